This design comes from an exercise in tuning for small area on the open sky130 flow, not from production work.
Where RTL was checked, it was by simulation tests only, not by an equivalence proof against the original.
Runs are listed by start time; runs that overlapped did not see each other's results, and the first one shown may already differ from the original design.
Some runs may be left out. An edit can pass the tests and still lose a function that they never use.
No functional check of the RTL was part of runs 2 to 5.
Power and IR drop assume default switching activity.

===== flow/config.mk =====
export PLATFORM = sky130hd
export DESIGN_NAME = csr_unit
export DESIGN_NICKNAME = csr_unit
export VERILOG_FILES = /design/flow/design.v
export SDC_FILE = /design/flow/constraint.sdc
export NUM_CORES = 4
export LEC_CHECK = 0
export CAP_MARGIN = 20
export CORE_MARGIN = 2
export CORE_UTILIZATION = 40
export SLEW_MARGIN = 20

===== flow/constraint.sdc =====
create_clock -name core_clock -period 5.0 [get_ports {s_clk_i}]
set_input_delay 1.0000 -clock core_clock [delete_from_list [all_inputs] [get_ports {s_clk_i}]]
set_output_delay 1.0000 -clock core_clock [all_outputs]
set_load 0.01 [all_outputs]

===== flow/design.v =====
`timescale 1ns/10ps
package csr_pkg;
    localparam int xlen = 32;
    typedef enum logic [11:0] {
        csr_mstatus   = 12'h300,
        csr_misa      = 12'h301,
        csr_mie       = 12'h304,
        csr_mtvec     = 12'h305,
        csr_mscratch  = 12'h340,
        csr_mepc      = 12'h341,
        csr_mcause    = 12'h342,
        csr_mtval     = 12'h343,
        csr_mip       = 12'h344,
        csr_mcycle    = 12'hB00,
        csr_minstret  = 12'hB02,
        csr_mcycleh   = 12'hB80,
        csr_minstreth = 12'hB82,
        csr_mhartid   = 12'hF14
    } csr_addr_e;
    typedef enum logic [11:0] {
        sys_ecall  = 12'h000,
        sys_ebreak = 12'h001,
        sys_mret   = 12'h302
    } sys_imm_e;
    typedef enum logic [1:0] {
        unit_none,
        unit_alu,
        unit_lsu,
        unit_csr
    } unit_e;
    typedef enum logic [1:0] {
        fun_sys,
        fun_rw,
        fun_rs,
        fun_rc
    } csr_fun_e;
    typedef enum logic [1:0] {
        imiscon_none,
        imiscon_ille,
        imiscon_ferr,
        imiscon_pmav
    } imiscon_e;
    typedef enum logic [4:0] {
        exc_iaccess = 5'd1,
        exc_illegal = 5'd2,
        exc_ebreak  = 5'd3,
        exc_lmisal  = 5'd4,
        exc_laccess = 5'd5,
        exc_smisal  = 5'd6,
        exc_saccess = 5'd7,
        exc_ecall   = 5'd11
    } exc_code_e;
    typedef enum logic [4:0] {
        int_msi = 5'd3,
        int_mti = 5'd7,
        int_mei = 5'd11
    } int_code_e;
    localparam logic [1:0] lsu_half = 2'd1;  
    localparam logic [1:0] lsu_word = 2'd2;
    localparam int irq_msi_bit      = 3;
    localparam int irq_mti_bit      = 7;
    localparam int irq_mei_bit      = 11;
    localparam int mstatus_mie_bit  = 3;
    localparam int mstatus_mpie_bit = 7;
    localparam logic [xlen-1:0] misa_val         = 32'h4000_1104;  
    localparam logic [xlen-1:0] mie_mask         = 32'h0000_0888;  
    localparam logic [xlen-1:0] mstatus_rd_fixed = 32'h0000_1800;  
endpackage
`timescale 1ns/10ps
import csr_pkg::*;
module csr_decode (
    input  logic [1:0]               unit_i,
    input  logic [3:0]      function_i,
    input  logic [11:0]     payload_i,
    input  logic [csr_pkg::xlen-1:0] val_i,
    input  logic [1:0]               imiscon_i,
    input  logic            hresp_i,
    input  logic            stall_i,
    input  logic            flush_i,
    input  logic            rstpp_i,
    output logic            csr_wr_o,
    output logic [11:0]               csr_addr_o,
    output logic [1:0]               csr_fun_o,
    output logic            mret_o,
    output logic            commit_o,
    output logic            exception_o,
    output logic            exc_active_ready_o,
    output csr_pkg::exc_code_e       exc_code_o
);
    logic is_lsu;
    logic pmav;
    logic sys_op;
    logic misaligned;
    logic e_iacc;
    logic e_ill;
    logic e_ecall;
    logic e_ebreak;
    logic e_misal;
    logic e_lsacc;
    logic execute;
    assign is_lsu     = (unit_i == unit_lsu);
    assign pmav       = (imiscon_i == imiscon_pmav);
    assign misaligned = ((function_i[1:0] == lsu_half) & val_i[0]) |
                        ((function_i[1:0] == lsu_word) & (|val_i[1:0]));
    always_comb begin : strobe_gen
        sys_op   = (unit_i == unit_csr) & (function_i[2:0] == 3'b000);
        csr_wr_o = (unit_i == unit_csr) & (function_i[1:0] != fun_sys) & ~flush_i;
        mret_o   = sys_op & (payload_i == sys_mret) & ~flush_i;
    end
    assign e_iacc   = (imiscon_i == imiscon_ferr) | (pmav & ~is_lsu);
    assign e_ill    = (imiscon_i == imiscon_ille);
    assign e_ecall  = sys_op & (payload_i == sys_ecall);
    assign e_ebreak = sys_op & (payload_i == sys_ebreak);
    assign e_misal  = is_lsu & misaligned;
    assign e_lsacc  = is_lsu & (hresp_i | pmav);
    assign exception_o = e_iacc | e_ill | e_ecall | e_ebreak | e_misal | e_lsacc;
    assign execute     = ((unit_i != unit_none) | e_iacc | e_ill) & ~rstpp_i;
    assign exc_active_ready_o = exception_o & execute;
    assign commit_o   = (unit_i != unit_none) & ~stall_i & ~flush_i;  
    assign csr_addr_o = payload_i;
    assign csr_fun_o  = function_i[1:0];
    always_comb begin : exc_prio
        if (e_iacc) begin
            exc_code_o = exc_iaccess;
        end else if (e_ill) begin
            exc_code_o = exc_illegal;
        end else if (e_ecall) begin
            exc_code_o = exc_ecall;
        end else if (e_ebreak) begin
            exc_code_o = exc_ebreak;
        end else if (e_misal) begin
            exc_code_o = function_i[3] ? exc_smisal : exc_lmisal;
        end else begin
            exc_code_o = function_i[3] ? exc_saccess : exc_laccess;
        end
    end
endmodule
`timescale 1ns/10ps
import csr_pkg::*;
module csr_trap_ctrl (
    input  logic [csr_pkg::xlen-1:0] mie_i,
    input  logic [csr_pkg::xlen-1:0] mip_i,
    input  logic            mstatus_mie_i,
    input  logic [csr_pkg::xlen-1:0] mtvec_i,
    input  logic            interrupted_i,
    input  logic            exc_active_ready_i,
    output logic            int_pending_o,
    output csr_pkg::int_code_e       int_code_o,
    output logic            trap_take_o,
    output logic            exc_take_o,
    output logic [csr_pkg::xlen-1:0] exc_trap_o,
    output logic [csr_pkg::xlen-1:0] int_trap_o
);
    logic [xlen-1:0] pend;
    logic [xlen-1:0] int_vect;
    assign pend          = mie_i & mip_i;
    assign int_pending_o = (|pend) & mstatus_mie_i;
    always_comb begin : int_rank
        if (pend[irq_mei_bit]) begin
            int_code_o = int_mei;
        end else if (pend[irq_msi_bit]) begin
            int_code_o = int_msi;
        end else begin
            int_code_o = int_mti;
        end
    end
    assign trap_take_o = interrupted_i | exc_active_ready_i;
    assign exc_take_o  = exc_active_ready_i & ~interrupted_i;
    assign exc_trap_o = {mtvec_i[xlen-1:2], 2'b00};
    assign int_vect   = exc_trap_o + {{(xlen-7){1'b0}}, int_code_o, 2'b00};
    assign int_trap_o = mtvec_i[0] ? int_vect : exc_trap_o;  
endmodule
`timescale 1ns/10ps
import csr_pkg::*;
module csr_counters (
    input  logic            s_clk_i,
    input  logic            arst_n_i,
    input  logic            csr_wr_i,
    input  logic [11:0]               csr_addr_i,
    input  logic [csr_pkg::xlen-1:0] wdata_i,
    input  logic            commit_i,
    output logic [63:0]     mcycle_o,
    output logic [63:0]     minstret_o
);
    logic [63:0] mcycle_q;
    logic [63:0] minstret_q;
    function automatic logic [63:0] cnt_next(
        input logic [63:0]     cur,
        input logic            inc,
        input logic            wr_lo,
        input logic            wr_hi,
        input logic [xlen-1:0] wdata
    );
        logic [63:0] nxt;
        nxt = inc ? cur + 64'd1 : cur;
        if (wr_lo) begin
            nxt[xlen-1:0] = wdata;
        end
        if (wr_hi) begin
            nxt[63:xlen] = wdata;
        end
        cnt_next = nxt;
    endfunction
    always_ff @(posedge s_clk_i or negedge arst_n_i) begin
        if (!arst_n_i) begin
            mcycle_q   <= '0;
            minstret_q <= '0;
        end else begin
            mcycle_q   <= cnt_next(mcycle_q, 1'b1,
                                   csr_wr_i & (csr_addr_i == csr_mcycle),
                                   csr_wr_i & (csr_addr_i == csr_mcycleh), wdata_i);
            minstret_q <= cnt_next(minstret_q, commit_i,
                                   csr_wr_i & (csr_addr_i == csr_minstret),
                                   csr_wr_i & (csr_addr_i == csr_minstreth), wdata_i);
        end
    end
    assign mcycle_o   = mcycle_q;
    assign minstret_o = minstret_q;
endmodule
`timescale 1ns/10ps
import csr_pkg::*;
module csr_regs (
    input  logic            s_clk_i,
    input  logic            arst_n_i,
    input  logic            csr_wr_i,
    input  logic [11:0]               csr_addr_i,
    input  logic [1:0]               csr_fun_i,
    input  logic            mret_i,
    input  logic            trap_take_i,
    input  logic            exc_take_i,
    input  logic            interrupted_i,
    input  csr_pkg::int_code_e       int_code_i,
    input  csr_pkg::exc_code_e       exc_code_i,
    input  logic [csr_pkg::xlen-1:0] val_i,
    input  logic [csr_pkg::xlen-1:0] pc_i,
    input  logic            int_meip_i,
    input  logic            int_mtip_i,
    input  logic            int_msip_i,
    input  logic [63:0]     mcycle_i,
    input  logic [63:0]     minstret_i,
    output logic [csr_pkg::xlen-1:0] rdata_o,
    output logic [csr_pkg::xlen-1:0] wdata_o,
    output logic [csr_pkg::xlen-1:0] mie_o,
    output logic [csr_pkg::xlen-1:0] mip_o,
    output logic            mstatus_mie_o,
    output logic [csr_pkg::xlen-1:0] mtvec_o,
    output logic [csr_pkg::xlen-1:0] mepc_o
);
    logic [xlen-1:0] mstatus_q;
    logic [xlen-1:0] mie_q;
    logic [xlen-1:0] mip_q;
    logic [xlen-1:0] mip_d;
    logic [xlen-1:0] mtvec_q;
    logic [xlen-1:0] mscratch_q;
    logic [xlen-1:0] mepc_q;
    logic [xlen-1:0] mcause_q;
    logic [xlen-1:0] mtval_q;
    logic [4:0]      cause_code;
    always_comb begin : rd_mux
        case (csr_addr_i)
            csr_mstatus:   rdata_o = mstatus_q | mstatus_rd_fixed;
            csr_misa:      rdata_o = misa_val;
            csr_mie:       rdata_o = mie_q;
            csr_mtvec:     rdata_o = mtvec_q;
            csr_mscratch:  rdata_o = mscratch_q;
            csr_mepc:      rdata_o = mepc_q;
            csr_mcause:    rdata_o = mcause_q;
            csr_mtval:     rdata_o = mtval_q;
            csr_mip:       rdata_o = mip_q;
            csr_mcycle:    rdata_o = mcycle_i[xlen-1:0];
            csr_mcycleh:   rdata_o = mcycle_i[63:xlen];
            csr_minstret:  rdata_o = minstret_i[xlen-1:0];
            csr_minstreth: rdata_o = minstret_i[63:xlen];
            default:       rdata_o = '0;  
        endcase
    end
    always_comb begin : rmw
        case (csr_fun_i)
            fun_rw:  wdata_o = val_i;
            fun_rs:  wdata_o = val_i | rdata_o;
            fun_rc:  wdata_o = ~val_i & rdata_o;
            default: wdata_o = rdata_o;
        endcase
    end
    always_comb begin : mip_sample
        mip_d              = '0;
        mip_d[irq_mei_bit] = int_meip_i;
        mip_d[irq_mti_bit] = int_mtip_i;
        mip_d[irq_msi_bit] = int_msip_i;
    end
    always_comb begin : cause_sel
        if (interrupted_i) begin
            cause_code = int_code_i;
        end else begin
            cause_code = exc_code_i;
        end
    end
    always_ff @(posedge s_clk_i or negedge arst_n_i) begin
        if (!arst_n_i) begin
            mstatus_q <= '0;
            mepc_q    <= '0;
            mcause_q  <= '0;
            mtval_q   <= '0;
        end else begin
            if (trap_take_i) begin
                mstatus_q[mstatus_mpie_bit] <= mstatus_q[mstatus_mie_bit];
                mstatus_q[mstatus_mie_bit]  <= 1'b0;
                mepc_q   <= pc_i;
                mcause_q <= {interrupted_i, {(xlen-6){1'b0}}, cause_code};
            end else if (mret_i) begin
                mstatus_q[mstatus_mpie_bit] <= 1'b1;
                mstatus_q[mstatus_mie_bit]  <= mstatus_q[mstatus_mpie_bit];
            end else if (csr_wr_i) begin
                if (csr_addr_i == csr_mstatus) begin
                    mstatus_q <= wdata_o & mie_mask & ~mstatus_rd_fixed;  
                end
                if (csr_addr_i == csr_mepc) begin
                    mepc_q <= wdata_o;
                end
                if (csr_addr_i == csr_mcause) begin
                    mcause_q <= wdata_o;
                end
            end
            if (exc_take_i) begin
                mtval_q <= val_i;
            end else if (csr_wr_i && (csr_addr_i == csr_mtval)) begin
                mtval_q <= wdata_o;
            end
        end
    end
    always_ff @(posedge s_clk_i or negedge arst_n_i) begin
        if (!arst_n_i) begin
            mie_q      <= '0;
            mip_q      <= '0;
            mtvec_q    <= '0;
            mscratch_q <= '0;
        end else begin
            mip_q <= mip_d;
            if (csr_wr_i && (csr_addr_i == csr_mie)) begin
                mie_q <= wdata_o & mie_mask;
            end
            if (csr_wr_i && (csr_addr_i == csr_mtvec)) begin
                mtvec_q <= {wdata_o[xlen-1:2], 1'b0, wdata_o[0]};  
            end
            if (csr_wr_i && (csr_addr_i == csr_mscratch)) begin
                mscratch_q <= wdata_o;
            end
        end
    end
    assign mie_o         = mie_q;
    assign mip_o         = mip_q;
    assign mstatus_mie_o = mstatus_q[mstatus_mie_bit];
    assign mtvec_o       = mtvec_q;
    assign mepc_o        = mepc_q;
endmodule
`timescale 1ns/10ps
import csr_pkg::*;
module csr_unit (
    input  logic            s_clk_i,
    input  logic            arst_n_i,
    input  logic [1:0]               unit_i,
    input  logic [3:0]      function_i,
    input  logic [11:0]     payload_i,
    input  logic [csr_pkg::xlen-1:0] val_i,
    input  logic [csr_pkg::xlen-1:0] pc_i,
    input  logic [1:0]               imiscon_i,
    input  logic            hresp_i,
    input  logic            stall_i,
    input  logic            flush_i,
    input  logic            rstpp_i,
    input  logic            interrupted_i,
    input  logic            int_meip_i,
    input  logic            int_mtip_i,
    input  logic            int_msip_i,
    output logic [csr_pkg::xlen-1:0] csr_rdata_o,
    output logic [csr_pkg::xlen-1:0] exc_trap_o,
    output logic [csr_pkg::xlen-1:0] int_trap_o,
    output logic [csr_pkg::xlen-1:0] mepc_o,
    output logic            treturn_o,
    output logic            int_pending_o,
    output logic            exception_o
);
    logic            csr_wr;
    logic [11:0]     csr_addr;
    logic [1:0]      csr_fun;
    logic            mret;
    logic            commit;
    logic            exc_active_ready;
    csr_pkg::exc_code_e       exc_code;
    csr_pkg::int_code_e       int_code;
    logic            trap_take;
    logic            exc_take;
    logic [xlen-1:0] mie;
    logic [xlen-1:0] mip;
    logic            mstatus_mie;
    logic [xlen-1:0] mtvec;
    logic [xlen-1:0] wdata;
    logic [63:0]     mcycle;
    logic [63:0]     minstret;
    assign treturn_o = mret;
    csr_decode u_decode (
        .unit_i(unit_i), .function_i(function_i), .payload_i(payload_i), .val_i(val_i),
        .imiscon_i(imiscon_i), .hresp_i(hresp_i), .stall_i(stall_i), .flush_i(flush_i),
        .rstpp_i(rstpp_i), .csr_wr_o(csr_wr), .csr_addr_o(csr_addr), .csr_fun_o(csr_fun),
        .mret_o(mret), .commit_o(commit), .exception_o(exception_o),
        .exc_active_ready_o(exc_active_ready), .exc_code_o(exc_code)
    );
    csr_trap_ctrl u_trap_ctrl (
        .mie_i(mie), .mip_i(mip), .mstatus_mie_i(mstatus_mie), .mtvec_i(mtvec),
        .interrupted_i(interrupted_i), .exc_active_ready_i(exc_active_ready),
        .int_pending_o(int_pending_o), .int_code_o(int_code), .trap_take_o(trap_take),
        .exc_take_o(exc_take), .exc_trap_o(exc_trap_o), .int_trap_o(int_trap_o)
    );
    csr_regs u_regs (
        .s_clk_i(s_clk_i), .arst_n_i(arst_n_i), .csr_wr_i(csr_wr), .csr_addr_i(csr_addr),
        .csr_fun_i(csr_fun), .mret_i(mret), .trap_take_i(trap_take), .exc_take_i(exc_take),
        .interrupted_i(interrupted_i), .int_code_i(int_code), .exc_code_i(exc_code),
        .val_i(val_i), .pc_i(pc_i), .int_meip_i(int_meip_i), .int_mtip_i(int_mtip_i),
        .int_msip_i(int_msip_i), .mcycle_i(mcycle), .minstret_i(minstret),
        .rdata_o(csr_rdata_o), .wdata_o(wdata), .mie_o(mie), .mip_o(mip),
        .mstatus_mie_o(mstatus_mie), .mtvec_o(mtvec), .mepc_o(mepc_o)
    );
    csr_counters u_counters (
        .s_clk_i(s_clk_i), .arst_n_i(arst_n_i), .csr_wr_i(csr_wr), .csr_addr_i(csr_addr),
        .wdata_i(wdata), .commit_i(commit), .mcycle_o(mcycle), .minstret_o(minstret)
    );
endmodule

===== flow/run.sh =====
#!/bin/bash
# synth_recipe.tcl (not shown) runs the flow's synth.tcl, then flattens the netlist and writes it again
# the make line also repeats each setting of config.mk as NAME=value (left out here)
make -C /OpenROAD-flow-scripts/flow DESIGN_CONFIG=/design/flow/config.mk WORK_HOME=/design/flow/orfs CLKGATE_MAP_FILE= SYNTH_SCRIPT=/design/flow/synth_recipe.tcl finish

==> implementation parameters, run 1 <==
Parameter                              Value

Floorplanning
  I/O pin count ... around 230
  Core ar. ... ~0.047 mm²
  Placement Rows ... 79
  Initial cell density of the core ... 40.65%
  Die area ... 0.04927 mm²
  Die Y ... 222.0 µm
  Horizontal die dimension ... approximately 220 µm

Timing
  Measured slew at the worst slew-check pin ... 1.104 ns
  Setup Skew ... 0.02255 ns
  Slew Viols, Final ... 0
  Worst max-slew margin expressed relative to the limit ... about a quarter
  Worst hold slack after final layout ... around 0.47 ns
  Maximum clock frequency ... about 200 MHz
  Period Utilization, post-route ... a little over nine tenths
  Final number of hold-violating endpoints ... 0
  Unrepaired setup endpoints after global routing ... false
  Tmin final ... 4.914 ns
  Count of endpoints failing setup in the final report ... 0

Route
  Average vias per placed instance ... approximately 6.3
  Detailed-routing iteration count for the pre-antenna-repair pass ... 6
  Number of DRC violations after detailed-routing iteration 0 ... around 2500
  Number of nets with antenna violations after detailed routing ... 0
  Remaining routing DRC violations ... 0
  Wirelength, routed ... just under 90000 µm
  Total number of vias ... 18787
  Routed length per placed instance ... a little under 30 µm

Clock tree
  Deepest level of the CTS H-tree ... 2
  Clock latency of the later-clocked register in the worst-skew pair ... approximately 0.57 ns
  Worst-case clock buffer depth ... 3
  Reg clk slew, reported paths ... 0.06 ns
  Number of hold buffers added after cts ... 0
  Root buffer selected by CTS ... clkbuf_16
  TritonCTS clock tree ... built
  Number of clock buffers inserted by TritonCTS ... 37
  Clk sinks ... 295

Hold path
  Kind of path behind the tightest hold check ... reg2reg
  Sink of the worst hold path ... u_regs.mscratch_q[12]
  Cells on Worst Hold Path ... 2
  Origin of the worst min-delay path ... u_regs.mscratch_q[12]

Yosys
  FFs w/ async S/R, synth ... 100.0%
  Register area share after synthesis ... 38.84%
  Post-synthesis area per instance ... roughly 9 µm²
  Netlist Area Pre-Place ... between 0.015 and 0.02 mm²
  Post-synth cell types ... about 100
  Gate count after technology mapping ... between 2000 and 2500
  Seq cells post-synth ... 295
  Most used DFF post-synth ... dfrtp_1
  Yosys warning count ... 4
  Number of flops mapped to enable cells by yosys ... 0

Cells and area
  Summed area of non-filler cells in the final layout ... 0.02334 mm²
  Layout filler cell count ... ~4400
  Total Nets Final ... ~2500
  Area delta synth->final ... 22.81%
  Proportion of layout cells with a drive suffix above 1 ... roughly an eighth

Critical path
  Number of cells traversed by the worst register-to-register path ... 7
  Startpoint types ... primary input
  Critical path type ... in2out
  Critical path data required time ... 4.00 ns
  End of the worst register-to-register path ... u_counters.mcycle_q[62]
  Startpoint of the worst register-to-register path ... u_counters.mcycle_q[2]
  Worst endpoint data arrival time ... ~3.9 ns
  Maximum fanout encountered on the critical timing path ... 15
  Worst Setup End Kind ... output pin
  Register-to-Register Setup Slack ... 1.57 ns

Placed design
  Instance area after placement ... between 0.02 and 0.025 mm²
  Number of buffers added on ports ... 220
  Total half-perimeter wirelength after legalization and detailed placement ... about 65000 µm
  Global placer's final weighted congestion ... just over 1

GRT
  Maximum number of pins on one net before global-route repair ... ~100
  Gr ovfl total ... 0
  Wire length of the first global-routing pass ... 127000 µm
  Via count of the first global-routing pass ... approximately 18000
  Number of antenna violations at the first check in global routing ... 2
  Overall track demand over capacity in global routing ... approximately a third

Power
  Max VDD drop ... roughly 190 µV
  Total power divided by cell area ... 260.8 mW/mm²
  Static Leakage ... ~9.7 nW
  Tot Pwr ... 6.087 mW

Flow run
  Number of maximum-capacitance constraint violations ... 0

Status
  Status ... complete, no violations
-- metrics by stage --
stage | TNS, ns | cells | setup WS (ns) | util [%]
5_1_grt | 0 | 2986 | 0.005532 | 49.91
4_1_cts | 0 | 2985 | 0.006456 | 49.86
3_5_place_dp | -0.1248 | 2922 | -0.1039 | 47.43
3_3_place_gp | -0.03942 | 2922 | -0.03053 | 47.43
2_1_floorplan | 0 | 2148 | 1.423 | -
6_report | 0 | 2988 | 0.08554 | 49.92
-- area by class of cell --
| cell class | count | area [µm²] | area share [%] |
|---|---|---|---|
| inverters | 38 | 142.6 | 0.6111 |
| repair buffers | 350 | 3373 | 14.45 |
| multi-input cells | 1633 | 10560 | 45.23 |
| clock buffers | 52 | 1022 | 4.380 |
| flip-flops and latches | 295 | 7382 | 31.63 |
| clock inverters | 11 | 97.59 | 0.4181 |
| well taps | 607 | 759.5 | 3.254 |
| diodes | 2 | 5.005 | 0.02144 |
-- kinds of logic after synthesis --
logic type | after synthesis | synth area share (%)
and+or+nand+nor | 881 | 24.05
AOI/OAI and AO/OA | 501 | 18.83
adders and majority gates | 5 | 0.3292
other | 1 | 0.01973
DFF | 295 | 38.84
xor gates and xnor gates | 159 | 7.328
buffers and inverters | 220 | 5.919
muxes | 83 | 4.681
-- worst max-delay path by stage --
stage,startpoint,end,slack (ns),cells after the start
after floorplan,payload_i[5],csr_rdata_o[18],1.42,6
after global placement,payload_i[6],csr_rdata_o[4],-0.03,9
after detailed placement,payload_i[6],csr_rdata_o[4],-0.10,9
after CTS,u_regs.mie_q[11],int_trap_o[26],0.006,12
after global routing,payload_i[9],csr_rdata_o[23],0.006,8
final,payload_i[11],csr_rdata_o[23],0.09,8
-- layer usage --
metal  global-route usage, %  wire, µm
met1                   47.03     34950
met4                   19.38      5203
met3                   8.110      9631
met5                 0.09775         0
met2                   52.57     37570
-- Yosys cell counts (all sizes together) (11+ instances only) --
library cell  number  share of area, %
nor4              22               1.2
mux2              27               1.6
a31oi             18              0.59
and4              14              0.66
nor2             160               3.2
o211ai            31               1.3
a21oi            100               2.9
dfrtp            295                39
or3               23              0.78
buf              111               3.8
o221ai            19              0.91
a211oi            25               1.1
clkbuf            71               1.4
nor3              44               1.7
a21o              13              0.51
xor2              59               2.7
nor4b             11              0.93
o22ai             25              0.86
mux2i             55               3.0
nand2            334               6.6
o21ai            135               3.9
a22oi             43               2.0
inv               38              0.75
and3              37               1.2
nand4             93               3.1
nand3             89               2.4
xnor2            100               4.6
-- flip-flops by register name, indices dropped and copies added, names as in the netlist, 31 cells and up --
name / count
u_counters.mcycle_q: 64
u_counters.minstret_q: 64
u_regs.mcause_q: 32
u_regs.mepc_q: 32
u_regs.mscratch_q: 32
u_regs.mtval_q: 32
u_regs.mtvec_q: 31
-- what timing repair did --
item	in CTS	in global routing
setup buffers	0	1
setup endpoints to repair	3	8
gates resized for setup	3	6
pin swaps	0	1
-- power by group --
part | total [mW] | switching [mW] | internal [mW]
logic | 0.835 | 0.519 | 0.316
clock network | 2.61 | 1.13 | 1.48
registers | 2.64 | 0.141 | 2.50
-- critical path: stages --
cell	delay, ns
clkdlybuf4s50_1	0.46
and4bb_2	0.56
buf_4	0.30
nand3_1	0.09
buf_4	0.22
o2111ai_1	0.43
or3_1	0.25
clkdlybuf4s50_1	0.57
-- layout by cell type, fill, tap and decap left out, types with 11 or more instances in the layout --
cell / instances
a211oi_1: 19
a21o_1: 13
a21oi_1: 93
a22oi_1: 39
a31oi_1: 18
and3_1: 36
and4_1: 13
buf_12: 15
buf_4: 115
clkbuf_1: 11
clkbuf_16: 37
clkdlybuf4s50_1: 215
dfrtp_1: 295
inv_1: 38
mux2_2: 25
mux2i_1: 54
nand2_1: 328
nand3_1: 87
nand4_1: 91
nor2_1: 156
nor3_1: 31
nor4_1: 11
o211ai_1: 27
o21ai_0: 85
o21ai_1: 40
o221ai_1: 18
o22ai_1: 24
or3_1: 22
xnor2_1: 100
xor2_1: 59
==> run 2, diff against run 1 <==
==> flow/design.v (replaced) <==
`timescale 1ns/10ps
package csr_pkg;
    localparam int xlen = 32;
    typedef enum logic [11:0] {
        csr_mstatus   = 12'h300,
        csr_misa      = 12'h301,
        csr_mie       = 12'h304,
        csr_mtvec     = 12'h305,
        csr_mscratch  = 12'h340,
        csr_mepc      = 12'h341,
        csr_mcause    = 12'h342,
        csr_mtval     = 12'h343,
        csr_mip       = 12'h344,
        csr_mcycle    = 12'hB00,
        csr_minstret  = 12'hB02,
        csr_mcycleh   = 12'hB80,
        csr_minstreth = 12'hB82,
        csr_mhartid   = 12'hF14
    } csr_addr_e;
    typedef enum logic [11:0] {
        sys_ecall  = 12'h000,
        sys_ebreak = 12'h001,
        sys_mret   = 12'h302
    } sys_imm_e;
    typedef enum logic [1:0] {
        unit_none,
        unit_alu,
        unit_lsu,
        unit_csr
    } unit_e;
    typedef enum logic [1:0] {
        fun_sys,
        fun_rw,
        fun_rs,
        fun_rc
    } csr_fun_e;
    typedef enum logic [1:0] {
        imiscon_none,
        imiscon_ille,
        imiscon_ferr,
        imiscon_pmav
    } imiscon_e;
    typedef enum logic [4:0] {
        exc_iaccess = 5'd1,
        exc_illegal = 5'd2,
        exc_ebreak  = 5'd3,
        exc_lmisal  = 5'd4,
        exc_laccess = 5'd5,
        exc_smisal  = 5'd6,
        exc_saccess = 5'd7,
        exc_ecall   = 5'd11
    } exc_code_e;
    typedef enum logic [4:0] {
        int_msi = 5'd3,
        int_mti = 5'd7,
        int_mei = 5'd11
    } int_code_e;
    localparam logic [1:0] lsu_half = 2'd1;  
    localparam logic [1:0] lsu_word = 2'd2;
    localparam int irq_msi_bit      = 3;
    localparam int irq_mti_bit      = 7;
    localparam int irq_mei_bit      = 11;
    localparam int mstatus_mie_bit  = 3;
    localparam int mstatus_mpie_bit = 7;
    localparam logic [xlen-1:0] misa_val         = 32'h4000_1104;  
    localparam logic [xlen-1:0] mie_mask         = 32'h0000_0888;  
    localparam logic [xlen-1:0] mstatus_rd_fixed = 32'h0000_1800;  
endpackage
`timescale 1ns/10ps
`timescale 1ns/10ps
`timescale 1ns/10ps
`timescale 1ns/10ps
`timescale 1ns/10ps
module csr_unit (
    input  logic        s_clk_i,
    input  logic        arst_n_i,
    input  logic [1:0]  unit_i,
    input  logic [3:0]  function_i,
    input  logic [11:0] payload_i,
    input  logic [31:0] val_i,
    input  logic [31:0] pc_i,
    input  logic [1:0]  imiscon_i,
    input  logic        hresp_i,
    input  logic        stall_i,
    input  logic        flush_i,
    input  logic        rstpp_i,
    input  logic        interrupted_i,
    input  logic        int_meip_i,
    input  logic        int_mtip_i,
    input  logic        int_msip_i,
    output logic [31:0] csr_rdata_o,
    output logic [31:0] exc_trap_o,
    output logic [31:0] int_trap_o,
    output logic [31:0] mepc_o,
    output logic        treturn_o,
    output logic        int_pending_o,
    output logic        exception_o
);
    logic       is_csr, is_lsu, sys_op, csr_wr, mret;
    logic [1:0] fun;
    logic       pmav, e_iacc, e_ill, e_ecall, e_ebreak, e_misal, e_lsacc, misal;
    logic       exc_ready, trap, exc_take, commit;
    logic [4:0] exc_code, int_code, cause_code;
    assign fun    = function_i[1:0];
    assign is_csr = (unit_i == 2'd3);
    assign is_lsu = (unit_i == 2'd2);
    assign sys_op = is_csr & (function_i[2:0] == 3'd0);
    assign csr_wr = is_csr & (fun != 2'd0) & ~flush_i;
    assign mret   = sys_op & (payload_i == 12'h302) & ~flush_i;
    assign treturn_o = mret;
    assign misal    = ((fun == 2'd1) & val_i[0]) | ((fun == 2'd2) & (val_i[1:0] != 2'd0));
    assign pmav     = (imiscon_i == 2'd3);
    assign e_iacc   = (imiscon_i == 2'd2) | (pmav & ~is_lsu);
    assign e_ill    = (imiscon_i == 2'd1);
    assign e_ecall  = sys_op & (payload_i == 12'h000);
    assign e_ebreak = sys_op & (payload_i == 12'h001);
    assign e_misal  = is_lsu & misal;
    assign e_lsacc  = is_lsu & (hresp_i | pmav);
    assign exception_o = e_iacc | e_ill | e_ecall | e_ebreak | e_misal | e_lsacc;
    assign exc_ready = exception_o & ~rstpp_i;
    assign trap      = interrupted_i | exc_ready;
    assign exc_take  = exc_ready & ~interrupted_i;
    assign commit    = (unit_i != 2'd0) & ~stall_i & ~flush_i;
    always_comb begin
        if (e_iacc)        exc_code = 5'd1;
        else if (e_ill)    exc_code = 5'd2;
        else if (e_ecall)  exc_code = 5'd11;
        else if (e_ebreak) exc_code = 5'd3;
        else if (e_misal)  exc_code = function_i[3] ? 5'd6 : 5'd4;
        else               exc_code = function_i[3] ? 5'd7 : 5'd5;
    end
    logic a_mstatus, a_misa, a_mie, a_mtvec, a_mscratch, a_mepc, a_mcause, a_mtval, a_mip;
    logic a_cyc_lo, a_cyc_hi, a_ins_lo, a_ins_hi;
    assign a_mstatus  = (payload_i == 12'h300);
    assign a_misa     = (payload_i == 12'h301);
    assign a_mie      = (payload_i == 12'h304);
    assign a_mtvec    = (payload_i == 12'h305);
    assign a_mscratch = (payload_i == 12'h340);
    assign a_mepc     = (payload_i == 12'h341);
    assign a_mcause   = (payload_i == 12'h342);
    assign a_mtval    = (payload_i == 12'h343);
    assign a_mip      = (payload_i == 12'h344);
    assign a_cyc_lo   = (payload_i == 12'hB00);
    assign a_cyc_hi   = (payload_i == 12'hB80);
    assign a_ins_lo   = (payload_i == 12'hB02);
    assign a_ins_hi   = (payload_i == 12'hB82);
    logic        mie_b, mpie_b;           
    logic [2:0]  mie_q;                   
    logic [2:0]  mip_q;                   
    logic [31:0] mtvec_q;                 
    logic [31:0] mepc_q;
    logic [31:0] mscratch_q, mcause_q, mtval_q;
    logic        mscratch_v, mcause_v, mtval_v;
    logic [31:0] cyc_lo, cyc_hi, ins_lo, ins_hi;
    logic [31:0] rdata, wdata;
    assign rdata =
          ({32{a_mstatus}}  & {19'd0, 2'b11, 3'd0, mpie_b, 3'd0, mie_b, 3'd0})
        | ({32{a_misa}}     & 32'h4000_1104)
        | ({32{a_mie}}      & {20'd0, mie_q[2], 3'd0, mie_q[1], 3'd0, mie_q[0], 3'd0})
        | ({32{a_mtvec}}    & mtvec_q)
        | ({32{a_mscratch & mscratch_v}} & mscratch_q)
        | ({32{a_mepc}}     & mepc_q)
        | ({32{a_mcause & mcause_v}}     & mcause_q)
        | ({32{a_mtval & mtval_v}}       & mtval_q)
        | ({32{a_mip}}      & {20'd0, mip_q[2], 3'd0, mip_q[1], 3'd0, mip_q[0], 3'd0})
        | ({32{a_cyc_lo}}   & cyc_lo)
        | ({32{a_cyc_hi}}   & cyc_hi)
        | ({32{a_ins_lo}}   & ins_lo)
        | ({32{a_ins_hi}}   & ins_hi);
    assign csr_rdata_o = rdata;
    assign wdata = fun[1] ? (fun[0] ? (rdata & ~val_i) : (rdata | val_i)) : val_i;
    logic [2:0] pend;
    assign pend          = mie_q & mip_q;
    assign int_pending_o = (|pend) & mie_b;
    assign int_code      = pend[2] ? 5'd11 : (pend[0] ? 5'd3 : 5'd7);
    assign cause_code    = interrupted_i ? int_code : exc_code;
    assign exc_trap_o = {mtvec_q[31:2], 2'b00};
    logic [3:0] vadd;
    logic [4:0] vlow;
    assign vadd = mtvec_q[0] ? int_code[3:0] : 4'd0;
    assign vlow = {1'b0, mtvec_q[5:2]} + {1'b0, vadd};
    assign int_trap_o = {mtvec_q[31:6] + {25'd0, vlow[4]}, vlow[3:0], 2'b00};
    logic [32:0] cyc_lo_inc, ins_lo_inc;
    assign cyc_lo_inc = {1'b0, cyc_lo} + 33'd1;
    assign ins_lo_inc = {1'b0, ins_lo} + {32'd0, commit};
    logic wr_mscratch, wr_mcause, wr_mtval;
    assign wr_mscratch = csr_wr & a_mscratch;
    assign wr_mcause   = csr_wr & a_mcause;
    assign wr_mtval    = csr_wr & a_mtval;
    always_ff @(posedge s_clk_i or negedge arst_n_i) begin
        if (!arst_n_i) begin
            mie_b      <= 1'b0;
            mpie_b     <= 1'b0;
            mie_q      <= '0;
            mip_q      <= '0;
            mtvec_q    <= '0;
            mepc_q     <= '0;
            mscratch_v <= 1'b0;
            mcause_v   <= 1'b0;
            mtval_v    <= 1'b0;
            cyc_lo     <= '0;
            cyc_hi     <= '0;
            ins_lo     <= '0;
            ins_hi     <= '0;
        end else begin
            mip_q <= {int_meip_i, int_mtip_i, int_msip_i};
            if (trap) begin
                mpie_b <= mie_b;
                mie_b  <= 1'b0;
                mepc_q <= pc_i;
            end else if (mret) begin
                mie_b  <= mpie_b;
                mpie_b <= 1'b1;
            end else if (csr_wr) begin
                if (a_mstatus) begin
                    mie_b  <= wdata[3];
                    mpie_b <= wdata[7];
                end
                if (a_mepc) mepc_q <= wdata;
            end
            if (csr_wr & a_mie)   mie_q   <= {wdata[11], wdata[7], wdata[3]};
            if (csr_wr & a_mtvec) mtvec_q <= {wdata[31:2], 1'b0, wdata[0]};
            if (wr_mscratch)           mscratch_v <= 1'b1;
            if (trap | wr_mcause)      mcause_v   <= 1'b1;
            if (exc_take | wr_mtval)   mtval_v    <= 1'b1;
            cyc_lo <= (csr_wr & a_cyc_lo) ? wdata : cyc_lo_inc[31:0];
            cyc_hi <= (csr_wr & a_cyc_hi) ? wdata : cyc_hi + {31'd0, cyc_lo_inc[32]};
            ins_lo <= (csr_wr & a_ins_lo) ? wdata : ins_lo_inc[31:0];
            ins_hi <= (csr_wr & a_ins_hi) ? wdata : ins_hi + {31'd0, ins_lo_inc[32]};
        end
    end
    always_ff @(posedge s_clk_i) begin
        if (wr_mscratch) mscratch_q <= wdata;
        if (trap)           mcause_q <= {interrupted_i, 26'd0, cause_code};
        else if (wr_mcause) mcause_q <= wdata;
        if (exc_take)       mtval_q <= val_i;
        else if (wr_mtval)  mtval_q <= wdata;
    end
    assign mepc_o = mepc_q;
endmodule
--- a/flow/config.mk
+++ b/flow/config.mk
@@ -10,2 +10,4 @@
 export CORE_UTILIZATION = 40
+export CTS_BUF_LIST = sky130_fd_sc_hd__clkbuf_2 sky130_fd_sc_hd__clkbuf_4 sky130_fd_sc_hd__clkbuf_8
+export CTS_CLUSTER_SIZE = 30
 export SLEW_MARGIN = 20
==> run 2 against run 1 <==
The layout now fails its checks (setup timing). Die area down 8.5%. Critical path type unchanged. Highest routed layer unchanged. Setup slack worse by 0.092 ns. Clock skew rose by 0.0031 ns. Routed wire length shrank 26%.
==> implementation parameters, run 2 <==
Parameter                              Value

Yosys
  Library cell with the largest summed area after synthesis ... dfrtp_1 (unchanged)
  Gate count after technology mapping ... 1837 (was 2145)
  Most common cell in the synthesized netlist ... nand2_1 (unchanged)
  Main area contributors after synthesis ... dfrtp_1, edfxtp_1, nand2_1 (was dfrtp_1, nand2_1, xnor2_1)
  Proportion of netlist area held by the largest area contributor ... 29.10% (was 38.84%)
  Post-synthesis area per instance ... 9.454 µm² (was 8.860 µm²)
  Fraction of the mapped netlist area in adder cells ... 1.052% (was 0.3292%)
  Share of the synthesized area in compound gates (AO/OA/AOI/OAI) ... 18.51% (was 18.83%)
  Post-synthesis simple-gate area fraction ... 18.37% (was 24.05%)
  Post-synth cell types ... 81 (was 104)
  Most common library cells after synthesis ... nand2_1, dfrtp_1, nand3_1 (was nand2_1, dfrtp_1, nor2_1)
  Number of flops mapped to enable cells by yosys ... 70 (was 0)
  Dominant combinational cell family by area after synthesis ... compound AO/OA/AOI/OAI gates (was simple AND/OR/NAND/NOR gates)
  Netlist Area Pre-Place ... 0.01737 mm² (was 0.01900 mm²)
  Yosys warning count ... 1 (was 4)
  FFs w/ async S/R, synth ... 67.79% (was 100.0%)
  Multiplexer share of the synthesized area ... 4.193% (was 4.681%)
  Most used DFF post-synth ... dfrtp_1 (unchanged)
  Xor and xnor fraction of the mapped netlist area ... 7.262% (was 7.328%)
  Seq cells post-synth ... 298 (was 295)
  Register area share after synthesis ... 44.20% (was 38.84%)

Clock tree
  Reg clk slew, reported paths ... 0.06 ns (about the same)
  Deepest level of the CTS H-tree ... 2 (unchanged)
  Worst-case clock buffer depth ... 3 (unchanged)
  TritonCTS clock tree ... built (unchanged)
  Root buffer selected by CTS ... clkbuf_8 (was clkbuf_16)
  Number of clock buffers inserted by TritonCTS ... 53 (was 37)
  Clock latency of the later-clocked register in the worst-skew pair ... 0.65 ns (was 0.57 ns)
  Clk sinks ... 298 (was 295)

Critical path
  Worst setup path endpoint ... csr_rdata_o[12] (was csr_rdata_o[23])
  Critical path type ... in2out (unchanged)
  Maximum fanout encountered on the critical timing path ... 10 (was 15)
  End of the worst register-to-register path ... cyc_hi[22] (was u_counters.mcycle_q[62])
  Startpoint of the worst register-to-register path ... cyc_lo[0] (was u_counters.mcycle_q[2])
  Worst endpoint data arrival time ... 4.01 ns (was 3.91 ns)
  Slowest-stage cell, CP ... clkdlybuf4s50_1 (unchanged)
  Crit path launch ... payload_i[0] (was payload_i[11])
  Critical path data required time ... 4.00 ns (about the same)
  Cell type group with the largest total delay on the critical path ... buffers and inverters (unchanged)
  Buffering stage count on the worst path with inverters included ... 5 (was 4)
  Cell-by-cell trace of the critical path ... clkdlybuf4s50_1, nor4b_1, buf_4, and4_1, a222oi_1, buf_4, and2_1, nand2_1, buf_4, clkdlybuf4s50_1 (was clkdlybuf4s50_1, and4bb_2, buf_4, nand3_1, buf_4, o2111ai_1, or3_1, clkdlybuf4s50_1)
  Worst path depth ... 10 (was 8)
  Startpoint types ... primary input (unchanged)
  Register-to-Register Setup Slack ... 1.03 ns (was 1.57 ns)
  Max stage delay on crit path ... 0.71 ns (was 0.57 ns)
  Number of cells traversed by the worst register-to-register path ... 16 (was 7)
  Most frequent cell on the critical path ... buf_4
  Worst Setup End Kind ... output pin (unchanged)

Flow run
  Number of maximum-capacitance constraint violations ... 0 (unchanged)

Cells and area
  Total Nets Final ... 2187 (was 2454)
  Most common cell after layout, fill and taps aside ... nand2_1 (unchanged)
  Proportion of layout cells with a drive suffix above 1 ... 14.00% (was 12.95%)
  Number of antenna repair diodes ... 0 (was 2)
  Most frequent cells in the layout ... nand2_1, clkdlybuf4s50_1, dfrtp_1, buf_4, nand3_1 (was nand2_1, dfrtp_1, clkdlybuf4s50_1, nor2_1, buf_4)
  Area delta synth->final ... 25.52% (was 22.81%)
  Layout filler cell count ... 4026 (was 4414)

Timing
  Slew Viols, Final ... 0 (unchanged)
  Tmin final ... 5.007 ns (was 4.914 ns)
  Unrepaired setup endpoints after global routing ... false (unchanged)
  Period Utilization, post-route ... 100.1% (was 98.29%)
  Setup Skew ... 0.02561 ns (was 0.02255 ns)
  Final number of hold-violating endpoints ... 0 (unchanged)
  Accumulated negative setup slack ... -0.006539 ns (was 0 ns)
  Count of endpoints failing setup in the final report ... 1 (was 0)
  Worst path setup slack after routing ... -0.006539 ns (was 0.08554 ns)
  Worst max-slew margin expressed relative to the limit ... 30.08% (was 26.38%)
  Measured slew at the worst slew-check pin ... 1.045 ns (was 1.104 ns)
  Maximum clock frequency ... 199.7 MHz (was 203.5 MHz)
  Worst hold slack after final layout ... 0.4545 ns (was 0.4743 ns)

Route
  Wirelength, routed ... 64730 µm (was 87350 µm)
  Total number of vias ... 15839 (was 18787)
  Routed metal-1 wirelength ... 27540 µm (was 34950 µm)
  Met2 Routed Length ... 29220 µm (was 37570 µm)
  Remaining routing DRC violations ... 0 (unchanged)
  Top layer reached by signal wires ... met4 (unchanged)
  Average vias per placed instance ... 5.853 (was 6.287)
  Detailed-routing iteration count for the pre-antenna-repair pass ... 7 (was 6)
  Routed length per placed instance ... 23.92 µm (was 29.23 µm)
  Number of nets with antenna violations after detailed routing ... 0 (unchanged)
  Routed wire length on met3 ... 6069 µm (was 9631 µm)
  Number of DRC violations after detailed-routing iteration 0 ... 1805 (was 2506)

Status
  Status ... finished with violations (was complete, no violations)
  Checks that blocked a clean result ... setup timing

GRT
  Maximum number of pins on one net before global-route repair ... 102 (was 101)
  Wire length of the first global-routing pass ... 95640 µm (was 127000 µm)
  Via count of the first global-routing pass ... 15083 (was 18030)
  Overall track demand over capacity in global routing ... 28.45% (was 35.15%)
  Number of antenna violations at the first check in global routing ... 2 (unchanged)
  Gr ovfl total ... 0 (unchanged)

Hold path
  Kind of path behind the tightest hold check ... in2async (was reg2reg)

Power
  Total power divided by cell area ... 264.5 mW/mm² (was 260.8 mW/mm²)
  Max VDD drop ... 183.4 µV (was 187.2 µV)
  Static Leakage ... 9.217 nW (was 9.659 nW)

Floorplanning
  I/O pin count ... 225 (unchanged)
  Placement Rows ... 76 (was 79)
  Initial cell density of the core ... 40.41% (was 40.65%)
  Horizontal die dimension ... 212.4 µm (was 222.0 µm)
  Core ar. ... 0.04298 mm² (was 0.04675 mm²)
  Die Y ... 212.4 µm (was 222.0 µm)
  Die area ... 0.04510 mm² (was 0.04927 mm²)

Placed design
  Global placer's final weighted congestion ... 0.9791 (was 1.018)
  Number of buffers added on ports ... 220 (unchanged)
  Total half-perimeter wirelength after legalization and detailed placement ... 46680 µm (was 65000 µm)
## run 2: changes by cell type in the layout (fill, tap and decap cells not counted), moves of 40 or more
cell and delta:
inv_1 +47, a22o_1 +40, nand2_1 -83, nor2_1 -90, dfrtp_1 -94, clkbuf_8 +64
nand4_1 -66, edfxtp_1 +70
## run 2: worst min-delay path by stage
stage / from / slack, ns / cells past startpoint / endpoint
6_report: arst_n_i / 0.45 / 1 / ins_hi[6]
2_1_floorplan: mcause_v / 0.43 / 1 / mcause_v
5_1_grt: mcause_q[15] / 0.48 / 1 / mcause_q[15]
3_5_place_dp: mcause_q[19] / 0.45 / 1 / mcause_q[19]
3_3_place_gp: mcause_q[8] / 0.44 / 1 / mcause_q[8]
4_1_cts: mcause_q[19] / 0.47 / 1 / mcause_q[19]
## run 2: where the power goes
part           switching, mW  total, mW  internal (mW)
Clock                   1.06       2.45           1.39
Sequential            0.0921       2.68           2.59
Combinational          0.376      0.637          0.261
Total                   1.53       5.77           4.24
## run 2: cell families (layout without fill, tap and decap cells)
family                     Yosys count  in the layout
AOI/OAI and AO/OA                  445            445
xor gates and xnor gates           144            144
adders and majority gates           14             14
buffers and inverters              235            516
DFF                                298            298
muxes                               71             71
other                                1              4
and+or+nand+nor                    629            629
## run 2: what timing repair did
| item | CTS | global route |
|---|---|---|
| setup buffers | 3 | 4 |
| hold buffers | 0 | 0 |
| gates resized for setup | 15 | 13 |
| pin swaps | 1 | 2 |
| endpoints found under the setup margin | 15 | 14 |
## run 2: through the flow
stage | worst slack (ns) | area [µm²] | std cells | total power, mW | util (%)
finish | -0.006539 | 21800 | 2706 | 5.767 | 50.72
global route | 0.002937 | 21800 | 2706 | 5.970 | 50.72
CTS | 0.003983 | 21720 | 2702 | 5.796 | 50.54
detailed placement | -0.007896 | 20520 | 2602 | 3.349 | 47.75
global placement | -0.0004254 | 20520 | 2601 | 3.339 | 47.74
floorplan | 0.7289 | 17380 | 1840 | 2.992 | -
## run 2: area by class of cell
class | count | area (µm²) | area share, %
Multi-Input combinational cell | 1307 | 8745 | 40.11
Tap cell | 585 | 732.0 | 3.358
Timing Repair Buffer | 334 | 3186 | 14.61
Inverter | 85 | 319.1 | 1.464
Clock buffer | 93 | 1117 | 5.125
Clock inverter | 4 | 22.52 | 0.1033
Sequential cell | 298 | 7679 | 35.22
## run 2: routing by layer
layer  global-route usage (%)  vias up
met5                        0        -
met3                    5.643      116
li1                         -     7129
met2                    44.25      809
met1                    39.78     7785
met4                    9.211        0
==> run 3, diff against run 2 <==
==> flow/flow/run.sh (new file) <==
#!/bin/bash
set -euo pipefail
cd "$(dirname "$0")/.."
W=$PWD
bash standard.sh synth SYNTH_SCRIPT="$W/flow/synth_area.tcl" > "$W/synth.log" 2>&1
bash standard.sh finish BUFFER_PORTS_ARGS="-buffer_cell sky130_fd_sc_hd__buf_1" > "$W/layout.log" 2>&1
==> flow/flow/area.abc (new file) <==
strash
&get -n
&st
&syn2
&dch -f
&nf -a
&put
topo
stime -c
==> flow/flow/synth_area.tcl (new file) <==
# The standard flow's synthesis script (synth_recipe.tcl) with one change: ABC maps the logic with
# flow/area.abc. Every synth call skips the fsm and share passes, as the standard flow's does.
set my_abc_script [file join [file dirname [file normalize [info script]]] area.abc]
proc synth {args} { yosys synth -nofsm -noshare {*}$args }
proc abc {args} {
  global my_abc_script
  set i [lsearch -exact $args -script]
  if { $i >= 0 } { lset args [expr {$i + 1}] $my_abc_script }
  yosys abc {*}$args
}
source $::env(SCRIPTS_DIR)/synth.tcl
# left out here: clear keep_hierarchy, flatten, clean up, hide names made inside functions, write 1_2_yosys.v
==> flow/standard.sh (new file) <==
#!/bin/bash
# synth_recipe.tcl (not shown) runs the flow's synth.tcl, then flattens the netlist and writes it again
# the make line also repeats each setting of config.mk as NAME=value (left out here)
make -C /OpenROAD-flow-scripts/flow DESIGN_CONFIG=/design/flow/config.mk WORK_HOME=/design/flow/orfs CLKGATE_MAP_FILE= SYNTH_SCRIPT=/design/flow/synth_recipe.tcl "${@:-finish}"
--- a/flow/config.mk
+++ b/flow/config.mk
@@ -10,4 +10,3 @@
 export CORE_UTILIZATION = 40
-export CTS_BUF_LIST = sky130_fd_sc_hd__clkbuf_2 sky130_fd_sc_hd__clkbuf_4 sky130_fd_sc_hd__clkbuf_8
-export CTS_CLUSTER_SIZE = 30
+export CTS_BUF_LIST = sky130_fd_sc_hd__clkbuf_4
 export SLEW_MARGIN = 20
removed: flow/run.sh
==> run 3 against run 2 <==
The run now finishes clean. Largest power group unchanged. Hold slack lost 0.12 ns. Largest cell class is now sequential cells. Synthesized cell count shrank 12%. Critical path depth rose by 5. Maximum frequency grew 4.8%.
==> implementation parameters, run 3 <==
Parameter                              Value

GRT
  Gr ovfl total ... 0 (unchanged)
  Number of antenna violations at the first check in global routing ... 1 (was 2)
  Overall track demand over capacity in global routing ... 28.67% (was 28.45%)
  Wire length of the first global-routing pass ... 89200 µm (was 95640 µm)
  Maximum number of pins on one net before global-route repair ... 81 (was 102)
  Via count of the first global-routing pass ... 14478 (was 15083)

Yosys
  Main area contributors after synthesis ... dfrtp_1, edfxtp_1, o21ai_0 (was dfrtp_1, edfxtp_1, nand2_1)
  Netlist Area Pre-Place ... 0.01573 mm² (was 0.01737 mm²)
  Multiplexer share of the synthesized area ... 2.872% (was 4.193%)
  Most used DFF post-synth ... dfrtp_1 (unchanged)
  Register area share after synthesis ... 48.82% (was 44.20%)
  FFs w/ async S/R, synth ... 67.79% (unchanged)
  Fraction of the mapped netlist area in adder cells ... 1.162% (was 1.052%)
  Xor and xnor fraction of the mapped netlist area ... 7.351% (was 7.262%)
  Post-synthesis simple-gate area fraction ... 18.72% (was 18.37%)
  Share of the synthesized area in compound gates (AO/OA/AOI/OAI) ... 17.78% (was 18.51%)
  Most common cell in the synthesized netlist ... dfrtp_1 (was nand2_1)
  Post-synthesis area per instance ... 9.768 µm² (was 9.454 µm²)
  Number of flops mapped to enable cells by yosys ... 70 (unchanged)
  Seq cells post-synth ... 298 (unchanged)
  Gate count after technology mapping ... 1610 (was 1837)
  Dominant combinational cell family by area after synthesis ... simple AND/OR/NAND/NOR gates (was compound AO/OA/AOI/OAI gates)
  Library cell with the largest summed area after synthesis ... dfrtp_1 (unchanged)
  Most common library cells after synthesis ... dfrtp_1, nand2_1, o21ai_0 (was nand2_1, dfrtp_1, nand3_1)
  Proportion of netlist area held by the largest area contributor ... 32.14% (was 29.10%)
  Yosys warning count ... 1 (unchanged)
  Post-synth cell types ... 52 (was 81)

Clock tree
  Number of clock buffers inserted by TritonCTS ... 82 (was 53)
  Reg clk slew, reported paths ... 0.06 ns (about the same)
  Deepest level of the CTS H-tree ... 3 (was 2)
  Clock latency of the later-clocked register in the worst-skew pair ... 0.77 ns (was 0.65 ns)
  Root buffer selected by CTS ... clkbuf_4 (was clkbuf_8)
  TritonCTS clock tree ... built (unchanged)
  Clk sinks ... 298 (unchanged)
  Number of hold buffers added after cts ... 0 (unchanged)
  Worst-case clock buffer depth ... 3 (unchanged)

Floorplanning
  Placement Rows ... 72 (was 76)
  Core ar. ... 0.03874 mm² (was 0.04298 mm²)
  Die area ... 0.04092 mm² (was 0.04510 mm²)
  Horizontal die dimension ... 202.3 µm (was 212.4 µm)
  I/O pin count ... 225 (unchanged)
  Die Y ... 202.3 µm (was 212.4 µm)
  Initial cell density of the core ... 40.60% (was 40.41%)

Timing
  Period Utilization, post-route ... 95.58% (was 100.1%)
  Tmin final ... 4.779 ns (was 5.007 ns)
  Worst path setup slack after routing ... 0.2210 ns (was -0.006539 ns)
  Count of endpoints failing setup in the final report ... 0 (was 1)
  Maximum clock frequency ... 209.2 MHz (was 199.7 MHz)
  Measured slew at the worst slew-check pin ... 1.097 ns (was 1.045 ns)
  Final number of hold-violating endpoints ... 0 (unchanged)
  Slew Viols, Final ... 0 (unchanged)
  Worst max-slew margin expressed relative to the limit ... 26.60% (was 30.08%)
  Setup Skew ... 0.04494 ns (was 0.02561 ns)

Route
  Remaining routing DRC violations ... 0 (unchanged)
  Number of nets with antenna violations after detailed routing ... 0 (unchanged)
  Total number of vias ... 15100 (was 15839)
  Average vias per placed instance ... 5.950 (was 5.853)
  Routed length per placed instance ... 23.42 µm (was 23.92 µm)
  Wirelength, routed ... 59440 µm (was 64730 µm)
  Detailed-routing iteration count for the pre-antenna-repair pass ... 6 (was 7)
  Number of DRC violations after detailed-routing iteration 0 ... 1763 (was 1805)

Status
  Status ... complete, no violations (was finished with violations)

Cells and area
  Fin util ... 48.50% (was 50.72%)
  Total Nets Final ... 2059 (was 2187)
  Most frequent cells in the layout ... buf_1, dfrtp_1, nand2_1, o21ai_0, clkbuf_4 (was nand2_1, clkdlybuf4s50_1, dfrtp_1, buf_4, nand3_1)
  Most common cell after layout, fill and taps aside ... buf_1 (was nand2_1)
  Area delta synth->final ... 19.46% (was 25.52%)
  Summed area of non-filler cells in the final layout ... 0.01879 mm² (was 0.02180 mm²)
  Proportion of layout cells with a drive suffix above 1 ... 11.34% (was 14.00%)

Critical path
  Startpoint types ... flop (was primary input)
  Maximum fanout encountered on the critical timing path ... 7 (was 10)
  Critical path data required time ... 4.00 ns (about the same)
  Critical path type ... reg2out (was in2out)
  Worst endpoint data arrival time ... 3.78 ns (was 4.01 ns)
  Worst Setup End Kind ... output pin (unchanged)

Power
  Static Leakage ... 7.579 nW (was 9.217 nW)
  Max VDD drop ... 119.2 µV (was 183.4 µV)
  Total power divided by cell area ... 290.8 mW/mm² (was 264.5 mW/mm²)

Placed design
  Number of buffers added on ports ... 220 (unchanged)
  Setup slack after placement ... 0.4469 ns (was -0.007896 ns)
  Global placer's final weighted congestion ... 0.9231 (was 0.9791)
  Total half-perimeter wirelength after legalization and detailed placement ... 41330 µm (was 46680 µm)
  Instance area after placement ... 0.01759 mm² (was 0.02052 mm²)

Flow run
  Number of maximum-capacitance constraint violations ... 0 (unchanged)

Hold path
  Kind of path behind the tightest hold check ... in2async (unchanged)
[run 3: what timing repair did]
action	in CTS	in global routing
gates resized for setup	4	8
endpoints found under the setup margin	10	17
setup buffers	0	2
pin swaps	0	1
[run 3: final timing paths]
path,from,end,slack [ns],depth (start not counted)
min in group core_clock,int_msip_i,mip_q[0],0.35,1
max,mtvec_q[0],int_trap_o[22],0.22,15
min reg2reg,mcause_q[25],mcause_q[25],0.46,2
max reg2reg,cyc_lo[9],cyc_hi[22],0.64,16
max in group asynchronous,arst_n_i,ins_hi[26],3.53,2
min,arst_n_i,mepc_q[3],0.34,1
[run 3: where the power goes]
group | switching [mW] | internal, mW
sequential | 0.0960 | 2.59
clock | 1.10 | 1.27
combinational | 0.277 | 0.134
total | 1.47 | 3.99
[run 3: logic make-up after synthesis]
kind of cell,after synthesis
adder cells (fa/ha/maj),14
AO/OA/AOI/OAI,440
other,1
flip-flops,298
buffers and inverters,103
multiplexers,45
AND/OR/NAND/NOR,577
XOR/XNOR,132
[run 3: final cells by class]
class | count | area (µm²)
Antenna cell | 1 | 2.502
Clock buffer | 128 | 960.9
Clock inverter | 24 | 147.6
Fill cell | 3795 | 19950
Inverter | 69 | 259.0
Multi-Input combinational cell | 1212 | 7657
Sequential cell | 298 | 7682
Tap cell | 518 | 648.1
Timing Repair Buffer | 288 | 1429
[run 3: metrics by stage]
step / power [mW] / hold slack [ns] / TNS, ns / std cells
finish: 5.464 / 0.3391 / 0 / 2538
CTS: 5.498 / 0.2926 / 0 / 2534
floorplan: 2.902 / 0.4254 / 0 / 1613
global placement: 3.132 / 0.4341 / 0 / 2382
global route: 5.696 / 0.3320 / -0.1616 / 2538
detailed placement: 3.138 / 0.4420 / 0 / 2382
[run 3: per-layer routing]
metal / share of wire, % / GRT usage, % / vias to the layer above
li1: - / - / 6790
met1: 43 / 39.72 / 7419
met5: 0 / 0 / -
met4: 3.2 / 11.05 / 0
met2: 46 / 44.99 / 759
met3: 8.2 / 4.773 / 132
[run 3: critical path, stage by stage, from the launching register on]
cell      delay [ns]
dfrtp_2         0.43
ha_1            0.20
clkinv_1        0.08
fa_1            0.40
nor2b_1         0.12
o21ai_0         0.08
nand2b_1        0.12
ha_4            0.19
ha_1            0.19
nand3_1         0.14
nor2_2          0.18
and3_4          0.32
buf_4           0.18
nand2_1         0.08
xnor2_1         0.15
clkbuf_2        0.15
==> run 4, diff against run 3 <==
--- a/flow/design.v
+++ b/flow/design.v
@@ -177,10 +177,28 @@
     assign exc_trap_o = {mtvec_q[31:2], 2'b00};
-    logic [3:0] vadd;
-    logic [4:0] vlow;
+    logic [3:0]  vadd;
+    logic [4:0]  vlow;
+    logic [31:6] ones_below;
     assign vadd = mtvec_q[0] ? int_code[3:0] : 4'd0;
     assign vlow = {1'b0, mtvec_q[5:2]} + {1'b0, vadd};
-    assign int_trap_o = {mtvec_q[31:6] + {25'd0, vlow[4]}, vlow[3:0], 2'b00};
-    logic [32:0] cyc_lo_inc, ins_lo_inc;
-    assign cyc_lo_inc = {1'b0, cyc_lo} + 33'd1;
-    assign ins_lo_inc = {1'b0, ins_lo} + {32'd0, commit};
+    assign ones_below[6] = 1'b1;
+    for (genvar i = 7; i < 32; i++) begin : g_ones
+        assign ones_below[i] = ones_below[i-1] & mtvec_q[i-1];
+    end
+    assign int_trap_o = {mtvec_q[31:6] ^ ({26{vlow[4]}} & ones_below), vlow[3:0], 2'b00};
+    function automatic logic [32:0] half_inc(input logic [31:0] q, input logic cin);
+        logic [32:0] c;
+        c[0] = cin;
+        for (int k = 0; k < 8; k++) begin
+            c[4*k+1] = c[4*k] & q[4*k];
+            c[4*k+2] = c[4*k] & q[4*k] & q[4*k+1];
+            c[4*k+3] = c[4*k] & q[4*k] & q[4*k+1] & q[4*k+2];
+            c[4*k+4] = c[4*k] & (&q[4*k+3 -: 4]);
+        end
+        half_inc = {c[32], q ^ c[31:0]};
+    endfunction
+    logic [32:0] cyc_lo_inc, ins_lo_inc, cyc_hi_inc, ins_hi_inc;
+    assign cyc_lo_inc = half_inc(cyc_lo, 1'b1);
+    assign ins_lo_inc = half_inc(ins_lo, commit);
+    assign cyc_hi_inc = half_inc(cyc_hi, cyc_lo_inc[32]);
+    assign ins_hi_inc = half_inc(ins_hi, ins_lo_inc[32]);
     logic wr_mscratch, wr_mcause, wr_mtval;
@@ -226,5 +244,5 @@
             cyc_lo <= (csr_wr & a_cyc_lo) ? wdata : cyc_lo_inc[31:0];
-            cyc_hi <= (csr_wr & a_cyc_hi) ? wdata : cyc_hi + {31'd0, cyc_lo_inc[32]};
+            cyc_hi <= (csr_wr & a_cyc_hi) ? wdata : cyc_hi_inc[31:0];
             ins_lo <= (csr_wr & a_ins_lo) ? wdata : ins_lo_inc[31:0];
-            ins_hi <= (csr_wr & a_ins_hi) ? wdata : ins_hi + {31'd0, ins_lo_inc[32]};
+            ins_hi <= (csr_wr & a_ins_hi) ? wdata : ins_hi_inc[31:0];
         end
==> flow/flow/run.sh (replaced) <==
#!/bin/bash
# Own layout flow: the standard ORFS flow (standard.sh) with these changes:
#  - synthesis maps logic with an area-oriented ABC script (flow/area.abc) instead of ORFS's
#    delay-oriented one; everything up to and including flip-flop mapping is unchanged, so the
#    registers (names, count, cell types) are the standard synthesis's;
#  - every input and output port still gets a buffer, but a sky130_fd_sc_hd__buf_1;
#  - clock tree synthesis without dummy loads, with larger sink clusters.
# Each step's full output goes to a log of its own in this folder; ORFS's own per-stage logs
# stay under orfs/logs/.
set -euo pipefail
cd "$(dirname "$0")/.."
W=$PWD
bash standard.sh synth SYNTH_SCRIPT="$W/flow/synth_area.tcl" > "$W/synth.log" 2>&1
CTS="-sink_clustering_enable -repair_clock_nets -dont_use_dummy_load"
CTS="$CTS -buf_list sky130_fd_sc_hd__clkbuf_4 -sink_clustering_size 8 -sink_clustering_max_diameter 40"
bash standard.sh floorplan place BUFFER_PORTS_ARGS="-buffer_cell sky130_fd_sc_hd__buf_1" > "$W/place.log" 2>&1
bash standard.sh cts CTS_ARGS="$CTS" > "$W/cts.log" 2>&1
bash standard.sh finish > "$W/route.log" 2>&1
--- a/flow/config.mk
+++ b/flow/config.mk
@@ -9,4 +9,3 @@
 export CORE_MARGIN = 2
-export CORE_UTILIZATION = 40
-export CTS_BUF_LIST = sky130_fd_sc_hd__clkbuf_4
+export CORE_UTILIZATION = 55
 export SLEW_MARGIN = 20
==> run 4 against run 3 <==
The layout now fails its checks (setup timing). Setup slack got worse by 0.33 ns. Global-route usage up 6.1 points. First-iteration DRC count is 3.1% lower. Flip-flop and latch count is the same. Area after synthesis shrank 3.2%. Cell count decreased by 13%. Combinational power fell by 5.8%. Die area decreased by 29%. Hold slack improved by 0.081 ns. Via count down 9.3%. Sequential share of layout area grew 3.1 points. Count of clock-buffer cells in the layout is 81 lower. Critical endpoint is now int_trap_o[31]. Largest power group unchanged. Highest routed layer unchanged.
==> implementation parameters, run 4 <==
Parameter                              Value

Route
  Number of nets with antenna violations after detailed routing ... 0 (unchanged)
  Number of DRC violations after detailed-routing iteration 0 ... 1708 (was 1763)
  Total number of vias ... 13699 (was 15100)
  Remaining routing DRC violations ... 0 (unchanged)
  Wirelength, routed ... 50200 µm (was 59440 µm)
  Average vias per placed instance ... 6.199 (was 5.950)
  Detailed-routing iteration count for the pre-antenna-repair pass ... 7 (was 6)
  Routed length per placed instance ... 22.71 µm (was 23.42 µm)

Timing
  Setup Skew ... 0.04488 ns (was 0.04494 ns)
  Tmin final ... 5.111 ns (was 4.779 ns)
  Final number of hold-violating endpoints ... 0 (unchanged)
  Worst max-slew margin expressed relative to the limit ... 27.96% (was 26.60%)
  Measured slew at the worst slew-check pin ... 1.078 ns (was 1.097 ns)
  Count of endpoints failing setup in the final report ... 7 (was 0)
  Period Utilization, post-route ... 102.2% (was 95.58%)
  Worst path setup slack after routing ... -0.1113 ns (was 0.2210 ns)
  Slew Viols, Final ... 0 (unchanged)
  Unrepaired setup endpoints after global routing ... true
  Maximum clock frequency ... 195.6 MHz (was 209.2 MHz)
  Worst hold slack after final layout ... 0.4201 ns (was 0.3391 ns)

Floorplanning
  I/O pin count ... 225 (unchanged)
  Die Y ... 170.4 µm (was 202.3 µm)
  Die area ... 0.02903 mm² (was 0.04092 mm²)
  Horizontal die dimension ... 170.4 µm (was 202.3 µm)
  Placement Rows ... 60 (was 72)
  Core ar. ... 0.02710 mm² (was 0.03874 mm²)
  Initial cell density of the core ... 56.19% (was 40.60%)

Clock tree
  Number of clock buffers inserted by TritonCTS ... 47 (was 82)
  Worst-case clock buffer depth ... 3 (unchanged)
  Deepest level of the CTS H-tree ... 2 (was 3)
  TritonCTS clock tree ... built (unchanged)
  Clk sinks ... 298 (unchanged)
  Root buffer selected by CTS ... clkbuf_4 (unchanged)
  Number of hold buffers added after cts ... 0 (unchanged)
  Clock latency of the later-clocked register in the worst-skew pair ... 0.69 ns (was 0.77 ns)
  Reg clk slew, reported paths ... 0.10 ns (was 0.06 ns)

Yosys
  Register area share after synthesis ... 50.42% (was 48.82%)
  Most used DFF post-synth ... dfrtp_1 (unchanged)
  Main area contributors after synthesis ... dfrtp_1, edfxtp_1, o21ai_0 (unchanged)
  Seq cells post-synth ... 298 (unchanged)
  Post-synth cell types ... 48 (was 52)
  FFs w/ async S/R, synth ... 67.79% (unchanged)
  Netlist Area Pre-Place ... 0.01523 mm² (was 0.01573 mm²)
  Proportion of netlist area held by the largest area contributor ... 33.20% (was 32.14%)
  Library cell with the largest summed area after synthesis ... dfrtp_1 (unchanged)
  Most common library cells after synthesis ... nand2_1, o21ai_0, dfrtp_1 (was dfrtp_1, nand2_1, o21ai_0)
  Number of flops mapped to enable cells by yosys ... 70 (unchanged)
  Most common cell in the synthesized netlist ... nand2_1 (was dfrtp_1)
  Gate count after technology mapping ... 1521 (was 1610)
  Post-synthesis area per instance ... 10.01 µm² (was 9.768 µm²)
  Yosys warning count ... 1 (unchanged)

Power
  Static Leakage ... 7.516 nW (was 7.579 nW)
  Total power divided by cell area ... 246.2 mW/mm² (was 290.8 mW/mm²)
  Max VDD drop ... 156.0 µV (was 119.2 µV)

GRT
  Wire length of the first global-routing pass ... 76000 µm (was 89200 µm)
  GR met3 Demand/Resource ... 6.279% (was 4.773%)
  Global routing met1 resource utilization ... 48.32% (was 39.72%)
  Busiest grt layer ... met2 (unchanged)
  Number of antenna violations at the first check in global routing ... 3 (was 1)
  Maximum number of pins on one net before global-route repair ... 169 (was 81)
  Overall track demand over capacity in global routing ... 34.75% (was 28.67%)
  Gr ovfl total ... 0 (unchanged)
  Met2 track demand over resource in global routing ... 55.32% (was 44.99%)
  Via count of the first global-routing pass ... 12922 (was 14478)

Cells and area
  Total Nets Final ... 2033 (was 2059)
  Proportion of layout cells with a drive suffix above 1 ... 8.987% (was 11.34%)
  Area delta synth->final ... 14.65% (was 19.46%)
  Layout filler cell count ... 2376 (was 3795)
  Most common cell after layout, fill and taps aside ... nand2_1 (was buf_1)
  Most frequent cells in the layout ... nand2_1, o21ai_0, buf_1, dfrtp_1, ha_1 (was buf_1, dfrtp_1, nand2_1, o21ai_0, clkbuf_4)

Status
  Status ... finished with violations (was complete, no violations)
  Checks that blocked a clean result ... setup timing

Critical path
  Number of cells traversed by the worst register-to-register path ... 15 (was 16)
  Slowest-stage cell, CP ... dfrtp_1 (was dfrtp_2)
  Worst Setup End Kind ... output pin (unchanged)
  Worst setup path endpoint ... int_trap_o[31] (was int_trap_o[22])
  Worst endpoint data arrival time ... 4.11 ns (was 3.78 ns)
  Cell type group with the largest total delay on the critical path ... simple AND/OR/NAND/NOR gates (was adder cells)
  Register-to-Register Setup Slack ... 0.52 ns (was 0.64 ns)
  Worst path depth ... 17 (was 15)
  End of the worst register-to-register path ... ins_hi[30] (was cyc_hi[22])
  Cell-by-cell trace of the critical path ... a22oi_2, clkinv_2, nor2_2, ha_1, nor2b_2, o21ai_2, a2111oi_2, buf_4, nand4_1, nor4_2, buf_4, and4_4, and3_4, and4_4, nand4_1, xnor2_1, buf_2 (was ha_1, clkinv_1, fa_1, nor2b_1, o21ai_0, nand2b_1, ha_4, ha_1, nand3_1, nor2_2, and3_4, buf_4, nand2_1, xnor2_1, clkbuf_2)
  Maximum fanout encountered on the critical timing path ... 4 (was 7)
  Max stage delay on crit path ... 0.41 ns (was 0.43 ns)
  Critical path type ... reg2out (unchanged)
  Startpoint of the worst register-to-register path ... ins_lo[3] (was cyc_lo[9])
  Startpoint types ... flop (unchanged)
  Crit path launch ... mie_q[2] (was mtvec_q[0])
  Critical path data required time ... 4.00 ns (about the same)
  Buffering stage count on the worst path with inverters included ... 4 (was 3)

Flow run
  Number of maximum-capacitance constraint violations ... 0 (unchanged)

Placed design
  Setup slack after placement ... -0.05322 ns (was 0.4469 ns)
  Number of buffers added on ports ... 220 (unchanged)
  Global placer's final weighted congestion ... 0.9034 (was 0.9231)
  Total half-perimeter wirelength after legalization and detailed placement ... 33450 µm (was 41330 µm)

Hold path
  Kind of path behind the tightest hold check ... in2async (unchanged)
## run 4: changes by cell type after synthesis, moves of 21 or more
cell / delta
a21oi_1: -49
nor2_1: -41
ha_1: +87
and3b_1: -21
nor2b_1: +27
nand2_1: +87
mux2i_1: -43
nand4_1: -54
a222oi_1: +30
nand3_1: -54
xnor2_1: -73
o21ai_0: +73
## run 4: metal layers
| layer | up-vias | wire length, µm |
|---|---|---|
| met4 | 0 | 1551 |
| met2 | 676 | 23280 |
| met3 | 97 | 4485 |
| li1 | 6275 | - |
| met1 | 6651 | 20880 |
| met5 | - | 0 |
## run 4: stage by stage
stage	setup TNS, ns	instance area, µm²	total power [mW]	std cells	utilization (%)
after floorplan	0	15260	2.877	1524	-
after global placement	0	16890	3.090	2144	62.32
after detailed placement	-0.1140	16910	3.102	2145	62.39
after CTS	-2.221	17400	4.326	2204	64.22
after global routing	-2.265	17460	4.485	2210	64.42
final	-0.5061	17460	4.299	2210	64.42
## run 4: what timing repair did
item,in CTS,in global routing
pin swaps,7,4
hold endpoints to repair,0,0
resized for setup,24,4
endpoints found under the setup margin,15,15
setup buffers,12,4
## run 4: where the power goes
part | total [mW] | switching (mW) | internal [mW]
Combinational | 0.388 | 0.266 | 0.123
Clock | 1.24 | 0.812 | 0.431
Sequential | 2.67 | 0.0818 | 2.59
Total | 4.30 | 1.16 | 3.14
## run 4: logic make-up (layout without fill, tap and decap cells)
logic type | count (synthesis) | after routing | share of synthesized area (%)
AND/OR/NAND/NOR | 494 | 494 | 15.35
XOR/XNOR | 50 | 50 | 2.876
multiplexers | 1 | 1 | 0.06574
AO/OA/AOI/OAI | 457 | 457 | 19.15
adder cells (fa/ha/maj) | 101 | 101 | 8.348
other | 1 | 6 | 0.02463
flip-flops | 298 | 298 | 50.42
buffers and inverters | 119 | 431 | 3.772
## run 4: how the worst min path moves through the flow
stage,end,slack [ns],depth (start not counted),from
2_1_floorplan,mcause_q[14],0.42,2,mcause_q[14]
5_1_grt,mip_q[1],0.41,1,int_mtip_i
4_1_cts,mepc_q[21],0.40,2,arst_n_i
3_5_place_dp,mcause_q[13],0.44,2,mcause_q[13]
6_report,mepc_q[21],0.42,2,arst_n_i
3_3_place_gp,mcause_q[20],0.43,2,mcause_q[20]
## run 4: layout make-up
class / count / area, µm² / share of cell area, %
diodes: 2 / 5.005 / 0.02867
clock buffers: 47 / 352.8 / 2.021
inverters: 85 / 322.8 / 1.849
multi-input cells: 1107 / 7148 / 40.94
flip-flops and latches: 298 / 7677 / 43.98
well taps: 372 / 465.4 / 2.666
repair buffers: 299 / 1486 / 8.514
==> run 5, diff against run 4 <==
--- a/flow/flow/run.sh
+++ b/flow/flow/run.sh
@@ -14,3 +14,3 @@
 CTS="-sink_clustering_enable -repair_clock_nets -dont_use_dummy_load"
-CTS="$CTS -buf_list sky130_fd_sc_hd__clkbuf_4 -sink_clustering_size 8 -sink_clustering_max_diameter 40"
+CTS="$CTS -buf_list sky130_fd_sc_hd__clkbuf_8 -sink_clustering_size 12 -sink_clustering_max_diameter 50"
 bash standard.sh floorplan place BUFFER_PORTS_ARGS="-buffer_cell sky130_fd_sc_hd__buf_1" > "$W/place.log" 2>&1
==> run 5 against run 4 <==
The run now finishes clean. Setup slack better by 0.17 ns. Final area rose by 0.87%. Non-clock buffer count fell by 2. Critical path type unchanged. Largest cell class unchanged.
==> implementation parameters, run 5 <==
Parameter                              Value

Status
  Status ... complete, no violations (was finished with violations)

Power
  Tot Pwr ... 4.583 mW (was 4.299 mW)
  Total power divided by cell area ... 260.2 mW/mm² (was 246.2 mW/mm²)
  Max VDD drop ... 189.5 µV (was 156.0 µV)
  Static Leakage ... 7.564 nW (was 7.516 nW)

Yosys
  Register area share after synthesis ... 50.42% (unchanged)
  Most common cell in the synthesized netlist ... nand2_1 (unchanged)
  Most common library cells after synthesis ... nand2_1, o21ai_0, dfrtp_1 (unchanged)
  Gate count after technology mapping ... 1521 (unchanged)
  Post-synth cell types ... 48 (unchanged)
  Main area contributors after synthesis ... dfrtp_1, edfxtp_1, o21ai_0 (unchanged)
  Yosys warning count ... 1 (unchanged)
  Proportion of netlist area held by the largest area contributor ... 33.20% (unchanged)
  Seq cells post-synth ... 298 (unchanged)
  Number of flops mapped to enable cells by yosys ... 70 (unchanged)
  Most used DFF post-synth ... dfrtp_1 (unchanged)
  Netlist Area Pre-Place ... 0.01523 mm² (unchanged)
  FFs w/ async S/R, synth ... 67.79% (unchanged)
  Post-synthesis area per instance ... 10.01 µm² (unchanged)
  Library cell with the largest summed area after synthesis ... dfrtp_1 (unchanged)

Route
  Average vias per placed instance ... 6.180 (was 6.199)
  Wirelength, routed ... 50120 µm (was 50200 µm)
  Total number of vias ... 13584 (was 13699)
  Routed length per placed instance ... 22.80 µm (was 22.71 µm)
  Remaining routing DRC violations ... 0 (unchanged)
  Number of nets with antenna violations after detailed routing ... 0 (unchanged)
  Detailed-routing iteration count for the pre-antenna-repair pass ... 8 (was 7)
  Number of DRC violations after detailed-routing iteration 0 ... 1871 (was 1708)

Critical path
  Cell type group with the largest total delay on the critical path ... simple AND/OR/NAND/NOR gates (unchanged)
  Critical path type ... reg2out (unchanged)
  Number of cells traversed by the worst register-to-register path ... 15 (unchanged)
  Startpoint of the worst register-to-register path ... ins_lo[3] (unchanged)
  Startpoint types ... flop (unchanged)
  Worst Setup End Kind ... output pin (unchanged)
  Register-to-Register Setup Slack ... 0.57 ns (was 0.52 ns)
  Worst endpoint data arrival time ... 3.94 ns (was 4.11 ns)
  Slowest-stage cell, CP ... fa_2 (was dfrtp_1)
  Crit path launch ... mtvec_q[0] (was mie_q[2])
  Buffering stage count on the worst path with inverters included ... 5 (was 4)
  Most frequent cell on the critical path ... buf_4
  Maximum fanout encountered on the critical timing path ... 4 (unchanged)
  Critical path data required time ... 4.00 ns (about the same)
  End of the worst register-to-register path ... ins_hi[30] (unchanged)
  Max stage delay on crit path ... 0.41 ns (about the same)
  Cell-by-cell trace of the critical path ... buf_4, clkinv_1, fa_2, nor2b_2, o21ai_2, a2111oi_2, buf_4, nand4_1, nor4_2, buf_4, and4_4, and3_4, and4_4, nand4_1, xnor2_1, buf_2 (was a22oi_2, clkinv_2, nor2_2, ha_1, nor2b_2, o21ai_2, a2111oi_2, buf_4, nand4_1, nor4_2, buf_4, and4_4, and3_4, and4_4, nand4_1, xnor2_1, buf_2)

Placed design
  Global placer's final weighted congestion ... 0.9034 (unchanged)
  Number of buffers added on ports ... 220 (unchanged)
  Total half-perimeter wirelength after legalization and detailed placement ... 33450 µm (unchanged)
  Post-placement cell count ... 2145 (unchanged)

Clock tree
  Reg clk slew, reported paths ... 0.06 ns (was 0.10 ns)
  Clock latency of the later-clocked register in the worst-skew pair ... 0.55 ns (was 0.69 ns)
  Clk sinks ... 298 (unchanged)
  TritonCTS clock tree ... built (unchanged)
  Deepest level of the CTS H-tree ... 2 (unchanged)
  Root buffer selected by CTS ... clkbuf_8 (was clkbuf_4)
  Number of hold buffers added after cts ... 0 (unchanged)
  Number of clock buffers inserted by TritonCTS ... 38 (was 47)
  Worst-case clock buffer depth ... 3 (unchanged)

Timing
  Worst hold slack after final layout ... 0.4604 ns (was 0.4201 ns)
  Measured slew at the worst slew-check pin ... 1.063 ns (was 1.078 ns)
  Maximum clock frequency ... 202.6 MHz (was 195.6 MHz)
  Period Utilization, post-route ... 98.73% (was 102.2%)
  Worst max-slew margin expressed relative to the limit ... 28.93% (was 27.96%)
  Setup Skew ... 0.04038 ns (was 0.04488 ns)
  Accumulated negative setup slack ... 0 ns (was -0.5061 ns)
  Final number of hold-violating endpoints ... 0 (unchanged)
  Count of endpoints failing setup in the final report ... 0 (was 7)
  Tmin final ... 4.937 ns (was 5.111 ns)
  Slew Viols, Final ... 0 (unchanged)
  Unrepaired setup endpoints after global routing ... true (unchanged)

Floorplanning
  Placement Rows ... 60 (unchanged)
  Die area ... 0.02903 mm² (unchanged)
  Core ar. ... 0.02710 mm² (unchanged)
  Horizontal die dimension ... 170.4 µm (unchanged)
  Die Y ... 170.4 µm (unchanged)
  Initial cell density of the core ... 56.19% (unchanged)
  I/O pin count ... 225 (unchanged)

Cells and area
  Most frequent cells in the layout ... nand2_1, o21ai_0, buf_1, dfrtp_1, ha_1 (unchanged)
  Proportion of layout cells with a drive suffix above 1 ... 8.438% (was 8.987%)
  Area delta synth->final ... 15.65% (was 14.65%)
  Cell Count, Final, Fillers Out ... 2198 (was 2210)
  Total Nets Final ... 2022 (was 2033)
  Most common cell after layout, fill and taps aside ... nand2_1 (unchanged)

Hold path
  Origin of the worst min-delay path ... mcause_q[9]
  Kind of path behind the tightest hold check ... reg2reg (was in2async)
  Cells on Worst Hold Path ... 2
  Sink of the worst hold path ... mcause_q[9]

GRT
  Gr ovfl total ... 0 (unchanged)
  Via count of the first global-routing pass ... 12867 (was 12922)
  GR met3 Demand/Resource ... 5.884% (was 6.279%)
  Maximum number of pins on one net before global-route repair ... 169 (unchanged)
  Wire length of the first global-routing pass ... 76080 µm (was 76000 µm)
  Met2 track demand over resource in global routing ... 55.76% (was 55.32%)
  Overall track demand over capacity in global routing ... 34.73% (was 34.75%)
  Busiest grt layer ... met2 (unchanged)
  Number of antenna violations at the first check in global routing ... 2 (was 3)
  Global routing met1 resource utilization ... 48.38% (was 48.32%)

Flow run
  Number of maximum-capacitance constraint violations ... 0 (unchanged)
==> run 5: cell count changes in the layout (fill, tap and decap cells not counted) <==
cell and change:
clkinv_2 +1, inv_4 -1, clkbuf_4 -47, diode_2 -1
buf_4 -2, clkbuf_8 +38
==> run 5: what timing repair did <==
action | CTS | global route
gates resized for setup | 24 | 3
endpoints found under the setup margin | 12 | 10
endpoints found under the hold margin | 0 | 0
setup buffers | 12 | 2
pin swaps | 7 | 6
==> run 5: layout make-up <==
cell class                 instances  area [µm²]
fill                            2330        9492
sequential                       298        7677
multi-input combinational       1107        7148
timing repair buffer             297        1471
clock buffer                      38       523.0
tap                              372       465.4
inverter                          85       321.6
antenna                            1       2.502
==> run 5: worst max-delay path by stage <==
stage | end | slack [ns] | depth (start not counted)
floorplan | int_trap_o[31] | 0.14 | 13
global route | int_trap_o[31] | -0.14 | 17
detailed placement | ins_hi[30] | -0.05 | 16
finish | int_trap_o[31] | 0.06 | 16
global placement | int_trap_o[28] | 0.13 | 16
CTS | int_trap_o[31] | -0.17 | 16
==> run 5: metrics by stage <==
stage	area, µm²	utilization [%]	setup WS, ns
after global placement	16890	62.32	0.1312
after global routing	17610	64.98	-0.1406
after floorplan	15260	-	0.1410
after detailed placement	16910	62.39	-0.05322
after CTS	17570	64.85	-0.1688
final	17610	64.98	0.06341
==> run 5: logic make-up after synthesis <==
logic type,Yosys count,synth area share [%]
DFF,298,50.42
muxes,1,0.06574
buffers and inverters,119,3.772
xor gates and xnor gates,50,2.876
and+or+nand+nor,494,15.35
AOI/OAI and AO/OA,457,19.15
other,1,0.02463
adders and majority gates,101,8.348
==> run 5: worst register-to-register path, cell delays in order, from the launching register on <==
cell	delay, ns
dfrtp_1	0.40
nand4_1	0.24
or4_1	0.67
nor4_1	0.48
nand3_1	0.21
nor3_1	0.31
nand3_1	0.19
nor4_1	0.44
and3_1	0.28
and3_1	0.22
and3_1	0.17
ha_1	0.14
ha_1	0.14
ha_1	0.22
nand2_1	0.06
o21ai_0	0.11
==> run 5: where the power goes <==
part / internal (mW) / switching [mW]
combinational: 0.123 / 0.265
clock: 0.676 / 0.849
sequential: 2.59 / 0.0812
total: 3.39 / 1.20
==> run 5: layer usage <==
| layer | vias up | wire length (µm) |
|---|---|---|
| met5 | - | 0 |
| met4 | 0 | 1533 |
| met3 | 91 | 4365 |
| met2 | 655 | 23300 |
| met1 | 6598 | 20920 |
| li1 | 6240 | - |
==> run 6, diff against run 5 <==
--- a/flow/design.v
+++ b/flow/design.v
@@ -154,2 +154,3 @@
     logic [31:0] cyc_lo, cyc_hi, ins_lo, ins_hi;
+    logic        cnt_v;
     logic [31:0] rdata, wdata;
@@ -165,6 +166,6 @@
         | ({32{a_mip}}      & {20'd0, mip_q[2], 3'd0, mip_q[1], 3'd0, mip_q[0], 3'd0})
-        | ({32{a_cyc_lo}}   & cyc_lo)
-        | ({32{a_cyc_hi}}   & cyc_hi)
-        | ({32{a_ins_lo}}   & ins_lo)
-        | ({32{a_ins_hi}}   & ins_hi);
+        | ({32{a_cyc_lo & cnt_v}} & cyc_lo)
+        | ({32{a_cyc_hi & cnt_v}} & cyc_hi)
+        | ({32{a_ins_lo & cnt_v}} & ins_lo)
+        | ({32{a_ins_hi & cnt_v}} & ins_hi);
     assign csr_rdata_o = rdata;
@@ -177,12 +178,13 @@
     assign exc_trap_o = {mtvec_q[31:2], 2'b00};
-    logic [3:0]  vadd;
-    logic [4:0]  vlow;
-    logic [31:6] ones_below;
-    assign vadd = mtvec_q[0] ? int_code[3:0] : 4'd0;
-    assign vlow = {1'b0, mtvec_q[5:2]} + {1'b0, vadd};
-    assign ones_below[6] = 1'b1;
-    for (genvar i = 7; i < 32; i++) begin : g_ones
-        assign ones_below[i] = ones_below[i-1] & mtvec_q[i-1];
-    end
-    assign int_trap_o = {mtvec_q[31:6] ^ ({26{vlow[4]}} & ones_below), vlow[3:0], 2'b00};
+    logic [3:0]  b4, vlow;
+    logic        c3, c7, c11, c6;
+    logic [31:6] hi_inc;
+    assign b4  = mtvec_q[5:2];
+    assign c3  = (b4 >= 4'd13);
+    assign c7  = (b4 >= 4'd9);
+    assign c11 = (b4 >= 4'd5);
+    assign c6  = mtvec_q[0] & (pend[2] ? c11 : (pend[0] ? c3 : c7));
+    assign vlow = b4 + (mtvec_q[0] ? int_code[3:0] : 4'd0);
+    assign hi_inc = mtvec_q[31:6] + 26'd1;
+    assign int_trap_o = {c6 ? hi_inc : mtvec_q[31:6], vlow, 2'b00};
     function automatic logic [32:0] half_inc(input logic [31:0] q, input logic cin);
@@ -218,6 +220,3 @@
             mtval_v    <= 1'b0;
-            cyc_lo     <= '0;
-            cyc_hi     <= '0;
-            ins_lo     <= '0;
-            ins_hi     <= '0;
+            cnt_v      <= 1'b0;
         end else begin
@@ -243,6 +242,3 @@
             if (exc_take | wr_mtval)   mtval_v    <= 1'b1;
-            cyc_lo <= (csr_wr & a_cyc_lo) ? wdata : cyc_lo_inc[31:0];
-            cyc_hi <= (csr_wr & a_cyc_hi) ? wdata : cyc_hi_inc[31:0];
-            ins_lo <= (csr_wr & a_ins_lo) ? wdata : ins_lo_inc[31:0];
-            ins_hi <= (csr_wr & a_ins_hi) ? wdata : ins_hi_inc[31:0];
+            cnt_v <= 1'b1;
         end
@@ -250,2 +246,6 @@
     always_ff @(posedge s_clk_i) begin
+        cyc_lo <= (csr_wr & a_cyc_lo) ? wdata : (cnt_v ? cyc_lo_inc[31:0] : 32'd1);
+        cyc_hi <= (csr_wr & a_cyc_hi) ? wdata : (cnt_v ? cyc_hi_inc[31:0] : 32'd0);
+        ins_lo <= (csr_wr & a_ins_lo) ? wdata : (cnt_v ? ins_lo_inc[31:0] : {31'd0, commit});
+        ins_hi <= (csr_wr & a_ins_hi) ? wdata : (cnt_v ? ins_hi_inc[31:0] : 32'd0);
         if (wr_mscratch) mscratch_q <= wdata;
--- a/flow/flow/run.sh
+++ b/flow/flow/run.sh
@@ -14,3 +14,3 @@
 CTS="-sink_clustering_enable -repair_clock_nets -dont_use_dummy_load"
-CTS="$CTS -buf_list sky130_fd_sc_hd__clkbuf_8 -sink_clustering_size 12 -sink_clustering_max_diameter 50"
+CTS="$CTS -buf_list sky130_fd_sc_hd__clkbuf_4 -sink_clustering_size 8 -sink_clustering_max_diameter 40"
 bash standard.sh floorplan place BUFFER_PORTS_ARGS="-buffer_cell sky130_fd_sc_hd__buf_1" > "$W/place.log" 2>&1
==> run 6 against run 5 <==
Critical path depth shrank 8. Power shrank 7.8%. Final area shrank 4.5%. Highest routed layer unchanged. Largest cell class is now multi-input combinational cells. Sequential share of layout area shrank 1.6 points. Global-route usage grew 1.5 points. Clock power shrank 16%. Clock skew grew 0.024 ns. Register-to-register slack gained 0.09 ns. Flip-flop and latch count grew 1. Via count grew 3.9%. First-iteration DRC count shrank 3.7%. Die area shrank 2.8%. Still clean.
==> implementation parameters, run 6 <==
Parameter                              Value

Yosys
  Seq cells post-synth ... 299 (was 298)
  Library cell with the largest summed area after synthesis ... dfxtp_1 (was dfrtp_1)
  Register area share after synthesis ... 47.72% (was 50.42%)
  Proportion of netlist area held by the largest area contributor ... 20.83% (was 33.20%)
  Main area contributors after synthesis ... dfxtp_1, edfxtp_1, dfrtp_1 (was dfrtp_1, edfxtp_1, o21ai_0)
  Post-synth cell types ... 52 (was 48)
  Post-synthesis area per instance ... 9.958 µm² (was 10.01 µm²)
  Gate count after technology mapping ... 1486 (was 1521)
  Most common library cells after synthesis ... o21ai_0, dfxtp_1, nand2_1 (was nand2_1, o21ai_0, dfrtp_1)
  Yosys warning count ... 1 (unchanged)
  Most used DFF post-synth ... dfxtp_1 (was dfrtp_1)
  Most common cell in the synthesized netlist ... o21ai_0 (was nand2_1)
  Netlist Area Pre-Place ... 0.01480 mm² (was 0.01523 mm²)
  Number of flops mapped to enable cells by yosys ... 70 (unchanged)
  FFs w/ async S/R, synth ... 25.08% (was 67.79%)

Power
  Part of the power in registers ... 61.3% (was 58.3%)
  Comb pwr share ... 8.2% (was 8.5%)
  Total power divided by cell area ... 251.2 mW/mm² (was 260.2 mW/mm²)
  Fraction of power spent switching nets ... 26.89% (was 26.10%)
  Cell internal power dissipation ... 3.090 mW (was 3.387 mW)
  Part of the power in the clock network ... 30.5% (was 33.3%)
  Static Leakage ... 6.612 nW (was 7.564 nW)
  Switch Pwr ... 1.136 mW (was 1.196 mW)
  Max VDD drop ... 202.5 µV (was 189.5 µV)

Cells and area
  Summed area of non-filler cells in the final layout ... 0.01682 mm² (was 0.01761 mm²)
  Layout filler cell count ... 2374 (was 2330)
  Most frequent cells in the layout ... o21ai_0, buf_1, dfxtp_1, nand2_1, nand3_1 (was nand2_1, o21ai_0, buf_1, dfrtp_1, ha_1)
  Most common cell after layout, fill and taps aside ... o21ai_0 (was nand2_1)
  Total Nets Final ... 1973 (was 2022)
  Proportion of layout cells with a drive suffix above 1 ... 6.922% (was 8.438%)
  Area delta synth->final ... 13.67% (was 15.65%)

Clock tree
  Reg clk slew, reported paths ... 0.10 ns (was 0.06 ns)
  Post-CTS setup repair buffer count ... 0 (was 12)
  Number of hold buffers added after cts ... 0 (unchanged)
  Clock latency of the later-clocked register in the worst-skew pair ... 0.71 ns (was 0.55 ns)
  Clk sinks ... 299 (was 298)
  Root buffer selected by CTS ... clkbuf_4 (was clkbuf_8)
  Quantity of gates resized following cts ... 0 (was 24)
  Number of clock buffers inserted by TritonCTS ... 49 (was 38)
  Deepest level of the CTS H-tree ... 2 (unchanged)
  TritonCTS clock tree ... built (unchanged)
  Worst-case clock buffer depth ... 3 (unchanged)

Critical path
  Cell-by-cell trace of the critical path ... o311a_1, o21ai_0, a21oi_1, and3_1, and3_1, nand4_1, xnor2_1, buf_1 (was buf_4, clkinv_1, fa_2, nor2b_2, o21ai_2, a2111oi_2, buf_4, nand4_1, nor4_2, buf_4, and4_4, and3_4, and4_4, nand4_1, xnor2_1, buf_2)
  Startpoint of the worst register-to-register path ... cyc_lo[1] (was ins_lo[3])
  Crit path launch ... mtvec_q[3] (was mtvec_q[0])
  Maximum fanout encountered on the critical timing path ... 7 (was 4)
  Worst setup path endpoint ... int_trap_o[31] (unchanged)
  Worst Setup End Kind ... output pin (unchanged)
  Register-to-Register Setup Slack ... 0.66 ns (was 0.57 ns)
  End of the worst register-to-register path ... cyc_hi[31] (was ins_hi[30])
  Max stage delay on crit path ... 0.59 ns (was 0.41 ns)
  Slowest-stage cell, CP ... a21oi_1 (was fa_2)
  Number of cells traversed by the worst register-to-register path ... 16 (was 15)
  Worst endpoint data arrival time ... 3.46 ns (was 3.94 ns)
  Most frequent cell on the critical path ... and3_1 (was buf_4)
  Critical path data required time ... 4.00 ns (about the same)
  Startpoint types ... flop (unchanged)
  Critical path type ... reg2out (unchanged)

Floorplanning
  Initial cell density of the core ... 55.53% (was 56.19%)
  I/O pin count ... 225 (unchanged)
  Placement Rows ... 60 (unchanged)
  Horizontal die dimension ... 168.0 µm (was 170.4 µm)
  Core ar. ... 0.02665 mm² (was 0.02710 mm²)
  Die area ... 0.02823 mm² (was 0.02903 mm²)
  Die Y ... 168.0 µm (was 170.4 µm)

GRT
  Busiest grt layer ... met2 (unchanged)
  Maximum number of pins on one net before global-route repair ... 76 (was 169)
  Wire length of the first global-routing pass ... 78600 µm (was 76080 µm)
  Overall track demand over capacity in global routing ... 36.28% (was 34.73%)
  Met2 track demand over resource in global routing ... 56.18% (was 55.76%)
  Gr ovfl total ... 0 (unchanged)
  Via count of the first global-routing pass ... 13077 (was 12867)
  Number of antenna violations at the first check in global routing ... 1 (was 2)
  GR met3 Demand/Resource ... 7.757% (was 5.884%)
  Global routing met1 resource utilization ... 50.89% (was 48.38%)

Timing
  Tmin final ... 4.457 ns (was 4.937 ns)
  Maximum clock frequency ... 224.4 MHz (was 202.6 MHz)
  Worst max-slew margin expressed relative to the limit ... 31.38% (was 28.93%)
  Period Utilization, post-route ... 89.14% (was 98.73%)
  Slew Viols, Final ... 0 (unchanged)
  Count of endpoints failing setup in the final report ... 0 (unchanged)
  Unrepaired setup endpoints after global routing ... false (was true)
  Setup Skew ... 0.06445 ns (was 0.04038 ns)
  Measured slew at the worst slew-check pin ... 1.026 ns (was 1.063 ns)
  Final number of hold-violating endpoints ... 0 (unchanged)
  Accumulated negative setup slack ... 0 ns (unchanged)

Flow run
  Number of maximum-capacitance constraint violations ... 0 (unchanged)

Route
  Number of DRC violations after detailed-routing iteration 0 ... 1801 (was 1871)
  Total number of vias ... 14110 (was 13584)
  Average vias per placed instance ... 6.646 (was 6.180)
  Detailed-routing iteration count for the pre-antenna-repair pass ... 7 (was 8)
  Wirelength, routed ... 52190 µm (was 50120 µm)
  Routed length per placed instance ... 24.58 µm (was 22.80 µm)
  Remaining routing DRC violations ... 0 (unchanged)
  Number of nets with antenna violations after detailed routing ... 0 (unchanged)

Status
  Status ... complete, no violations (unchanged)

Hold path
  Kind of path behind the tightest hold check ... in2async (was reg2reg)

Placed design
  Instance area after placement ... 0.01641 mm² (was 0.01691 mm²)
  Number of buffers added on ports ... 220 (unchanged)
  Total half-perimeter wirelength after legalization and detailed placement ... 34680 µm (was 33450 µm)
  Global placer's final weighted congestion ... 0.9004 (was 0.9034)
==> run 6: changes by cell type after synthesis, moves of 18 or more <==
cell | before | now
xor2_1 | 38 | 5
o2111ai_1 | 0 | 18
clkinv_1 | 85 | 52
dfrtp_1 | 202 | 75
nor2b_1 | 35 | 10
a21oi_1 | 16 | 57
nand2_1 | 281 | 138
a22oi_1 | 95 | 64
and3b_1 | 1 | 30
o2bb2ai_1 | 0 | 26
nand3_1 | 18 | 125
dfxtp_1 | 26 | 154
==> run 6: layout make-up <==
type,instances,area (µm²),area share [%]
timing repair buffer,273,1276,7.587
inverter,52,195.2,1.160
tap,341,426.7,2.536
sequential,299,7066,42.00
antenna,5,12.51,0.07438
clock buffer,49,367.9,2.187
multi-input combinational,1104,7477,44.45
==> run 6: logic make-up (layout without fill, tap and decap cells) <==
kind of cell | count (synthesis) | count (layout) | share of synthesized area (%)
compound gates | 504 | 504 | 22.19
xor+xnor | 28 | 28 | 1.657
fa+ha+maj | 100 | 100 | 8.506
buf+inv | 86 | 374 | 3.044
flops | 299 | 299 | 47.72
mux | 3 | 3 | 0.2114
other cells | 2 | 10 | 0.05075
simple gates | 464 | 464 | 16.62
==> run 6: power groups by stage <==
stage | clock, mW | sequential (mW) | combinational [mW]
2_1_floorplan | 0 | 2.65 | 0.143
3_3_place_gp | 0 | 2.64 | 0.336
3_5_place_dp | 0 | 2.64 | 0.341
4_1_cts | 1.30 | 2.59 | 0.342
5_1_grt | 1.39 | 2.60 | 0.376
6_report | 1.29 | 2.59 | 0.346
==> run 6: how the worst min path moves through the flow <==
stage                 startpoint            to  slack (ns)  depth (start not counted)
detailed placement  mcause_q[29]  mcause_q[29]        0.45                          1
floorplan           mcause_q[10]  mcause_q[10]        0.43                          1
global placement    mcause_q[27]  mcause_q[27]        0.44                          1
CTS                     arst_n_i         cnt_v        0.35                          1
finish                  arst_n_i         cnt_v        0.35                          1
global route            arst_n_i    mtvec_q[2]        0.36                          1
==> run 6: per-stage QoR <==
| step | hold WS [ns] | util [%] | std cells | setup slack, ns | power (mW) |
|---|---|---|---|---|---|
| floorplan | 0.4313 | - | 1489 | 0.1112 | 2.794 |
| global placement | 0.4429 | 61.57 | 2067 | 0.6507 | 2.979 |
| detailed placement | 0.4456 | 61.57 | 2067 | 0.5963 | 2.984 |
| CTS | 0.3490 | 62.95 | 2116 | 0.5958 | 4.228 |
| global route | 0.3552 | 63.12 | 2123 | 0.4193 | 4.363 |
| finish | 0.3473 | 63.12 | 2123 | 0.5431 | 4.226 |
==> run 6: routing by layer <==
layer	part of all wire, %	routed length [µm]	up-vias
li1	-	-	6416
met1	41	21520	6756
met2	45	23240	804
met3	11	5718	134
met4	3.3	1716	0
met5	0	0	-
==> run 6: worst max-delay path, delay by kind of cell (launching register included) <==
family / cells / cell delay, ns
compound gates: 3 / 1.03
xor+xnor: 1 / 0.17
buf+inv: 1 / 0.17
flops: 1 / 0.54
simple gates: 3 / 0.82
==> run 7, diff against run 6 <==
--- a/flow/design.v
+++ b/flow/design.v
@@ -190,11 +190,3 @@
     function automatic logic [32:0] half_inc(input logic [31:0] q, input logic cin);
-        logic [32:0] c;
-        c[0] = cin;
-        for (int k = 0; k < 8; k++) begin
-            c[4*k+1] = c[4*k] & q[4*k];
-            c[4*k+2] = c[4*k] & q[4*k] & q[4*k+1];
-            c[4*k+3] = c[4*k] & q[4*k] & q[4*k+1] & q[4*k+2];
-            c[4*k+4] = c[4*k] & (&q[4*k+3 -: 4]);
-        end
-        half_inc = {c[32], q ^ c[31:0]};
+        half_inc = {1'b0, q} + {32'd0, cin};
     endfunction
--- a/flow/flow/run.sh
+++ b/flow/flow/run.sh
@@ -6,3 +6,5 @@
 #  - every input and output port still gets a buffer, but a sky130_fd_sc_hd__buf_1;
-#  - clock tree synthesis without dummy loads, with larger sink clusters.
+#  - clock tree synthesis without dummy loads, with clkbuf_4 buffers and small sink clusters;
+#  - after global routing, ORFS's power recovery (RECOVER_POWER) downsizes gates off the
+#    critical paths.
 # Each step's full output goes to a log of its own in this folder; ORFS's own per-stage logs
@@ -14,5 +16,5 @@
 CTS="-sink_clustering_enable -repair_clock_nets -dont_use_dummy_load"
-CTS="$CTS -buf_list sky130_fd_sc_hd__clkbuf_4 -sink_clustering_size 8 -sink_clustering_max_diameter 40"
+CTS="$CTS -buf_list sky130_fd_sc_hd__clkbuf_4 -sink_clustering_size 10 -sink_clustering_max_diameter 45"
 bash standard.sh floorplan place BUFFER_PORTS_ARGS="-buffer_cell sky130_fd_sc_hd__buf_1" > "$W/place.log" 2>&1
 bash standard.sh cts CTS_ARGS="$CTS" > "$W/cts.log" 2>&1
-bash standard.sh finish > "$W/route.log" 2>&1
+bash standard.sh finish RECOVER_POWER=100 > "$W/route.log" 2>&1
==> flow/flow/area.abc (replaced) <==
strash
&get -n
&st
&syn2
&dch -f
&nf -R 20
&put
mfs3 -a
topo
stime -c
--- a/flow/config.mk
+++ b/flow/config.mk
@@ -8,4 +8,4 @@
 export CAP_MARGIN = 20
-export CORE_MARGIN = 2
-export CORE_UTILIZATION = 55
+export CORE_AREA = 2.3 2.72 165.6 165.92
+export DIE_AREA = 0 0 168.03 168.03
 export SLEW_MARGIN = 20
==> run 7 against run 6 <==
Now fails the layout checks on capacitance limit, slew limit. Sequential share of layout area up 1.1 points. First-iteration DRC count down 5.9%. Flip-flop and latch count unchanged. Final area is 2.6% lower. Global-route usage rose by 1.5 points. Register-to-register slack worse by 0.09 ns. Core utilization is 1.6 points lower. Highest routed layer unchanged. Largest cell class unchanged. Critical path depth did not move. Area after synthesis shrank 0.97%. Clock power decreased by about 10%. Synthesized cell count is 3.7% higher.
==> implementation parameters, run 7 <==
Parameter                              Value

Yosys
  Most common library cells after synthesis ... nand2_1, dfxtp_1, o21ai_0 (was o21ai_0, dfxtp_1, nand2_1)
  Proportion of netlist area held by the largest area contributor ... 21.04% (was 20.83%)
  FFs w/ async S/R, synth ... 25.08% (unchanged)
  Netlist Area Pre-Place ... 0.01465 mm² (was 0.01480 mm²)
  Main area contributors after synthesis ... dfxtp_1, edfxtp_1, dfrtp_1 (unchanged)
  Post-synthesis simple-gate area fraction ... 17.61% (was 16.62%)
  Yosys warning count ... 1 (unchanged)
  Xor and xnor fraction of the mapped netlist area ... 8.009% (was 1.657%)
  Register area share after synthesis ... 48.19% (was 47.72%)
  Post-synth cell types ... 53 (was 52)
  Seq cells post-synth ... 299 (unchanged)
  Number of flops mapped to enable cells by yosys ... 70 (unchanged)
  Multiplexer share of the synthesized area ... 0.3671% (was 0.2114%)
  Share of the synthesized area in compound gates (AO/OA/AOI/OAI) ... 21.82% (was 22.19%)
  Most common cell in the synthesized netlist ... nand2_1 (was o21ai_0)
  Dominant combinational cell family by area after synthesis ... compound AO/OA/AOI/OAI gates (unchanged)
  Most used DFF post-synth ... dfxtp_1 (unchanged)
  Library cell with the largest summed area after synthesis ... dfxtp_1 (unchanged)
  Gate count after technology mapping ... 1541 (was 1486)
  Post-synthesis area per instance ... 9.509 µm² (was 9.958 µm²)
  Fraction of the mapped netlist area in adder cells ... 1.144% (was 8.506%)

Route
  Average vias per placed instance ... 6.607 (was 6.646)
  Wirelength, routed ... 54040 µm (was 52190 µm)
  Number of DRC violations after detailed-routing iteration 0 ... 1695 (was 1801)
  Detailed-routing iteration count for the pre-antenna-repair pass ... 6 (was 7)
  Total number of vias ... 14390 (was 14110)
  Number of nets with antenna violations after detailed routing ... 0 (unchanged)
  Remaining routing DRC violations ... 0 (unchanged)
  Routed length per placed instance ... 24.81 µm (was 24.58 µm)

Floorplanning
  Initial cell density of the core ... 54.99% (was 55.53%)
  Die area ... 0.02823 mm² (unchanged)
  Core ar. ... 0.02665 mm² (unchanged)
  Placement Rows ... 60 (unchanged)
  Die Y ... 168.0 µm (unchanged)
  I/O pin count ... 225 (unchanged)
  Horizontal die dimension ... 168.0 µm (unchanged)

GRT
  Number of antenna violations at the first check in global routing ... 2 (was 1)
  Global routing met1 resource utilization ... 51.32% (was 50.89%)
  GR met3 Demand/Resource ... 5.148% (was 7.757%)
  Maximum number of pins on one net before global-route repair ... 68 (was 76)
  Via count of the first global-routing pass ... 13454 (was 13077)
  Gr ovfl total ... 0 (unchanged)
  Wire length of the first global-routing pass ... 81410 µm (was 78600 µm)
  Met2 track demand over resource in global routing ... 61.61% (was 56.18%)
  Busiest grt layer ... met2 (unchanged)
  Overall track demand over capacity in global routing ... 37.79% (was 36.28%)

Clock tree
  Deepest level of the CTS H-tree ... 2 (unchanged)
  Reg clk slew, reported paths ... 0.10 ns (about the same)
  Worst-case clock buffer depth ... 3 (unchanged)
  Number of clock buffers inserted by TritonCTS ... 39 (was 49)
  Clk sinks ... 299 (unchanged)
  Number of hold buffers added after cts ... 0 (unchanged)
  Post-CTS setup repair buffer count ... 0 (unchanged)
  TritonCTS clock tree ... built (unchanged)
  Root buffer selected by CTS ... clkbuf_4 (unchanged)
  Quantity of gates resized following cts ... 0 (unchanged)
  Clock latency of the later-clocked register in the worst-skew pair ... 0.69 ns (was 0.71 ns)

Status
  Status ... finished with violations (was complete, no violations)
  Checks that blocked a clean result ... capacitance limit, slew limit

Power
  Total power divided by cell area ... 249.2 mW/mm² (was 251.2 mW/mm²)
  Tot Pwr ... 4.082 mW (was 4.226 mW)
  Max VDD drop ... 175.3 µV (was 202.5 µV)
  Static Leakage ... 5.600 nW (was 6.612 nW)

Placed design
  Number of buffers added on ports ... 220 (unchanged)
  Total half-perimeter wirelength after legalization and detailed placement ... 36370 µm (was 34680 µm)
  Post-placement cell count ... 2136 (was 2067)
  Global placer's final weighted congestion ... 0.9358 (was 0.9004)

Cells and area
  Area delta synth->final ... 11.81% (was 13.67%)
  Fin util ... 61.48% (was 63.12%)
  Most common cell after layout, fill and taps aside ... buf_1 (was o21ai_0)
  Total Nets Final ... 1942 (was 1973)
  Cell Count, Final, Fillers Out ... 2178 (was 2123)
  Proportion of layout cells with a drive suffix above 1 ... 4.580% (was 6.922%)
  Most frequent cells in the layout ... buf_1, nand2_1, dfxtp_1, o21ai_0, o22ai_1 (was o21ai_0, buf_1, dfxtp_1, nand2_1, nand3_1)
  Layout filler cell count ... 2497 (was 2374)

Timing
  Measured slew at the worst slew-check pin ... 2.300 ns (was 1.026 ns)
  Tmin final ... 4.586 ns (was 4.457 ns)
  Setup Skew ... 0.08001 ns (was 0.06445 ns)
  Unrepaired setup endpoints after global routing ... false (unchanged)
  Period Utilization, post-route ... 91.73% (was 89.14%)
  Worst max-slew margin expressed relative to the limit ... -53.34% (was 31.38%)
  Count of endpoints failing setup in the final report ... 0 (unchanged)
  Final number of hold-violating endpoints ... 0 (unchanged)
  Maximum clock frequency ... 218.0 MHz (was 224.4 MHz)
  Accumulated negative setup slack ... 0 ns (unchanged)
  Slew Viols, Final ... 74 (was 0)

Critical path
  Critical path type ... reg2out (unchanged)
  Worst Setup End Kind ... output pin (unchanged)
  Startpoint types ... flop (unchanged)
  Maximum fanout encountered on the critical timing path ... 15 (was 7)
  Worst endpoint data arrival time ... 3.59 ns (was 3.46 ns)
  Critical path data required time ... 4.00 ns (about the same)

Hold path
  Kind of path behind the tightest hold check ... in2reg (was in2async)

Flow run
  Number of maximum-capacitance constraint violations ... 3 (was 0)
-- run 7: cell count changes after synthesis, sizes merged, moves of 26 or more --
cell / delta
o21ai: -104
o22ai: +110
o2bb2ai: -26
ha: -88
nor2: +38
a22oi: +34
a222oi: -38
xnor2: +27
nand2: +61
nand3: -29
xor2: +79
-- run 7: cell type report --
| type | count | area (µm²) | share of cell area [%] |
|---|---|---|---|
| flip-flops and latches | 299 | 7062 | 43.10 |
| diodes | 3 | 7.507 | 0.04582 |
| clock buffers | 39 | 292.8 | 1.787 |
| multi-input cells | 1169 | 7209 | 44.00 |
| well taps | 341 | 426.7 | 2.604 |
| repair buffers | 285 | 1229 | 7.499 |
| inverters | 42 | 157.7 | 0.9622 |
-- run 7: critical path, cell delays in order, from the launching register on --
cell and delay (ns):
dfrtp_1 0.50, or2_0 0.28, maj3_1 0.36, a2bb2oi_1 0.50, nor2_1 0.19, clkbuf_1 0.46, a41oi_1 0.38, a21oi_1 0.07
buf_1 0.17
-- run 7: final timing paths --
kind / start / end / slack, ns / cells after the start
max in group asynchronous: arst_n_i / mcause_v / 1.75 / 2
max: mtvec_q[2] / int_trap_o[9] / 0.41 / 8
max reg2reg: cyc_lo[8] / cyc_hi[31] / 0.57 / 17
min in group asynchronous: arst_n_i / mtvec_q[8] / 0.98 / 1
min: int_mtip_i / mip_q[1] / 0.44 / 1
min reg2reg: mcause_q[18] / mcause_q[18] / 0.46 / 2
-- run 7: layer usage --
layer	wire length, µm	vias to the layer above	share of wire [%]
met5	0	-	0
met4	2058	0	3.8
met3	4657	131	8.6
met2	25230	785	47
met1	22100	7014	41
li1	-	6460	-
-- run 7: stage by stage --
stage                     cell area (µm²)  hold WS (ns)  worst slack [ns]
after floorplan                     14670        0.4240            0.1196
after global placement              16210        0.4343            0.5966
after detailed placement            16210        0.4422            0.4624
after CTS                           16500        0.3035            0.6156
after global routing                16380        0.4191            0.2323
final                               16380        0.4441            0.4137
-- run 7: kinds of logic after synthesis --
family / count (synthesis)
simple gates: 528
compound gates: 484
flops: 299
xor+xnor: 134
buf+inv: 76
fa+ha+maj: 13
mux: 5
other cells: 2
-- run 7: report_power, final --
| part | internal, mW | switching, mW |
|---|---|---|
| Combinational | 0.0920 | 0.239 |
| Sequential | 2.54 | 0.0435 |
| Clock | 0.360 | 0.804 |
==> run 8, diff against run 7 <==
--- a/flow/flow/run.sh
+++ b/flow/flow/run.sh
@@ -8,5 +8,4 @@
 #  - after global routing, ORFS's power recovery (RECOVER_POWER) downsizes gates off the
-#    critical paths.
-# Each step's full output goes to a log of its own in this folder; ORFS's own per-stage logs
-# stay under orfs/logs/.
+#    critical paths, and flow/post_grt.tcl then repairs any slew or capacitance limit that
+#    broke;
 set -euo pipefail
@@ -16,5 +15,5 @@
 CTS="-sink_clustering_enable -repair_clock_nets -dont_use_dummy_load"
-CTS="$CTS -buf_list sky130_fd_sc_hd__clkbuf_4 -sink_clustering_size 10 -sink_clustering_max_diameter 45"
+CTS="$CTS -buf_list sky130_fd_sc_hd__clkbuf_4 -sink_clustering_size 8 -sink_clustering_max_diameter 40"
 bash standard.sh floorplan place BUFFER_PORTS_ARGS="-buffer_cell sky130_fd_sc_hd__buf_1" > "$W/place.log" 2>&1
 bash standard.sh cts CTS_ARGS="$CTS" > "$W/cts.log" 2>&1
-bash standard.sh finish RECOVER_POWER=100 > "$W/route.log" 2>&1
+bash standard.sh finish RECOVER_POWER=100 POST_GLOBAL_ROUTE_TCL="$W/flow/post_grt.tcl" > "$W/route.log" 2>&1
==> flow/flow/post_grt.tcl (new file) <==
# Sourced by ORFS at the end of global routing (POST_GLOBAL_ROUTE_TCL), after power recovery:
# power recovery can downsize a high-fanout driver past its slew or capacitance limit, so
# repair those again, then legalize and reroute the changed nets.
log_cmd estimate_parasitics -global_routing
log_cmd repair_design -slew_margin $::env(SLEW_MARGIN) -cap_margin $::env(CAP_MARGIN)
log_cmd global_route -start_incremental
log_cmd detailed_placement
log_cmd global_route -end_incremental
log_cmd estimate_parasitics -global_routing
==> run 8 against run 7 <==
Now clean on timing, DRC and antenna. Flip-flop and latch count unchanged. Highest routed layer unchanged. Power up 2.7%. Combinational power barely moved. Cell count grew 0.41%. Setup slack better by 0.019 ns. Critical path depth increased by 4. Sequential share of layout area decreased by 0.22 points. Routed wire length grew 0.13%. Die area unchanged. Clock power up about 10%. Final area up 0.52%.
==> implementation parameters, run 8 <==
Parameter                              Value

Status
  Status ... complete, no violations (was finished with violations)

Yosys
  Register area share after synthesis ... 48.19% (unchanged)
  Number of flops mapped to enable cells by yosys ... 70 (unchanged)
  Seq cells post-synth ... 299 (unchanged)
  Yosys warning count ... 1 (unchanged)
  Post-synthesis area per instance ... 9.509 µm² (unchanged)
  Proportion of netlist area held by the largest area contributor ... 21.04% (unchanged)
  Most common library cells after synthesis ... nand2_1, dfxtp_1, o21ai_0 (unchanged)
  Netlist Area Pre-Place ... 0.01465 mm² (unchanged)
  Most common cell in the synthesized netlist ... nand2_1 (unchanged)
  Library cell with the largest summed area after synthesis ... dfxtp_1 (unchanged)
  Main area contributors after synthesis ... dfxtp_1, edfxtp_1, dfrtp_1 (unchanged)
  Most used DFF post-synth ... dfxtp_1 (unchanged)
  FFs w/ async S/R, synth ... 25.08% (unchanged)
  Gate count after technology mapping ... 1541 (unchanged)
  Post-synth cell types ... 53 (unchanged)

Power
  Max VDD drop ... 170.6 µV (was 175.3 µV)
  Total power divided by cell area ... 254.6 mW/mm² (was 249.2 mW/mm²)
  Fraction of power spent switching nets ... 26.65% (was 26.60%)
  Static Leakage ... 5.656 nW (was 5.600 nW)
  Part of the power in the clock network ... 30.4% (was 28.5%)
  Part of the power in registers ... 61.7% (was 63.4%)
  Cell internal power dissipation ... 3.076 mW (was 2.997 mW)
  Tot Pwr ... 4.193 mW (was 4.082 mW)
  Comb pwr share ... 7.9% (was 8.1%)
  Switch Pwr ... 1.117 mW (was 1.086 mW)

Route
  Detailed-routing iteration count for the pre-antenna-repair pass ... 6 (unchanged)
  Average vias per placed instance ... 6.603 (was 6.607)
  Total number of vias ... 14440 (was 14390)
  Wirelength, routed ... 54110 µm (was 54040 µm)
  Remaining routing DRC violations ... 0 (unchanged)
  Routed length per placed instance ... 24.74 µm (was 24.81 µm)
  Number of DRC violations after detailed-routing iteration 0 ... 1818 (was 1695)
  Number of nets with antenna violations after detailed routing ... 0 (unchanged)

Clock tree
  TritonCTS clock tree ... built (unchanged)
  Deepest level of the CTS H-tree ... 2 (unchanged)
  Post-CTS setup repair buffer count ... 0 (unchanged)
  Clock latency of the later-clocked register in the worst-skew pair ... 0.71 ns (was 0.69 ns)
  Worst-case clock buffer depth ... 3 (unchanged)
  Clk sinks ... 299 (unchanged)
  Quantity of gates resized following cts ... 0 (unchanged)
  Reg clk slew, reported paths ... 0.09 ns (was 0.10 ns)
  Number of clock buffers inserted by TritonCTS ... 48 (was 39)
  Number of hold buffers added after cts ... 0 (unchanged)
  Root buffer selected by CTS ... clkbuf_4 (unchanged)

Timing
  Worst max-slew margin expressed relative to the limit ... 18.48% (was -53.34%)
  Setup Skew ... 0.09074 ns (was 0.08001 ns)
  Period Utilization, post-route ... 91.35% (was 91.73%)
  Slew Viols, Final ... 0 (was 74)
  Measured slew at the worst slew-check pin ... 1.223 ns (was 2.300 ns)
  Tmin final ... 4.567 ns (was 4.586 ns)
  Accumulated negative setup slack ... 0 ns (unchanged)
  Count of endpoints failing setup in the final report ... 0 (unchanged)
  Worst hold slack after final layout ... 0.1672 ns (was 0.4441 ns)
  Maximum clock frequency ... 218.9 MHz (was 218.0 MHz)
  Final number of hold-violating endpoints ... 0 (unchanged)

Placed design
  Total half-perimeter wirelength after legalization and detailed placement ... 36370 µm (unchanged)
  Number of buffers added on ports ... 220 (unchanged)
  Post-placement cell count ... 2136 (unchanged)
  Global placer's final weighted congestion ... 0.9358 (unchanged)

Critical path
  Critical path data required time ... 5.60 ns (was 4.00 ns)
  Worst endpoint data arrival time ... 5.17 ns (was 3.59 ns)
  Worst Setup End Kind ... flop (was output pin)
  Critical path type ... in2reg (was reg2out)
  Startpoint types ... primary input (was flop)
  Maximum fanout encountered on the critical timing path ... 22 (was 15)

Cells and area
  Proportion of layout cells with a drive suffix above 1 ... 5.260% (was 4.580%)
  Fin util ... 61.80% (was 61.48%)
  Layout filler cell count ... 2479 (was 2497)
  Area delta synth->final ... 12.39% (was 11.81%)
  Most frequent cells in the layout ... buf_1, nand2_1, dfxtp_1, o21ai_0, o22ai_1 (unchanged)
  Cell Count, Final, Fillers Out ... 2187 (was 2178)
  Most common cell after layout, fill and taps aside ... buf_1 (unchanged)
  Total Nets Final ... 1952 (was 1942)

Floorplanning
  Die area ... 0.02823 mm² (unchanged)
  Die Y ... 168.0 µm (unchanged)
  Placement Rows ... 60 (unchanged)
  Initial cell density of the core ... 54.99% (unchanged)
  I/O pin count ... 225 (unchanged)
  Horizontal die dimension ... 168.0 µm (unchanged)
  Core ar. ... 0.02665 mm² (unchanged)

Hold path
  Kind of path behind the tightest hold check ... in2async (was in2reg)

GRT
  Wire length of the first global-routing pass ... 81710 µm (was 81410 µm)
  Overall track demand over capacity in global routing ... 37.86% (was 37.79%)
  Via count of the first global-routing pass ... 13582 (was 13454)
  Gr ovfl total ... 0 (unchanged)
  Maximum number of pins on one net before global-route repair ... 68 (unchanged)
  Number of antenna violations at the first check in global routing ... 2 (unchanged)

Flow run
  Number of maximum-capacitance constraint violations ... 0 (was 3)
==> run 8: final timing paths <==
| kind | start | to | slack, ns | cells past startpoint |
|---|---|---|---|---|
| min reg2reg | mcause_q[18] | mcause_q[18] | 0.46 | 2 |
| max | function_i[1] | mepc_q[11] | 0.43 | 12 |
| min in group core_clock | int_mtip_i | mip_q[1] | 0.44 | 1 |
| max in group asynchronous | arst_n_i | mepc_q[0] | 3.86 | 2 |
| max reg2reg | cyc_lo[8] | cyc_hi[31] | 0.55 | 17 |
| min | arst_n_i | mtvec_q[8] | 0.17 | 1 |
==> run 8: cell type report <==
class | instances | area (µm²) | share of cell area [%]
Multi-Input combinational cell | 1169 | 7209 | 43.77
Sequential cell | 299 | 7062 | 42.88
Timing Repair Buffer | 286 | 1249 | 7.582
Tap cell | 341 | 426.7 | 2.591
Clock buffer | 48 | 360.3 | 2.188
Inverter | 42 | 157.7 | 0.9572
Antenna cell | 2 | 5.005 | 0.03039
==> run 8: metal layers <==
layer  vias up  share of wire [%]  track usage, %
met5         -                  0               0
met4         0                3.8           14.93
met3       147                9.3           5.759
met2       831                 47           61.55
met1      6977                 40           51.19
li1       6485                  -               -
==> run 8: metrics by stage <==
stage | setup slack [ns] | area (µm²)
floorplan | 0.1196 | 14670
global placement | 0.5966 | 16210
detailed placement | 0.4624 | 16210
CTS | 0.6370 | 16570
finish | 0.4326 | 16470
==> run 8: power groups by stage <==
stage                     logic (mW)  registers (mW)  clock network [mW]
final                          0.331            2.59                1.28
after CTS                      0.336            2.59                1.28
after detailed placement       0.335            2.64                   0
after global placement         0.328            2.64                   0
after floorplan                0.148            2.64                   0
==> run 8: cell families (layout without fill, tap and decap cells) <==
family                     count (synthesis)  after routing  share of synthesized area [%]
and+or+nand+nor                          528            528                          17.61
AOI/OAI and AO/OA                        484            484                          21.82
DFF                                      299            299                          48.19
xor gates and xnor gates                 134            134                          8.009
buffers and inverters                     76            376                          2.818
adders and majority gates                 13             13                          1.144
muxes                                      5              5                         0.3671
other                                      2              7                        0.05125
==> run 8: worst max-delay path, stage by stage <==
cell and delay (ns):
clkbuf_1 0.18, or2_0 0.30, o2111a_1 0.16, a2111oi_0 0.41, buf_4 0.19, a21oi_1 0.07
or2_2 0.52, clkbuf_1 0.58, a21oi_4 0.72, clkbuf_1 0.71, a22oi_1 0.17, o21ai_0 0.14
==> run 9, diff against run 8 <==
--- a/flow/flow/run.sh
+++ b/flow/flow/run.sh
@@ -15,3 +15,3 @@
 CTS="-sink_clustering_enable -repair_clock_nets -dont_use_dummy_load"
-CTS="$CTS -buf_list sky130_fd_sc_hd__clkbuf_4 -sink_clustering_size 8 -sink_clustering_max_diameter 40"
+CTS="$CTS -buf_list sky130_fd_sc_hd__clkbuf_4 -sink_clustering_size 10 -sink_clustering_max_diameter 45"
 bash standard.sh floorplan place BUFFER_PORTS_ARGS="-buffer_cell sky130_fd_sc_hd__buf_1" > "$W/place.log" 2>&1
==> run 9 against run 8 <==
Highest routed layer unchanged. Global-route usage down 0.077 points. Critical endpoint is now int_trap_o[9]. Cell count down 0.37%. Maximum frequency up 0.22%. Area after synthesis unchanged.
==> implementation parameters, run 9 <==
Parameter                              Value

Route
  Wirelength, routed ... 53920 µm (was 54110 µm)
  Average vias per placed instance ... 6.587 (was 6.603)
  Routed length per placed instance ... 24.74 µm (about the same)
  Number of DRC violations after detailed-routing iteration 0 ... 1754 (was 1818)
  Number of nets with antenna violations after detailed routing ... 0 (unchanged)
  Remaining routing DRC violations ... 0 (unchanged)
  Total number of vias ... 14353 (was 14440)
  Detailed-routing iteration count for the pre-antenna-repair pass ... 8 (was 6)

GRT
  Gr ovfl total ... 0 (unchanged)
  Wire length of the first global-routing pass ... 81410 µm (was 81710 µm)
  Busiest grt layer ... met2 (unchanged)
  Maximum number of pins on one net before global-route repair ... 68 (unchanged)
  GR met3 Demand/Resource ... 5.148% (was 5.759%)
  Via count of the first global-routing pass ... 13454 (was 13582)
  Global routing met1 resource utilization ... 51.32% (was 51.19%)
  Met2 track demand over resource in global routing ... 61.61% (was 61.55%)
  Number of antenna violations at the first check in global routing ... 2 (unchanged)
  Overall track demand over capacity in global routing ... 37.79% (was 37.86%)

Critical path
  Startpoint types ... flop (was primary input)
  Maximum fanout encountered on the critical timing path ... 15 (was 22)
  Critical path type ... reg2out (was in2reg)
  Critical path data required time ... 4.00 ns (was 5.60 ns)
  Worst Setup End Kind ... output pin (was flop)
  Number of cells traversed by the worst register-to-register path ... 17 (unchanged)
  Worst endpoint data arrival time ... 3.56 ns (was 5.17 ns)

Yosys
  Fraction of the mapped netlist area in adder cells ... 1.144% (unchanged)
  Most used DFF post-synth ... dfxtp_1 (unchanged)
  Gate count after technology mapping ... 1541 (unchanged)
  Xor and xnor fraction of the mapped netlist area ... 8.009% (unchanged)
  Dominant combinational cell family by area after synthesis ... compound AO/OA/AOI/OAI gates (unchanged)
  Post-synthesis area per instance ... 9.509 µm² (unchanged)
  Yosys warning count ... 1 (unchanged)
  Netlist Area Pre-Place ... 0.01465 mm² (unchanged)
  Post-synthesis simple-gate area fraction ... 17.61% (unchanged)
  Share of the synthesized area in compound gates (AO/OA/AOI/OAI) ... 21.82% (unchanged)
  Post-synth cell types ... 53 (unchanged)
  Multiplexer share of the synthesized area ... 0.3671% (unchanged)
  Proportion of netlist area held by the largest area contributor ... 21.04% (unchanged)
  Most common cell in the synthesized netlist ... nand2_1 (unchanged)
  Most common library cells after synthesis ... nand2_1, dfxtp_1, o21ai_0 (unchanged)
  Main area contributors after synthesis ... dfxtp_1, edfxtp_1, dfrtp_1 (unchanged)
  Register area share after synthesis ... 48.19% (unchanged)
  Seq cells post-synth ... 299 (unchanged)
  Number of flops mapped to enable cells by yosys ... 70 (unchanged)
  FFs w/ async S/R, synth ... 25.08% (unchanged)
  Library cell with the largest summed area after synthesis ... dfxtp_1 (unchanged)

Hold path
  Kind of path behind the tightest hold check ... in2async (unchanged)

Cells and area
  Total Nets Final ... 1943 (was 1952)
  Cell Count, Final, Fillers Out ... 2179 (was 2187)
  Most common cell after layout, fill and taps aside ... buf_1 (unchanged)
  Proportion of layout cells with a drive suffix above 1 ... 4.905% (was 5.260%)
  Fin util ... 61.58% (was 61.80%)
  Layout filler cell count ... 2490 (was 2479)
  Area delta synth->final ... 12.00% (was 12.39%)
  Most frequent cells in the layout ... buf_1, nand2_1, dfxtp_1, o21ai_0, o22ai_1 (unchanged)

Timing
  Worst hold slack after final layout ... 0.1689 ns (was 0.1672 ns)
  Final number of hold-violating endpoints ... 0 (unchanged)
  Setup Skew ... 0.08371 ns (was 0.09074 ns)
  Maximum clock frequency ... 219.4 MHz (was 218.9 MHz)
  Worst max-slew margin expressed relative to the limit ... 18.44% (was 18.48%)
  Slew Viols, Final ... 0 (unchanged)
  Count of endpoints failing setup in the final report ... 0 (unchanged)
  Measured slew at the worst slew-check pin ... 1.223 ns (about the same)
  Period Utilization, post-route ... 91.15% (was 91.35%)
  Tmin final ... 4.557 ns (was 4.567 ns)
  Accumulated negative setup slack ... 0 ns (unchanged)

Power
  Static Leakage ... 5.623 nW (was 5.656 nW)
  Part of the power in registers ... 63.4% (was 61.7%)
  Comb pwr share ... 8.1% (was 7.9%)
  Max VDD drop ... 174.8 µV (was 170.6 µV)
  Total power divided by cell area ... 248.9 mW/mm² (was 254.6 mW/mm²)
  Tot Pwr ... 4.084 mW (was 4.193 mW)
  Cell internal power dissipation ... 2.998 mW (was 3.076 mW)
  Part of the power in the clock network ... 28.5% (was 30.4%)
  Fraction of power spent switching nets ... 26.58% (was 26.65%)
  Switch Pwr ... 1.086 mW (was 1.117 mW)

Floorplanning
  Initial cell density of the core ... 54.99% (unchanged)
  I/O pin count ... 225 (unchanged)
  Placement Rows ... 60 (unchanged)
  Core ar. ... 0.02665 mm² (unchanged)
  Horizontal die dimension ... 168.0 µm (unchanged)
  Die area ... 0.02823 mm² (unchanged)
  Die Y ... 168.0 µm (unchanged)

Clock tree
  Post-CTS setup repair buffer count ... 0 (unchanged)
  Quantity of gates resized following cts ... 0 (unchanged)
  Number of hold buffers added after cts ... 0 (unchanged)
  Clk sinks ... 299 (unchanged)
  Deepest level of the CTS H-tree ... 2 (unchanged)
  Reg clk slew, reported paths ... 0.11 ns (was 0.09 ns)
  Number of clock buffers inserted by TritonCTS ... 39 (was 48)
  Clock latency of the later-clocked register in the worst-skew pair ... 0.69 ns (was 0.71 ns)
  Worst-case clock buffer depth ... 3 (unchanged)
  TritonCTS clock tree ... built (unchanged)
  Root buffer selected by CTS ... clkbuf_4 (unchanged)

Placed design
  Global placer's final weighted congestion ... 0.9358 (unchanged)
  Post-placement cell count ... 2136 (unchanged)
  Total half-perimeter wirelength after legalization and detailed placement ... 36370 µm (unchanged)
  Number of buffers added on ports ... 220 (unchanged)

Status
  Status ... complete, no violations (unchanged)

Flow run
  Number of maximum-capacitance constraint violations ... 0 (unchanged)
-- run 9: kinds of logic after synthesis --
family | Yosys count
AO/OA/AOI/OAI | 484
XOR/XNOR | 134
adder cells (fa/ha/maj) | 13
buffers and inverters | 76
flip-flops | 299
multiplexers | 5
other | 2
AND/OR/NAND/NOR | 528
-- run 9: per-stage QoR --
stage	instance area, µm²	setup WS [ns]
2_1_floorplan	14670	0.1196
3_3_place_gp	16210	0.5966
3_5_place_dp	16210	0.4624
4_1_cts	16500	0.6156
6_report	16410	0.4427
-- run 9: per-layer routing --
layer,routed length (µm),part of all wire (%),vias to the layer above
li1,-,-,6456
met2,25240,47,798
met5,0,0,-
met4,2036,3.8,0
met3,4788,8.9,125
met1,21860,41,6974
-- run 9: final cells by class --
class	instances	area, µm²	area share [%]
multi-input cells	1169	7209	43.93
flip-flops and latches	299	7062	43.03
repair buffers	286	1256	7.654
well taps	341	426.7	2.600
clock buffers	39	292.8	1.784
inverters	42	157.7	0.9606
diodes	3	7.507	0.04574
-- run 9: critical path: stages (launching register included) --
cell       delay (ns)
dfrtp_1          0.49
or2_0            0.27
maj3_1           0.36
a2bb2oi_1        0.50
nor2_1           0.20
clkbuf_1         0.45
a41oi_1          0.38
a21oi_1          0.07
buf_1            0.17
-- run 9: power groups by stage --
stage	logic (mW)	registers [mW]	clock network [mW]
6_report	0.332	2.59	1.16
4_1_cts	0.336	2.59	1.17
3_5_place_dp	0.335	2.64	0
3_3_place_gp	0.328	2.64	0
2_1_floorplan	0.148	2.64	0
-- run 9: worst paths after layout --
path                              start            end  slack [ns]
min in group core_clock      int_mtip_i       mip_q[1]        0.44
min                            arst_n_i     mtvec_q[8]        0.17
max in group asynchronous      arst_n_i       mcause_v        3.85
max                          mtvec_q[2]  int_trap_o[9]        0.44
min reg2reg                mcause_q[18]   mcause_q[18]        0.47
max reg2reg                   cyc_lo[8]     cyc_hi[31]        0.55
==> run 10, diff against run 9 <==
--- a/flow/flow/run.sh
+++ b/flow/flow/run.sh
@@ -6,3 +6,4 @@
 #  - every input and output port still gets a buffer, but a sky130_fd_sc_hd__buf_1;
-#  - clock tree synthesis without dummy loads, with clkbuf_4 buffers and small sink clusters;
+#  - clock tree synthesis without dummy loads, with clkbuf_4 buffers and sink clusters of at
+#    most 10 flip-flops within 45 um;
 #  - after global routing, ORFS's power recovery (RECOVER_POWER) downsizes gates off the
==> run 10 against run 9 <==
Sequential share of layout area is the same. Via count is the same. First-iteration DRC count is the same. Clock power is essentially flat. Synthesized cell count is the same. Highest routed layer unchanged. Setup slack is the same. Global-route usage is the same. Final area is the same. Area after synthesis is the same. Cell count is the same. Register-to-register slack is essentially flat. Critical path type unchanged.
==> implementation parameters, run 10 <==
Parameter                              Value

Timing
  Measured slew at the worst slew-check pin ... 1.223 ns (unchanged)
  Accumulated negative setup slack ... 0 ns (unchanged)
  Setup Skew ... 0.08371 ns (unchanged)
  Final number of hold-violating endpoints ... 0 (unchanged)
  Worst max-slew margin expressed relative to the limit ... 18.44% (unchanged)
  Period Utilization, post-route ... 91.15% (unchanged)
  Slew Viols, Final ... 0 (unchanged)
  Count of endpoints failing setup in the final report ... 0 (unchanged)
  Maximum clock frequency ... 219.4 MHz (unchanged)
  Tmin final ... 4.557 ns (unchanged)

Power
  Static Leakage ... 5.623 nW (unchanged)
  Max VDD drop ... 174.8 µV (unchanged)
  Tot Pwr ... 4.084 mW (unchanged)
  Total power divided by cell area ... 248.9 mW/mm² (unchanged)

Critical path
  Maximum fanout encountered on the critical timing path ... 15 (unchanged)
  Worst endpoint data arrival time ... 3.56 ns (about the same)
  Worst Setup End Kind ... output pin (unchanged)
  Critical path data required time ... 4.00 ns (about the same)
  Critical path type ... reg2out (unchanged)
  Startpoint types ... flop (unchanged)
  End of the worst register-to-register path ... cyc_hi[31] (unchanged)
  Register-to-Register Setup Slack ... 0.55 ns (about the same)
  Startpoint of the worst register-to-register path ... cyc_lo[8] (unchanged)
  Number of cells traversed by the worst register-to-register path ... 17 (unchanged)

Cells and area
  Layout filler cell count ... 2490 (unchanged)
  Area delta synth->final ... 12.00% (unchanged)
  Most frequent cells in the layout ... buf_1, nand2_1, dfxtp_1, o21ai_0, o22ai_1 (unchanged)
  Most common cell after layout, fill and taps aside ... buf_1 (unchanged)
  Total Nets Final ... 1943 (unchanged)
  Proportion of layout cells with a drive suffix above 1 ... 4.905% (unchanged)

GRT
  Overall track demand over capacity in global routing ... 37.79% (unchanged)
  Number of antenna violations at the first check in global routing ... 2 (unchanged)
  Maximum number of pins on one net before global-route repair ... 68 (unchanged)
  Via count of the first global-routing pass ... 13454 (unchanged)
  Gr ovfl total ... 0 (unchanged)
  Wire length of the first global-routing pass ... 81410 µm (unchanged)

Yosys
  Netlist Area Pre-Place ... 0.01465 mm² (unchanged)
  Yosys warning count ... 1 (unchanged)
  Most common library cells after synthesis ... nand2_1, dfxtp_1, o21ai_0 (unchanged)
  Register area share after synthesis ... 48.19% (unchanged)
  Share of the synthesized area in compound gates (AO/OA/AOI/OAI) ... 21.82% (unchanged)
  Most common cell in the synthesized netlist ... nand2_1 (unchanged)
  Main area contributors after synthesis ... dfxtp_1, edfxtp_1, dfrtp_1 (unchanged)
  Xor and xnor fraction of the mapped netlist area ... 8.009% (unchanged)
  Proportion of netlist area held by the largest area contributor ... 21.04% (unchanged)
  Dominant combinational cell family by area after synthesis ... compound AO/OA/AOI/OAI gates (unchanged)
  Post-synthesis area per instance ... 9.509 µm² (unchanged)
  FFs w/ async S/R, synth ... 25.08% (unchanged)
  Fraction of the mapped netlist area in adder cells ... 1.144% (unchanged)
  Post-synthesis simple-gate area fraction ... 17.61% (unchanged)
  Post-synth cell types ... 53 (unchanged)
  Gate count after technology mapping ... 1541 (unchanged)
  Number of flops mapped to enable cells by yosys ... 70 (unchanged)
  Library cell with the largest summed area after synthesis ... dfxtp_1 (unchanged)
  Most used DFF post-synth ... dfxtp_1 (unchanged)
  Seq cells post-synth ... 299 (unchanged)
  Multiplexer share of the synthesized area ... 0.3671% (unchanged)

Clock tree
  Clk sinks ... 299 (unchanged)
  Clock latency of the later-clocked register in the worst-skew pair ... 0.69 ns (about the same)
  Root buffer selected by CTS ... clkbuf_4 (unchanged)
  Post-CTS setup repair buffer count ... 0 (unchanged)
  Number of clock buffers inserted by TritonCTS ... 39 (unchanged)
  Quantity of gates resized following cts ... 0 (unchanged)
  TritonCTS clock tree ... built (unchanged)
  Reg clk slew, reported paths ... 0.11 ns (about the same)
  Number of hold buffers added after cts ... 0 (unchanged)
  Worst-case clock buffer depth ... 3 (unchanged)
  Deepest level of the CTS H-tree ... 2 (unchanged)

Hold path
  Kind of path behind the tightest hold check ... in2async (unchanged)

Floorplanning
  Die area ... 0.02823 mm² (unchanged)
  Initial cell density of the core ... 54.99% (unchanged)
  Die Y ... 168.0 µm (unchanged)
  Core ar. ... 0.02665 mm² (unchanged)
  Placement Rows ... 60 (unchanged)
  I/O pin count ... 225 (unchanged)
  Horizontal die dimension ... 168.0 µm (unchanged)

Route
  Wirelength, routed ... 53920 µm (unchanged)
  Detailed-routing iteration count for the pre-antenna-repair pass ... 8 (unchanged)
  Number of nets with antenna violations after detailed routing ... 0 (unchanged)
  Remaining routing DRC violations ... 0 (unchanged)
  Routed length per placed instance ... 24.74 µm (unchanged)
  Number of DRC violations after detailed-routing iteration 0 ... 1754 (unchanged)
  Average vias per placed instance ... 6.587 (unchanged)
  Total number of vias ... 14353 (unchanged)

Status
  Status ... complete, no violations (unchanged)

Placed design
  Total half-perimeter wirelength after legalization and detailed placement ... 36370 µm (unchanged)
  Global placer's final weighted congestion ... 0.9358 (unchanged)
  Number of buffers added on ports ... 220 (unchanged)

Flow run
  Number of maximum-capacitance constraint violations ... 0 (unchanged)
run 10: worst max path at each step:
| stage | startpoint | to | slack (ns) | cells after the start |
|---|---|---|---|---|
| CTS | mtvec_q[2] | int_trap_o[30] | 0.62 | 9 |
| floorplan | function_i[1] | mepc_q[0] | 0.12 | 8 |
| finish | mtvec_q[2] | int_trap_o[9] | 0.44 | 8 |
| global placement | unit_i[0] | ins_hi[20] | 0.60 | 18 |
| detailed placement | unit_i[0] | ins_hi[14] | 0.46 | 18 |
run 10: critical path, stage by stage, from the launching register on:
cell and delay (ns):
dfrtp_1 0.49, or2_0 0.27, maj3_1 0.36, a2bb2oi_1 0.50, nor2_1 0.20, clkbuf_1 0.45
a41oi_1 0.38, a21oi_1 0.07, buf_1 0.17
run 10: routing by layer:
layer  vias up  part of all wire, %  GRT usage [%]
li1       6456                    -              -
met1      6974                   41          51.32
met2       798                   47          61.61
met3       125                  8.9          5.148
met4         0                  3.8          14.93
met5         -                    0              0
run 10: report_power, final:
group / switching, mW / internal, mW / leakage [nW]
Sequential: 0.0435 / 2.54 / 2.82
Combinational: 0.238 / 0.0942 / 2.62
Clock: 0.804 / 0.360 / 0.179
run 10: area by class of cell:
class,count,area [µm²],share of cell area (%)
flip-flops and latches,299,7062,43.03
multi-input cells,1169,7209,43.93
repair buffers,286,1256,7.654
inverters,42,157.7,0.9606
well taps,341,426.7,2.600
diodes,3,7.507,0.04574
clock buffers,39,292.8,1.784
run 10: cell families (layout without fill, tap and decap cells):
family / count (synthesis) / in the layout
xor gates and xnor gates: 134 / 134
other: 2 / 8
DFF: 299 / 299
AOI/OAI and AO/OA: 484 / 484
adders and majority gates: 13 / 13
buffers and inverters: 76 / 367
muxes: 5 / 5
and+or+nand+nor: 528 / 528
run 10: metrics by stage:
step	util, %	cell area (µm²)	std cells	hold slack [ns]	setup WS, ns
after floorplan	-	14670	1544	0.4240	0.1196
after global placement	60.82	16210	2136	0.4343	0.5966
after detailed placement	60.82	16210	2136	0.4422	0.4624
after CTS	61.92	16500	2175	0.3035	0.6156
final	61.58	16410	2179	0.1689	0.4427

static timing again, ports no longer ideal:
Ports are ideal in the flow. The routed layouts listed here were re-timed in OpenROAD.
Step 1 sets driving cells, clkbuf_16 on the clock port and buf_2 on the other inputs (assumed; they add their load-dependent delay and slew).
Step 2 adds t to the input delays and takes it off the output delays; t is the mean of the earliest and latest rising clock arrival at the registers after step 1. Input paths then give back, and output paths get back, about the clock's delay inside the block.
Three values: ideal ports, drivers, drivers and shift; two values: the first two.
run	t (ns)	setup slack, ns	clock arrival spread, ns
run 1	0.620	0.086 / 0.064 / 0.064	0.025 / 0.024
run 2	0.686	-0.007 / -0.032 / -0.032	0.026 / 0.026
run 3	0.796	0.221 / 0.170 / 0.432	0.052 / 0.051
run 4	0.720	-0.111 / -0.161 / -0.082	0.046 / 0.046
run 5	0.582	0.063 / 0.012 / -0.029	0.040 / 0.040
run 6	0.732	0.543 / 0.493 / 0.522	0.068 / 0.068
run 7	0.693	0.414 / 0.366 / -0.248	0.080 / 0.080
run 8	0.710	0.433 / 0.378 / -0.332	0.091 / 0.090
run 9	0.695	0.443 / 0.394 / -0.224	0.084 / 0.084
run 10	0.695	0.443 / 0.394 / -0.224	0.084 / 0.084
The setup slack of run 8, which loses most, moves by -0.055 ns with the drivers and by -0.765 ns with both steps.
